Context: an optimization exercise on an open-source flow, tuned for small area, a short achievable clock period and few clock cycles per item. The choices shown serve that exercise and are no tape-out recipe.
The RTL was checked by simulation tests, not by an equivalence proof against the original design.
The runs stand in the order in which they began. Some may have run side by side, so a run need not build on the results above it, and the first need not be the original design.
Not every run is shown, and edits may drop behaviour that the tests do not exercise.
No activity file was given, so power comes from the tool's default toggle rates.

`flow/config.mk`:
```
export PLATFORM = sky130hd
export DESIGN_NAME = mipsCore
export DESIGN_NICKNAME = mipsCore
export VERILOG_FILES = /design/flow/design.v
export SDC_FILE = /design/flow/constraint.sdc
export NUM_CORES = 4
export LEC_CHECK = 0
export CAP_MARGIN = 20
export CORE_MARGIN = 2
export CORE_UTILIZATION = 40
export SLEW_MARGIN = 20
```
`flow/constraint.sdc`:
```
create_clock -name core_clock -period 100.0 [get_ports {clk}]
set_input_delay 20.0000 -clock core_clock [delete_from_list [all_inputs] [get_ports {clk}]]
set_output_delay 20.0000 -clock core_clock [all_outputs]
set_load 0.01 [all_outputs]
```
`flow/design.v`:
```
`timescale 1ns/1ns
package mipsPkg;
    typedef enum logic [5:0] {
        OP_SPECIAL  = 6'b000000,
        OP_SPECIAL2 = 6'b011100,
        OP_ADDI     = 6'b001000,
        OP_ORI      = 6'b001101,
        OP_LUI      = 6'b001111
    } opcodeE;
    typedef enum logic [5:0] {
        FN_SLL  = 6'b000000,
        FN_MFHI = 6'b010000,
        FN_MTHI = 6'b010001,
        FN_MFLO = 6'b010010,
        FN_MTLO = 6'b010011,
        FN_MULT = 6'b011000,
        FN_DIV  = 6'b011010,
        FN_ADD  = 6'b100000,
        FN_SUB  = 6'b100010
    } funcE;
    typedef enum logic [5:0] {
        FN2_MADD = 6'b000000,
        FN2_MSUB = 6'b000100
    } func2E;
    typedef enum logic [2:0] {
        ALU_ADD, ALU_SUB, ALU_MUL, ALU_DIV, ALU_SLL, ALU_OR, ALU_LUI
    } aluOpE;
    typedef enum logic [1:0] {
        WB_NONE, WB_ALU, WB_HI, WB_LO
    } wbSelE;  
    typedef enum logic [2:0] {
        HL_NONE, HL_PRODUCT, HL_MOVE_HI, HL_MOVE_LO, HL_ACCUM_ADD, HL_ACCUM_SUB
    } hiLoOpE;
    typedef enum logic [1:0] {
        DEC_IDLE, DEC_BUSY, DEC_ACK
    } decStateE;
endpackage
`timescale 1ns/1ns
module instrDecode (
    input  logic                       clk,
    input  logic                       reset,
    input  logic                       instrReq,
    input  logic [32-1:0]     instr,
    output logic                       instrAck,
    input  logic                       retire,
    output logic [5-1:0] rsAddr,
    output logic [5-1:0] rtAddr,
    input  logic [32-1:0]     rsData,
    input  logic [32-1:0]     rtData,
    output logic                       decValid,  
    output mipsPkg::aluOpE             decAluOp,
    output logic [32-1:0]     decOpA,
    output logic [32-1:0]     decOpB,
    output logic [32-1:0]     decRsValue,
    output logic [5-1:0] decDestReg,
    output mipsPkg::wbSelE             decWbSel,
    output mipsPkg::hiLoOpE            decHiLoOp
);
    localparam int immWidth = 15 - 0 + 1;
    localparam int shamtWidth = 10 - 6 + 1;
    mipsPkg::decStateE                   state;
    mipsPkg::opcodeE                     opcode;
    mipsPkg::funcE                       func;
    mipsPkg::func2E                      func2;
    logic [immWidth-1:0]        imm;
    logic [32-1:0]     sextImm;
    logic [32-1:0]     zextImm;
    logic [32-1:0]     shamtVal;
    mipsPkg::aluOpE                      aluOpNext;
    logic [32-1:0]     opANext;
    logic [32-1:0]     opBNext;
    logic [5-1:0] destNext;
    mipsPkg::wbSelE                      wbSelNext;
    mipsPkg::hiLoOpE                     hiLoOpNext;
    logic                       accept;
    assign opcode = mipsPkg::opcodeE'(instr[31:26]);
    assign func = mipsPkg::funcE'(instr[5:0]);
    assign func2 = mipsPkg::func2E'(instr[5:0]);
    assign imm = instr[15:0];
    assign sextImm = {{(32 - immWidth){imm[immWidth-1]}}, imm};
    assign zextImm = {{(32 - immWidth){1'b0}}, imm};
    assign shamtVal = {{(32 - shamtWidth){1'b0}}, instr[10:6]};
    assign rsAddr = instr[25:21];
    assign rtAddr = instr[20:16];
    assign accept = (state == mipsPkg::DEC_IDLE) && instrReq;
    always_comb
    begin
        aluOpNext = mipsPkg::ALU_ADD;
        opANext = rsData;
        opBNext = rtData;
        destNext = instr[15:11];
        wbSelNext = mipsPkg::WB_NONE;  
        hiLoOpNext = mipsPkg::HL_NONE;
        case (opcode)
            mipsPkg::OP_SPECIAL:
                case (func)
                    mipsPkg::FN_ADD:  wbSelNext = mipsPkg::WB_ALU;
                    mipsPkg::FN_SUB:
                    begin
                        aluOpNext = mipsPkg::ALU_SUB;
                        wbSelNext = mipsPkg::WB_ALU;
                    end
                    mipsPkg::FN_SLL:
                    begin
                        aluOpNext = mipsPkg::ALU_SLL;
                        opANext = shamtVal;
                        wbSelNext = mipsPkg::WB_ALU;
                    end
                    mipsPkg::FN_MULT:
                    begin
                        aluOpNext = mipsPkg::ALU_MUL;
                        hiLoOpNext = mipsPkg::HL_PRODUCT;
                    end
                    mipsPkg::FN_DIV:
                    begin
                        aluOpNext = mipsPkg::ALU_DIV;
                        hiLoOpNext = mipsPkg::HL_PRODUCT;
                    end
                    mipsPkg::FN_MFHI: wbSelNext = mipsPkg::WB_HI;
                    mipsPkg::FN_MFLO: wbSelNext = mipsPkg::WB_LO;
                    mipsPkg::FN_MTHI: hiLoOpNext = mipsPkg::HL_MOVE_HI;
                    mipsPkg::FN_MTLO: hiLoOpNext = mipsPkg::HL_MOVE_LO;
                    default: ;
                endcase
            mipsPkg::OP_SPECIAL2:
            begin
                aluOpNext = mipsPkg::ALU_MUL;
                if (func2 == mipsPkg::FN2_MADD)
                    hiLoOpNext = mipsPkg::HL_ACCUM_ADD;
                else if (func2 == mipsPkg::FN2_MSUB)
                    hiLoOpNext = mipsPkg::HL_ACCUM_SUB;
            end
            mipsPkg::OP_ADDI:
            begin
                opBNext = sextImm;
                destNext = rtAddr;
                wbSelNext = mipsPkg::WB_ALU;
            end
            mipsPkg::OP_ORI, mipsPkg::OP_LUI:
            begin
                aluOpNext = (opcode == mipsPkg::OP_ORI) ? mipsPkg::ALU_OR : mipsPkg::ALU_LUI;
                opBNext = zextImm;
                destNext = rtAddr;
                wbSelNext = mipsPkg::WB_ALU;
            end
            default: ;
        endcase
    end
    always_ff @(posedge clk)
    begin
        if (reset)
        begin
            state <= mipsPkg::DEC_IDLE;
            instrAck <= 1'b0;
            decValid <= 1'b0;
        end
        else
        begin
            decValid <= accept;
            case (state)
                mipsPkg::DEC_IDLE: if (instrReq) state <= mipsPkg::DEC_BUSY;
                mipsPkg::DEC_BUSY:
                    if (retire)
                    begin
                        state <= mipsPkg::DEC_ACK;
                        instrAck <= 1'b1;
                    end
                mipsPkg::DEC_ACK:
                    if (!instrReq)  
                    begin
                        state <= mipsPkg::DEC_IDLE;
                        instrAck <= 1'b0;
                    end
                default: state <= mipsPkg::DEC_IDLE;
            endcase
        end
    end
    always_ff @(posedge clk)
    begin
        if (accept)
        begin
            decAluOp <= aluOpNext;
            decOpA <= opANext;
            decOpB <= opBNext;
            decRsValue <= rsData;
            decDestReg <= destNext;
            decWbSel <= wbSelNext;
            decHiLoOp <= hiLoOpNext;
        end
    end
endmodule
`timescale 1ns/1ns
module regFile (
    input  logic                       clk,
    input  logic                       reset,
    input  logic [5-1:0] rsAddr,
    input  logic [5-1:0] rtAddr,
    output logic [32-1:0]     rsData,
    output logic [32-1:0]     rtData,
    input  logic                       wrEn,
    input  logic [5-1:0] wrAddr,
    input  logic [32-1:0]     wrData
);
    logic [32-1:0] regs [32];
    always_ff @(posedge clk)
    begin
        if (reset)
        begin
            for (int i = 0; i < 32; i++)
                regs[i] <= '0;
        end
        else if (wrEn)
        begin
            regs[wrAddr] <= wrData;  
        end
    end
    assign rsData = regs[rsAddr];
    assign rtData = regs[rtAddr];
endmodule
`timescale 1ns/1ns
module aluExecute (
    input  logic           clk,
    input  logic           reset,
    input  logic                       decValid,
    input  mipsPkg::aluOpE             decAluOp,
    input  logic [32-1:0]     decOpA,
    input  logic [32-1:0]     decOpB,
    input  logic [32-1:0]     decRsValue,
    input  logic [5-1:0] decDestReg,
    input  mipsPkg::wbSelE             decWbSel,
    input  mipsPkg::hiLoOpE            decHiLoOp,
    output logic                       resValid,  
    output logic [32-1:0]     resAluLow,
    output logic [32-1:0]     resAluHigh,
    output logic [32-1:0]     resRsValue,
    output logic [5-1:0] resDestReg,
    output mipsPkg::wbSelE             resWbSel,
    output mipsPkg::hiLoOpE            resHiLoOp
);
    localparam int immWidth = 15 - 0 + 1;
    logic [2*32-1:0] product;
    logic [32-1:0]   lowRes;
    logic [32-1:0]   highRes;
    assign product = {{32{1'b0}}, decOpA} * {{32{1'b0}}, decOpB};
    always_comb
    begin
        lowRes = '0;
        highRes = '0;
        case (decAluOp)
            mipsPkg::ALU_ADD: lowRes = decOpA + decOpB;
            mipsPkg::ALU_SUB: lowRes = decOpA - decOpB;
            mipsPkg::ALU_MUL: {highRes, lowRes} = product;
            mipsPkg::ALU_DIV:
                if (decOpB == '0)
                begin
                    lowRes = '1;  
                    highRes = decOpA;
                end
                else
                begin
                    lowRes = decOpA / decOpB;
                    highRes = decOpA % decOpB;
                end
            mipsPkg::ALU_SLL: lowRes = decOpB << decOpA;
            mipsPkg::ALU_OR:  lowRes = decOpA | decOpB;
            mipsPkg::ALU_LUI:
                lowRes = {decOpB[immWidth-1:0], {(32 - immWidth){1'b0}}};
            default: ;
        endcase
    end
    always_ff @(posedge clk)
    begin
        if (reset)
            resValid <= 1'b0;
        else
            resValid <= decValid;
    end
    always_ff @(posedge clk)
    begin
        if (decValid)
        begin
            resAluLow <= lowRes;
            resAluHigh <= highRes;
            resRsValue <= decRsValue;
            resDestReg <= decDestReg;
            resWbSel <= decWbSel;
            resHiLoOp <= decHiLoOp;
        end
    end
endmodule
`timescale 1ns/1ns
module hiLoResult (
    input  logic                       clk,
    input  logic                       reset,
    input  logic                       resValid,
    input  logic [32-1:0]     resAluLow,
    input  logic [32-1:0]     resAluHigh,
    input  logic [32-1:0]     resRsValue,
    input  logic [5-1:0] resDestReg,
    input  mipsPkg::wbSelE             resWbSel,
    input  mipsPkg::hiLoOpE            resHiLoOp,
    output logic                       wrEn,
    output logic [5-1:0] wrAddr,
    output logic [32-1:0]     wrData,
    output logic                       retire,
    output logic                       wbValid,
    output logic [5-1:0] wbReg,
    output logic [32-1:0]     wbData
);
    logic [32-1:0]   hi;
    logic [32-1:0]   lo;
    logic [2*32-1:0] product;
    logic [2*32-1:0] accum;
    assign product = {resAluHigh, resAluLow};
    assign accum = {hi, lo};
    assign wrEn = resValid && (resWbSel != mipsPkg::WB_NONE);
    assign wrAddr = resDestReg;
    always_comb
    begin
        case (resWbSel)
            mipsPkg::WB_HI:   wrData = hi;  
            mipsPkg::WB_LO:   wrData = lo;
            default: wrData = resAluLow;
        endcase
    end
    always_ff @(posedge clk)
    begin
        if (reset)
        begin
            hi <= '0;
            lo <= '0;
        end
        else if (resValid)
        begin
            case (resHiLoOp)
                mipsPkg::HL_PRODUCT:   {hi, lo} <= product;
                mipsPkg::HL_MOVE_HI:   hi <= resRsValue;
                mipsPkg::HL_MOVE_LO:   lo <= resRsValue;
                mipsPkg::HL_ACCUM_ADD: {hi, lo} <= accum + product;  
                mipsPkg::HL_ACCUM_SUB: {hi, lo} <= accum - product;
                default: ;
            endcase
        end
    end
    always_ff @(posedge clk)
    begin
        if (reset)
        begin
            retire <= 1'b0;
            wbValid <= 1'b0;
        end
        else
        begin
            retire <= resValid;
            wbValid <= wrEn;
        end
    end
    always_ff @(posedge clk)
    begin
        if (wrEn)
        begin
            wbReg <= wrAddr;
            wbData <= wrData;
        end
    end
endmodule
`timescale 1ns/1ns
module mipsCore (
    input  logic                       clk,
    input  logic                       reset,
    input  logic                       instrReq,
    input  logic [32-1:0]     instr,
    output logic                       instrAck,
    output logic                       wbValid,
    output logic [5-1:0] wbReg,
    output logic [32-1:0]     wbData
);
    logic [5-1:0] rsAddr;
    logic [5-1:0] rtAddr;
    logic [32-1:0]     rsData;
    logic [32-1:0]     rtData;
    logic                       wrEn;
    logic [5-1:0] wrAddr;
    logic [32-1:0]     wrData;
    logic                       retire;
    logic                       decValid;
    mipsPkg::aluOpE             decAluOp;
    logic [32-1:0]     decOpA;
    logic [32-1:0]     decOpB;
    logic [32-1:0]     decRsValue;
    logic [5-1:0] decDestReg;
    mipsPkg::wbSelE             decWbSel;
    mipsPkg::hiLoOpE            decHiLoOp;
    logic                       resValid;
    logic [32-1:0]     resAluLow;
    logic [32-1:0]     resAluHigh;
    logic [32-1:0]     resRsValue;
    logic [5-1:0] resDestReg;
    mipsPkg::wbSelE             resWbSel;
    mipsPkg::hiLoOpE            resHiLoOp;
    instrDecode uDecode (
        .clk      (clk),
        .reset    (reset),
        .instrReq (instrReq),
        .instr    (instr),
        .instrAck (instrAck),
        .retire   (retire),
        .rsAddr   (rsAddr),
        .rtAddr   (rtAddr),
        .rsData   (rsData),
        .rtData   (rtData),
        .decValid     (decValid),
        .decAluOp     (decAluOp),
        .decOpA       (decOpA),
        .decOpB       (decOpB),
        .decRsValue   (decRsValue),
        .decDestReg   (decDestReg),
        .decWbSel     (decWbSel),
        .decHiLoOp    (decHiLoOp)
    );
    regFile uRegFile (
        .clk    (clk),
        .reset  (reset),
        .rsAddr (rsAddr),
        .rtAddr (rtAddr),
        .rsData (rsData),
        .rtData (rtData),
        .wrEn   (wrEn),
        .wrAddr (wrAddr),
        .wrData (wrData)
    );
    aluExecute uExecute (
        .clk     (clk),
        .reset   (reset),
        .decValid     (decValid),
        .decAluOp     (decAluOp),
        .decOpA       (decOpA),
        .decOpB       (decOpB),
        .decRsValue   (decRsValue),
        .decDestReg   (decDestReg),
        .decWbSel     (decWbSel),
        .decHiLoOp    (decHiLoOp),
        .resValid     (resValid),
        .resAluLow    (resAluLow),
        .resAluHigh   (resAluHigh),
        .resRsValue   (resRsValue),
        .resDestReg   (resDestReg),
        .resWbSel     (resWbSel),
        .resHiLoOp    (resHiLoOp)
    );
    hiLoResult uResult (
        .clk     (clk),
        .reset   (reset),
        .resValid     (resValid),
        .resAluLow    (resAluLow),
        .resAluHigh   (resAluHigh),
        .resRsValue   (resRsValue),
        .resDestReg   (resDestReg),
        .resWbSel     (resWbSel),
        .resHiLoOp    (resHiLoOp),
        .wrEn    (wrEn),
        .wrAddr  (wrAddr),
        .wrData  (wrData),
        .retire  (retire),
        .wbValid (wbValid),
        .wbReg   (wbReg),
        .wbData  (wbData)
    );
endmodule
```
`flow/run.sh`:
```
#!/bin/bash
# synth_recipe.tcl (not shown) runs the flow's synth.tcl, then flattens the netlist and writes it again
# the make line also repeats each setting of config.mk as NAME=value (left out here)
make -C /OpenROAD-flow-scripts/flow DESIGN_CONFIG=/design/flow/config.mk WORK_HOME=/design/flow/orfs CLKGATE_MAP_FILE= SYNTH_SCRIPT=/design/flow/synth_recipe.tcl finish
```
==> results.sh, run 1 <==
export IMPL_netlist_instances=14130
export IMPL_crit_path_start_kind="register"
export IMPL_ant_nets=0
export IMPL_numClockSinks=1347
export IMPL_slew_headroom_pct=9.542
export IMPL_post_cts_resized=0
export IMPL_netlist_area_leader_share_pct=27.92
export IMPL_synth_most_common_cell="nor2_1"
export IMPL_skew_ns=0.05944
export IMPL_fin_crit_sh_pct=85.68
export IMPL_path_max_fanout=43
export IMPL_yosys_warnings=4
export IMPL_die_area_um2=347900
export IMPL_r2r_start="uDecode.decOpB[12]$_DFFE_PP_"
export IMPL_via_count=114900
export IMPL_clockRootBuffer="clkbuf_16"
export IMPL_clkSlewWorstSetupHoldPaths_ns=0.06
export IMPL_grt_max_degree=129
export IMPL_synth_cell_type_count=118
export IMPL_fin_crit_ns=85.68
export IMPL_cts_setup_buffers=0
export IMPL_muxShareOfSynthArea_pct=12.39
export IMPL_drive_above_1_share_pct=11.58
export IMPL_nets=15680
export IMPL_async_reset_ff_share_pct=0
export IMPL_tightest_slew_ns=1.357
export IMPL_start_util_pct=40.11
export IMPL_drt_iter0_markers=14650
export IMPL_syn_area_um2=137300
export IMPL_place_hpwl_mm=390.2
export IMPL_synth_compound_area_share_pct=12.61
export IMPL_clock_path_buffers=3
export IMPL_grt_pass1_wl_mm=794.0
export IMPL_ys_flop_type="edfxtp_1"
export IMPL_clk_latency_ns=0.80
export IMPL_synth_comb_area_leader="adder cells"
export IMPL_ys_ff_latch=1347
export IMPL_end_kind="register"
export IMPL_numCtsBuffers=149
export IMPL_r2r_cells=288
export IMPL_critPathKind="reg2reg"
export IMPL_die_x_um=589.8
export IMPL_fillCellCount=32980
export IMPL_wl_mm=552.3
export IMPL_gr_usage_all_layers_pct=31.37
export IMPL_worstHoldPathType="reg2reg"
export IMPL_synth_common_cells="nor2_1, nand2_1, inv_1, edfxtp_1, ha_1"
export IMPL_clock_fmax_mhz=11.67
export IMPL_area_growth_pct=8.066
export IMPL_holdPathEnd="uExecute.resRsValue[7]$_DFFE_PP_"
export IMPL_finalHoldViolations=0
export IMPL_grt_pass1_vias=111500
export IMPL_synth_simple_area_share_pct=14.75
export IMPL_setup_viol=0
export IMPL_synth_nets=16020
export IMPL_max_cap_viol_count=0
export IMPL_hold_buffers=0
export IMPL_port_buffer_count=73
export IMPL_status="finished clean"
export IMPL_holdPathStages=0
export IMPL_hp_start="uDecode.decRsValue[7]$_DFFE_PP_"
export IMPL_viasPerCell=6.214
export IMPL_routabilityCongestion=1.054
export IMPL_cpPeakStageDelay_ns=0.82
export IMPL_cpMaxStageDelayCell="o21a_1"
export IMPL_yosys_top_cells_area="edfxtp_1, fa_1, mux4_2"
export IMPL_pin_count=74
export IMPL_num_rows=215
export IMPL_cpMostUsedCell="ha_1"
export IMPL_antenna_found_initial=58
export IMPL_ys_seq_area_share_pct=28.95
export IMPL_worstPathRequired_ns=100.55
export IMPL_core_area_um2=342200
export IMPL_drt_wirelength_per_cell_um=29.86
export IMPL_post_route_util_pct=43.35
export IMPL_synth_adder_area_share_pct=21.82
export IMPL_die_h_um=589.8
export IMPL_synth_area_leader_cell="edfxtp_1"
export IMPL_firstDrtPassIters=7
export IMPL_rsz0062_at_grt="false"
export IMPL_r2r_slack_ns=14.32
export IMPL_worst_r2r_endpoint="uExecute.resAluHigh[16]$_DFFE_PP_"
export IMPL_drv_slew=0
export IMPL_finalSetupTns_ns=0
export IMPL_synth_edf_count=1276
export IMPL_grt_overflow_total=0
export IMPL_route_detailed_drc=0
export IMPL_avgSynthCellArea_um2=9.715
export IMPL_synth_xor_area_share_pct=3.363
export IMPL_h_tree_depth=4
export IMPL_cp_arrival_ns=86.23
export IMPL_tritoncts="built"
==> through the flow <==
step	area [um^2]	setup slack [ns]	instances	hold slack [ns]
after global placement	143400	17.70	18190	0.4011
after global routing	148300	8.925	18470	0.4191
after floorplan	137300	27.60	14130	0.4003
after detailed placement	143400	16.51	18190	0.4045
after CTS	148100	16.18	18460	0.4181
final	148300	14.32	18500	0.4170
==> metal layers <==
layer  track usage (%)  vias to the layer above  wire length [um]
met1             39.43                    57590            205100
met2             48.96                     6779            248600
met4             20.28                       28             42350
li1                  -                    49070                 -
met3             6.825                     1485             56150
met5                 0                        -               161
==> critical path, delay by kind of cell (launching register included) <==
family / cells / cell delay (ns)
compound gates: 154 / 47.13
simple gates: 75 / 19.47
fa+ha+maj: 31 / 10.01
buf+inv: 20 / 4.77
mux: 8 / 3.34
flops: 1 / 0.35
==> flip-flops by register name, indices dropped and copies added (netlist names), 5 cells and up <==
name,cells
uRegFile.regs,1024
uDecode.decOpA,32
uDecode.decOpB,32
uDecode.decRsValue,32
uExecute.resAluHigh,32
uExecute.resAluLow,32
uExecute.resRsValue,32
uResult.hi,32
uResult.lo,32
uResult.wbData,32
uDecode.decDestReg,5
uExecute.resDestReg,5
uResult.wbReg,5
==> cell usage in the layout (no fill, tap or decap), types with 96 or more instances in the layout <==
cell,netlist,final
a211oi_1,99,98
a21o_1,228,228
a21oi_1,746,743
a31oi_1,102,102
and2_1,186,186
buf_4,4,339
clkbuf_16,0,150
edfxtp_1,1276,1276
fa_1,900,900
ha_1,954,954
inv_1,1302,1288
mux2_2,116,116
mux2i_1,104,104
mux4_2,650,650
nand2_1,1610,1577
nand2b_1,132,99
nand3_1,161,161
nor2_1,1851,1846
nor2b_1,98,96
nor3_1,212,211
o211ai_1,132,132
o21a_1,154,154
o21ai_0,495,481
xnor2_1,335,333
xor2_1,192,192
==> cell type report <==
cell class / count / area, um^2 / area share, %
tap: 4557 / 5702 / 3.844
sequential: 1347 / 39740 / 26.79
multi-input combinational: 10560 / 89760 / 60.51
clock buffer: 184 / 3901 / 2.630
inverter: 1309 / 4913 / 3.312
clock inverter: 87 / 782.0 / 0.5272
timing repair buffer: 419 / 3453 / 2.328
antenna: 33 / 82.58 / 0.05567
==> worst max path at each step <==
| stage | slack (ns) | from | to | cells after the start |
|---|---|---|---|---|
| 2_1_floorplan | 27.60 | uDecode.decOpB[0]$_DFFE_PP_ | uExecute.resAluHigh[17]$_DFFE_PP_ | 321 |
| 6_report | 14.32 | uDecode.decOpB[12]$_DFFE_PP_ | uExecute.resAluHigh[16]$_DFFE_PP_ | 288 |
| 3_5_place_dp | 16.51 | uDecode.decOpB[12]$_DFFE_PP_ | uExecute.resAluHigh[16]$_DFFE_PP_ | 283 |
| 4_1_cts | 16.18 | uDecode.decOpB[12]$_DFFE_PP_ | uExecute.resAluHigh[16]$_DFFE_PP_ | 283 |
| 5_1_grt | 8.92 | uDecode.decOpB[12]$_DFFE_PP_ | uExecute.resAluHigh[16]$_DFFE_PP_ | 293 |
| 3_3_place_gp | 17.70 | uDecode.decOpB[12]$_DFFE_PP_ | uExecute.resAluHigh[16]$_DFFE_PP_ | 283 |
==> cell families after synthesis <==
family | Yosys count
AND/OR/NAND/NOR | 4644
AO/OA/AOI/OAI | 2665
buffers and inverters | 2220
adder cells (fa/ha/maj) | 1854
flip-flops | 1347
multiplexers | 872
XOR/XNOR | 527
Testbench counts, summed over its fixed seeds: cycles 33,600, instrs 4,800.
Power of run 1 is left out: the tool's default activity adds up to more than one toggle a clock period on the data nets, which glitch-free logic cannot reach.
==> run 2: changes to the inputs <==
==> flow/design.v (replaced) <==
`timescale 1ns/1ns
package mipsPkg;
    typedef enum logic [5:0] {
        OP_SPECIAL  = 6'b000000,
        OP_SPECIAL2 = 6'b011100,
        OP_ADDI     = 6'b001000,
        OP_ORI      = 6'b001101,
        OP_LUI      = 6'b001111
    } opcodeE;
    typedef enum logic [5:0] {
        FN_SLL  = 6'b000000,
        FN_MFHI = 6'b010000,
        FN_MTHI = 6'b010001,
        FN_MFLO = 6'b010010,
        FN_MTLO = 6'b010011,
        FN_MULT = 6'b011000,
        FN_DIV  = 6'b011010,
        FN_ADD  = 6'b100000,
        FN_SUB  = 6'b100010
    } funcE;
    typedef enum logic [5:0] {
        FN2_MADD = 6'b000000,
        FN2_MSUB = 6'b000100
    } func2E;
    typedef enum logic [1:0] {
        PH_IDLE, PH_RS, PH_EX
    } phaseE;
endpackage
`timescale 1ns/1ns
module instrDecode (
    input  logic [32-1:0]     ir,
    output logic                       isAdd,
    output logic                       isSub,
    output logic                       isSll,
    output logic                       isMfhi,
    output logic                       isMflo,
    output logic                       isMthi,
    output logic                       isMtlo,
    output logic                       isMult,
    output logic                       isDiv,
    output logic                       isMadd,
    output logic                       isMsub,
    output logic                       isAddi,
    output logic                       isOri,
    output logic                       isLui,
    output logic                       writesReg,
    output logic                       usesHiLo,
    output logic [5-1:0] destReg
);
    logic [5:0] op;
    logic [5:0] fn;
    logic       sp;
    logic       sp2;
    assign op  = ir[31:26];
    assign fn  = ir[5:0];
    assign sp  = (op == mipsPkg::OP_SPECIAL);
    assign sp2 = (op == mipsPkg::OP_SPECIAL2);
    assign isAdd  = sp && (fn == mipsPkg::FN_ADD);
    assign isSub  = sp && (fn == mipsPkg::FN_SUB);
    assign isSll  = sp && (fn == mipsPkg::FN_SLL);
    assign isMfhi = sp && (fn == mipsPkg::FN_MFHI);
    assign isMflo = sp && (fn == mipsPkg::FN_MFLO);
    assign isMthi = sp && (fn == mipsPkg::FN_MTHI);
    assign isMtlo = sp && (fn == mipsPkg::FN_MTLO);
    assign isMult = sp && (fn == mipsPkg::FN_MULT);
    assign isDiv  = sp && (fn == mipsPkg::FN_DIV);
    assign isMadd = sp2 && (fn == mipsPkg::FN2_MADD);
    assign isMsub = sp2 && (fn == mipsPkg::FN2_MSUB);
    assign isAddi = (op == mipsPkg::OP_ADDI);
    assign isOri  = (op == mipsPkg::OP_ORI);
    assign isLui  = (op == mipsPkg::OP_LUI);
    assign writesReg = isAdd || isSub || isSll || isMfhi || isMflo || isAddi || isOri || isLui;
    assign usesHiLo  = isMfhi || isMflo || isMthi || isMtlo || isMult || isDiv || isMadd || isMsub;
    assign destReg   = sp ? ir[15:11] : ir[20:16];
endmodule
`timescale 1ns/1ns
module regFile (
    input  logic                       clk,
    input  logic                       clear,
    input  logic [5-1:0] rdAddr,
    output logic [32-1:0]     rdData,
    input  logic                       wrEn,
    input  logic [5-1:0] wrAddr,
    input  logic [32-1:0]     wrData
);
    logic [32-1:0] regs [32];
    logic [32-1:0] wrValue;
    assign wrValue = clear ? '0 : wrData;
    always_ff @(posedge clk)
    begin
        for (int i = 0; i < 32; i++)
            if (clear || (wrEn && wrAddr == i[5-1:0]))
                regs[i] <= wrValue;
    end
    assign rdData = regs[rdAddr];
endmodule
`timescale 1ns/1ns
module aluExecute (
    input  logic [2*32-1:0] acc,
    input  logic [32-1:0]   bop,
    input  logic [7:0]               aByte,
    input  logic [1:0]               k,
    input  logic                     sub,
    output logic [2*32-1:0] sum
);
    logic [32+7:0]   pp;
    logic [2*32-1:0] x;
    assign pp  = bop * aByte;
    assign x   = {24'b0, pp} << {k, 3'b000};
    assign sum = acc + (x ^ {(2*32){sub}}) + {63'b0, sub};
endmodule
`timescale 1ns/1ns
module hiLoResult #(
    parameter int ROWS = 4
) (
    input  logic [2*32-1:0] rqIn,
    input  logic [32-1:0]   divisor,
    output logic [2*32-1:0] rqOut
);
    always_comb
    begin
        logic [2*32-1:0] rq;
        logic [32:0]     part;
        logic [32+1:0]   diff;
        rq = rqIn;
        for (int j = 0; j < ROWS; j++)
        begin
            part = {rq[2*32-1:32], rq[32-1]};
            diff = {1'b0, part} - {2'b00, divisor};
            if (!diff[32+1])
                rq = {diff[32-1:0], rq[32-2:0], 1'b1};
            else
                rq = {part[32-1:0], rq[32-2:0], 1'b0};
        end
        rqOut = rq;
    end
endmodule
`timescale 1ns/1ns
module mipsCore (
    input  logic                       clk,
    input  logic                       reset,
    input  logic                       instrReq,
    input  logic [32-1:0]     instr,
    output logic                       instrAck,
    output logic                       wbValid,
    output logic [5-1:0] wbReg,
    output logic [32-1:0]     wbData
);
    localparam int DW = 32;
    mipsPkg::phaseE phase;
    logic           resetQ;    
    logic [DW-1:0]  ir;
    logic [DW-1:0]  opA;       
    logic [DW-1:0]  opB;       
    logic [DW-1:0]  hi;
    logic [DW-1:0]  lo;
    logic           mulBusy;
    logic           mulSub;
    logic [1:0]     mulStep;
    logic           divBusy;
    logic [2:0]     divStep;
    logic isAdd, isSub, isSll, isMfhi, isMflo, isMthi, isMtlo;
    logic isMult, isDiv, isMadd, isMsub, isAddi, isOri, isLui;
    logic writesReg, usesHiLo;
    logic [5-1:0] destReg;
    instrDecode uDecode (
        .ir        (ir),
        .isAdd     (isAdd),
        .isSub     (isSub),
        .isSll     (isSll),
        .isMfhi    (isMfhi),
        .isMflo    (isMflo),
        .isMthi    (isMthi),
        .isMtlo    (isMtlo),
        .isMult    (isMult),
        .isDiv     (isDiv),
        .isMadd    (isMadd),
        .isMsub    (isMsub),
        .isAddi    (isAddi),
        .isOri     (isOri),
        .isLui     (isLui),
        .writesReg (writesReg),
        .usesHiLo  (usesHiLo),
        .destReg   (destReg)
    );
    logic inEx;
    logic exGo;
    logic rsGo;
    assign rsGo = (phase == mipsPkg::PH_RS) && !(mulBusy && mulStep != 2'd3);
    assign inEx = (phase == mipsPkg::PH_EX);
    assign exGo = inEx && !mulBusy && !(usesHiLo && divBusy);
    logic [5-1:0] rdAddr;
    logic [DW-1:0]              rdData;
    logic [DW-1:0]              result;
    assign rdAddr = inEx ? ir[20:16] : ir[25:21];
    regFile uRegFile (
        .clk    (clk),
        .clear  (resetQ),
        .rdAddr (rdAddr),
        .rdData (rdData),
        .wrEn   (exGo && writesReg),
        .wrAddr (destReg),
        .wrData (result)
    );
    logic [15:0]     imm;
    logic [2*DW-1:0] acc;
    logic [DW-1:0]   bop;
    logic [7:0]      aByte;
    logic [1:0]      k;
    logic            sub;
    logic [2*DW-1:0] sum;
    assign imm = ir[15:0];
    always_comb
    begin
        if (mulBusy)
        begin
            acc = {hi, lo};
            bop = opB;
            aByte = opA[8*mulStep +: 8];
            k = mulStep;
            sub = mulSub;
        end
        else
        begin
            acc = '0;
            bop = rdData;
            aByte = 8'd1;
            k = 2'd0;
            sub = isSub || isMsub;
            if (isMult || isMadd || isMsub)
                aByte = opA[7:0];
            if (isMadd || isMsub)
                acc = {hi, lo};
            if (isAdd || isSub || isAddi)
                acc = {{DW{1'b0}}, opA};
            if (isOri)
                acc = {{DW{1'b0}}, opA & ~{16'b0, imm}};
            if (isAddi)
                bop = {{16{imm[15]}}, imm};
            if (isOri || isLui)
                bop = {16'b0, imm};
            if (isLui)
                k = 2'd2;
            if (isSll)
            begin
                aByte = 8'd1 << ir[6+2:6];
                k = ir[10:6+3];
            end
        end
    end
    aluExecute uExecute (
        .acc   (acc),
        .bop   (bop),
        .aByte (aByte),
        .k     (k),
        .sub   (sub),
        .sum   (sum)
    );
    logic [2*DW-1:0] divIn;
    logic [2*DW-1:0] divOut;
    assign divIn = divBusy ? {hi, lo} : {{DW{1'b0}}, opA};
    hiLoResult uResult (
        .rqIn    (divIn),
        .divisor (divBusy ? opB : rdData),
        .rqOut   (divOut)
    );
    always_comb
    begin
        if (isMfhi)
            result = hi;
        else if (isMflo)
            result = lo;
        else
            result = sum[DW-1:0];
    end
    always_ff @(posedge clk)
    begin
        resetQ <= reset;
        if (reset)
        begin
            phase <= mipsPkg::PH_IDLE;
            instrAck <= 1'b0;
            wbValid <= 1'b0;
            mulBusy <= 1'b0;
            divBusy <= 1'b0;
        end
        else
        begin
            instrAck <= instrReq && (instrAck || phase == mipsPkg::PH_IDLE);
            wbValid <= exGo && writesReg;
            case (phase)
                mipsPkg::PH_IDLE: if (instrReq && !instrAck) phase <= mipsPkg::PH_RS;
                mipsPkg::PH_RS:   if (rsGo) phase <= mipsPkg::PH_EX;
                default:          if (exGo) phase <= mipsPkg::PH_IDLE;
            endcase
            if (mulBusy)
            begin
                mulStep <= mulStep + 2'd1;
                if (mulStep == 2'd3)
                    mulBusy <= 1'b0;
            end
            else if (exGo && (isMult || isMadd || isMsub))
            begin
                mulBusy <= 1'b1;
                mulStep <= 2'd1;
                mulSub <= isMsub;
            end
            if (divBusy)
            begin
                divStep <= divStep + 3'd1;
                if (divStep == 3'd7)
                    divBusy <= 1'b0;
            end
            else if (exGo && isDiv)
            begin
                divBusy <= 1'b1;
                divStep <= 3'd1;
            end
        end
    end
    always_ff @(posedge clk)
    begin
        if (phase == mipsPkg::PH_IDLE)
            ir <= instr;
        if (rsGo)
            opA <= rdData;
        if (exGo && (isMult || isMadd || isMsub || isDiv))
            opB <= rdData;
        wbReg <= destReg;
        wbData <= result;
    end
    always_ff @(posedge clk)
    begin
        if (resetQ)
        begin
            hi <= '0;
            lo <= '0;
        end
        else if (mulBusy || (exGo && (isMult || isMadd || isMsub)))
        begin
            {hi, lo} <= sum;
        end
        else if (divBusy || (exGo && isDiv))
        begin
            {hi, lo} <= divOut;
        end
        else if (exGo && isMthi)
        begin
            hi <= opA;
        end
        else if (exGo && isMtlo)
        begin
            lo <= opA;
        end
    end
endmodule
==> results.sh, run 2 <==
export IMPL_clock_path_buffers=3
export IMPL_clock_fmax_mhz=46.12
export IMPL_die_area_um2=173600
export IMPL_cts_setup_buffers=0
export IMPL_mostFrequentLayoutCell="edfxtp_1"
export IMPL_grt_max_degree=65
export IMPL_end_kind="output pin"
export IMPL_hold_buffers=0
export IMPL_clockPowerShare_pct=28.5
export IMPL_placed_cells=8127
export IMPL_max_cap_viol_count=0
export IMPL_ys_flop_type="edfxtp_1"
export IMPL_place_hpwl_mm=168.8
export IMPL_drive_above_1_share_pct=8.983
export IMPL_netlist_instances=5950
export IMPL_pin_count=74
export IMPL_nets=6516
export IMPL_area_growth_pct=13.34
export IMPL_path_cells="clkdlybuf4s50_1"
export IMPL_gr_usage_all_layers_pct=29.73
export IMPL_cp_top_family="buffers and inverters"
export IMPL_worstPathRequired_ns=80.00
export IMPL_tightest_slew_ns=1.343
export IMPL_grt_pass1_vias=50140
export IMPL_power_leakage_nw=29.93
export IMPL_synth_common_cells="edfxtp_1, nand2_1, a21oi_1, nor2_1, inv_1"
export IMPL_rsz0062_at_grt="false"
export IMPL_wl_mm=263.2
export IMPL_largest_reg_flops=1024
export IMPL_total_power_mw=1.754
export IMPL_crit_path_start_kind="register"
export IMPL_fin_crit_sh_pct=21.68
export IMPL_cp_arrival_ns=1.68
export IMPL_avgSynthCellArea_um2=11.45
export IMPL_firstDrtPassIters=6
export IMPL_ys_ff_latch=1234
export IMPL_pwr_share_comb_pct=29.7
export IMPL_cpMaxStageDelayCell="clkdlybuf4s50_1"
export IMPL_seqPwrFrac_pct=41.8
export IMPL_grt_pass1_wl_mm=370.7
export IMPL_routabilityCongestion=0.9869
export IMPL_skew_ns=0.05374
export IMPL_synth_edf_count=1126
export IMPL_port_buffer_count=73
export IMPL_swShare_pct=34.91
export IMPL_syn_area_um2=68110
export IMPL_synth_cell_type_count=100
export IMPL_start_util_pct=40.23
export IMPL_route_detailed_drc=0
export IMPL_cp_depth=1
export IMPL_numClockSinks=1234
export IMPL_viasPerCell=6.258
export IMPL_drt_wirelength_per_cell_um=31.39
export IMPL_layout_common_cells="edfxtp_1, nand2_1, a21oi_1"
export IMPL_worstHoldPathType="reg2reg"
export IMPL_slew_headroom_pct=10.06
export IMPL_numCtsBuffers=135
export IMPL_synth_area_leader_cell="edfxtp_1"
export IMPL_post_cts_resized=0
export IMPL_ys_seq_area_share_pct=52.82
export IMPL_ant_nets=0
export IMPL_worst_hold_slack_ns=0.5019
export IMPL_netlist_area_leader_share_pct=49.65
export IMPL_yosys_top_cells_area="edfxtp_1, fa_1, ha_1"
export IMPL_path_max_fanout=3
export IMPL_via_count=52470
export IMPL_h_tree_depth=4
export IMPL_async_reset_ff_share_pct=0
export IMPL_ir_drop_uv=18.74
export IMPL_clockRootBuffer="clkbuf_16"
export IMPL_powerDensity_nw_per_um2=22.72
export IMPL_yosys_warnings=4
export IMPL_internal_power_mw=1.141
export IMPL_path_buf_inv=1
export IMPL_finalHoldViolations=0
export IMPL_die_h_um=416.6
export IMPL_status="finished clean"
export IMPL_r2r_start="phase[0]$_SDFFE_PP0P_"
export IMPL_r2r_slack_ns=80.80
export IMPL_regMostFlops="uRegFile.regs"
export IMPL_cpPeakStageDelay_ns=0.56
export IMPL_r2r_cells=69
export IMPL_tritoncts="built"
export IMPL_grt_overflow_total=0
export IMPL_setup_viol=0
export IMPL_clk_latency_ns=0.81
export IMPL_drv_slew=0
export IMPL_clkSlewWorstSetupHoldPaths_ns=0.06
export IMPL_num_rows=151
export IMPL_final_cells=8384
export IMPL_core_area_um2=169300
export IMPL_antenna_found_initial=13
export IMPL_net_switching_power_mw=0.6122
export IMPL_drt_iter0_markers=6798
export IMPL_die_x_um=416.6
export IMPL_crit_path_start="instrAck$_SDFF_PP0_"
export IMPL_synth_most_common_cell="edfxtp_1"
export IMPL_worst_r2r_endpoint="hi[0]$_SDFFE_PP0P_"
export IMPL_fillCellCount=15500
export IMPL_finalSetupTns_ns=0
export IMPL_critPathKind="reg2out"
export IMPL_fin_crit_ns=21.68
export IMPL_critPathCapture="instrAck"
export IMPL_synth_nets=6415
## run 2: cell count changes in the layout (fill, tap and decap cells not counted), moves of 150 or more
cell / previous run / this run
mux4_2: 650 / 8
nor2_1: 1846 / 366
edfxtp_1: 1276 / 1126
ha_1: 954 / 245
a22oi_1: 23 / 267
a21oi_1: 743 / 389
fa_1: 900 / 185
inv_1: 1288 / 306
nor3_1: 211 / 56
o21ai_0: 481 / 167
buf_4: 339 / 186
nand2_1: 1577 / 535
## run 2: area by class of cell
class	instances	area, um^2	area share, %
Tap cell	2218	2775	3.595
Sequential cell	1234	35980	46.61
Antenna cell	10	25.02	0.03242
Inverter	308	1159	1.501
Multi-Input combinational cell	4110	30630	39.69
Clock inverter	63	765.7	0.9920
Timing Repair Buffer	262	2168	2.809
Clock buffer	179	3680	4.767
## run 2: kinds of logic (layout without fill, tap and decap cells)
group                    after synthesis  after routing  share of synthesized area (%)
AO/OA/AOI/OAI                       1670           1670                          17.07
XOR/XNOR                             268            268                          3.447
adder cells (fa/ha/maj)              432            432                          9.968
buffers and inverters                606            812                          3.428
flip-flops                          1234           1234                          52.82
multiplexers                         117            117                          1.918
other                                  0             10                              0
AND/OR/NAND/NOR                     1623           1623                          11.35
## run 2: routing by layer
layer,share of wire (%),track usage [%],vias to the layer above
li1,-,-,22560
met1,38,38.26,26290
met2,46,47.71,3006
met3,10,6.109,602
met4,5.6,14.73,8
met5,0.019,0,-
## run 2: power groups by stage
| stage | sequential [mW] | clock (mW) | combinational [mW] |
|---|---|---|---|
| 5_1_grt | 0.739 | 0.523 | 0.550 |
| 6_report | 0.733 | 0.500 | 0.521 |
| 2_1_floorplan | 0.734 | 0 | 0.283 |
| 4_1_cts | 0.732 | 0.504 | 0.506 |
| 3_5_place_dp | 0.742 | 0 | 0.503 |
| 3_3_place_gp | 0.738 | 0 | 0.500 |
## run 2: worst min-delay path by stage
stage               slack (ns)  depth (start not counted)             endpoint           startpoint
floorplan                 0.45                          2   hi[3]$_SDFFE_PP0P_   hi[3]$_SDFFE_PP0P_
global placement          0.48                          2  lo[17]$_SDFFE_PP0P_  lo[17]$_SDFFE_PP0P_
detailed placement        0.48                          2  lo[25]$_SDFFE_PP0P_  lo[25]$_SDFFE_PP0P_
CTS                       0.49                          2  lo[25]$_SDFFE_PP0P_  lo[25]$_SDFFE_PP0P_
global route              0.52                          2  lo[25]$_SDFFE_PP0P_  lo[25]$_SDFFE_PP0P_
finish                    0.50                          2  lo[25]$_SDFFE_PP0P_  lo[25]$_SDFFE_PP0P_
## run 2: metrics by stage
| stage | util, % | cell area, um^2 | setup slack (ns) |
|---|---|---|---|
| after floorplan | - | 68110 | 79.32 |
| after global placement | 42.92 | 72650 | 78.81 |
| after detailed placement | 42.92 | 72650 | 78.76 |
| after CTS | 45.54 | 77090 | 78.25 |
| after global routing | 45.59 | 77170 | 78.28 |
| final | 45.60 | 77190 | 78.32 |
Testbench counts for the RTL of run 2, summed over its fixed seeds: cycles 19,682, instrs 4,800.
==> run 3: changes to the inputs <==
--- a/flow/design.v
+++ b/flow/design.v
@@ -95,6 +95,45 @@
     assign rdData = regs[rdAddr];
 endmodule
 `timescale 1ns/1ns
+module bkAdd #(
+    parameter int W = 32,
+    parameter int L = 5     
+) (
+    input  logic [W-1:0] a,
+    input  logic [W-1:0] b,
+    input  logic         ci,
+    output logic [W-1:0] s
+);
+    always_comb
+    begin
+        logic [W-1:0] g;
+        logic [W-1:0] p;
+        logic [W-1:0] gg;
+        logic [W-1:0] pp;
+        g = a & b;
+        p = a ^ b;
+        gg = g;
+        pp = p;
+        gg[0] = g[0] | (p[0] & ci);
+        for (int l = 0; l < L; l++)
+            for (int i = 0; i < W; i++)
+                if (((i + 1) % (2 << l)) == 0)
+                begin
+                    gg[i] = gg[i] | (pp[i] & gg[i - (1 << l)]);
+                    pp[i] = pp[i] & pp[i - (1 << l)];
+                end
+        for (int l = L - 2; l >= 0; l--)
+            for (int i = 0; i < W; i++)
+                if (((i + 1) % (2 << l)) == (1 << l) && i >= (2 << l))
+                begin
+                    gg[i] = gg[i] | (pp[i] & gg[i - (1 << l)]);
+                    pp[i] = pp[i] & pp[i - (1 << l)];
+                end
+        s[0] = p[0] ^ ci;
+        for (int i = 1; i < W; i++)
+            s[i] = p[i] ^ gg[i-1];
+    end
+endmodule
 module aluExecute (
     input  logic [2*32-1:0] acc,
     input  logic [32-1:0]   bop,
@@ -107,33 +146,41 @@
     logic [2*32-1:0] x;
     assign pp  = bop * aByte;
     assign x   = {24'b0, pp} << {k, 3'b000};
-    assign sum = acc + (x ^ {(2*32){sub}}) + {63'b0, sub};
+    bkAdd #(.W(2*32), .L(6)) uAdd (
+        .a  (acc),
+        .b  (x ^ {(2*32){sub}}),
+        .ci (sub),
+        .s  (sum)
+    );
 endmodule
 `timescale 1ns/1ns
 module hiLoResult #(
-    parameter int ROWS = 4
+    parameter int ROWS = 2
 ) (
     input  logic [2*32-1:0] rqIn,
     input  logic [32-1:0]   divisor,
     output logic [2*32-1:0] rqOut
 );
-    always_comb
-    begin
-        logic [2*32-1:0] rq;
-        logic [32:0]     part;
-        logic [32+1:0]   diff;
-        rq = rqIn;
-        for (int j = 0; j < ROWS; j++)
-        begin
-            part = {rq[2*32-1:32], rq[32-1]};
-            diff = {1'b0, part} - {2'b00, divisor};
-            if (!diff[32+1])
-                rq = {diff[32-1:0], rq[32-2:0], 1'b1};
-            else
-                rq = {part[32-1:0], rq[32-2:0], 1'b0};
-        end
-        rqOut = rq;
+    localparam int DW = 32;
+    logic [2*DW-1:0] rq [ROWS+1];
+    assign rq[0] = rqIn;
+    for (genvar j = 0; j < ROWS; j++)
+    begin : gRow
+        logic [DW:0] part;
+        logic [DW:0] diff;
+        logic        ge;
+        assign part = {rq[j][2*DW-1:DW], rq[j][DW-1]};
+        bkAdd #(.W(DW+1), .L(6)) uSub (
+            .a  (part),
+            .b  ({1'b1, ~divisor}),
+            .ci (1'b1),
+            .s  (diff)
+        );
+        assign ge = part[DW] | ~diff[DW];
+        assign rq[j+1] = ge ? {diff[DW-1:0], rq[j][DW-2:0], 1'b1}
+                            : {part[DW-1:0], rq[j][DW-2:0], 1'b0};
     end
+    assign rqOut = rq[ROWS];
 endmodule
 `timescale 1ns/1ns
 module mipsCore (
@@ -158,7 +205,8 @@
     logic           mulSub;
     logic [1:0]     mulStep;
     logic           divBusy;
-    logic [2:0]     divStep;
+    logic           divZero;
+    logic [3:0]     divStep;
     logic isAdd, isSub, isSll, isMfhi, isMflo, isMthi, isMtlo;
     logic isMult, isDiv, isMadd, isMsub, isAddi, isOri, isLui;
     logic writesReg, usesHiLo;
@@ -186,9 +234,11 @@
     logic inEx;
     logic exGo;
     logic rsGo;
-    assign rsGo = (phase == mipsPkg::PH_RS) && !(mulBusy && mulStep != 2'd3);
-    assign inEx = (phase == mipsPkg::PH_EX);
-    assign exGo = inEx && !mulBusy && !(usesHiLo && divBusy);
+    logic isMul;
+    assign inEx  = (phase == mipsPkg::PH_EX);
+    assign exGo  = inEx && !mulBusy && !(usesHiLo && divBusy);
+    assign isMul = isMult || isMadd || isMsub;
+    assign rsGo  = (phase == mipsPkg::PH_RS) && !(mulBusy && mulStep != 2'd3);
     logic [5-1:0] rdAddr;
     logic [DW-1:0]              rdData;
     logic [DW-1:0]              result;
@@ -227,7 +277,7 @@
             aByte = 8'd1;
             k = 2'd0;
             sub = isSub || isMsub;
-            if (isMult || isMadd || isMsub)
+            if (isMul)
                 aByte = opA[7:0];
             if (isMadd || isMsub)
                 acc = {hi, lo};
@@ -256,12 +306,22 @@
         .sub   (sub),
         .sum   (sum)
     );
-    logic [2*DW-1:0] divIn;
+    logic            divShort;
+    logic            divisorZero;
     logic [2*DW-1:0] divOut;
-    assign divIn = divBusy ? {hi, lo} : {{DW{1'b0}}, opA};
+    logic [DW:0]     ltChain;   
+    assign divisorZero = (rdData == '0);
+    assign ltChain[0] = 1'b0;
+    for (genvar i = 0; i < DW; i++)
+    begin : gLt
+        logic a;
+        assign a = (i < DW - 2) ? opA[i+2] : 1'b0;
+        assign ltChain[i+1] = (~a & rdData[i]) | (~(a ^ rdData[i]) & ltChain[i]);
+    end
+    assign divShort = divisorZero || ltChain[DW];
     hiLoResult uResult (
-        .rqIn    (divIn),
-        .divisor (divBusy ? opB : rdData),
+        .rqIn    ({hi, lo}),
+        .divisor (opB),
         .rqOut   (divOut)
     );
     always_comb
@@ -299,7 +359,7 @@
                 if (mulStep == 2'd3)
                     mulBusy <= 1'b0;
             end
-            else if (exGo && (isMult || isMadd || isMsub))
+            else if (exGo && isMul)
             begin
                 mulBusy <= 1'b1;
                 mulStep <= 2'd1;
@@ -307,14 +367,15 @@
             end
             if (divBusy)
             begin
-                divStep <= divStep + 3'd1;
-                if (divStep == 3'd7)
+                divStep <= divStep + 4'd1;
+                if (divStep == 4'd15)
                     divBusy <= 1'b0;
             end
             else if (exGo && isDiv)
             begin
                 divBusy <= 1'b1;
-                divStep <= 3'd1;
+                divStep <= divShort ? 4'd15 : 4'd0;
+                divZero <= divisorZero;
             end
         end
     end
@@ -324,7 +385,7 @@
             ir <= instr;
         if (rsGo)
             opA <= rdData;
-        if (exGo && (isMult || isMadd || isMsub || isDiv))
+        if (exGo && (isMul || isDiv))
             opB <= rdData;
         wbReg <= destReg;
         wbData <= result;
@@ -336,13 +397,18 @@
             hi <= '0;
             lo <= '0;
         end
-        else if (mulBusy || (exGo && (isMult || isMadd || isMsub)))
+        else if (mulBusy || (exGo && isMul))
         begin
             {hi, lo} <= sum;
         end
-        else if (divBusy || (exGo && isDiv))
+        else if (divBusy)
+        begin
+            hi <= divOut[2*DW-1:DW];
+            lo <= divOut[DW-1:0] | {DW{divZero}};
+        end
+        else if (exGo && isDiv)
         begin
-            {hi, lo} <= divOut;
+            {hi, lo} <= divShort ? {2'b0, opA, 30'b0} : {{DW{1'b0}}, opA};
         end
         else if (exGo && isMthi)
         begin
==> flow/flow/run.sh (new file) <==
#!/bin/bash
# The standard layout, with faster port buffers than buffer_ports picks by
# default (the ports still get one buffer each).
set -euo pipefail
export BUFFER_PORTS_ARGS="-buffer_cell sky130_fd_sc_hd__buf_4"
bash standard.sh > standard_flow.log 2>&1
==> flow/standard.sh (new file) <==
#!/bin/bash
# synth_recipe.tcl (not shown) runs the flow's synth.tcl, then flattens the netlist and writes it again
# the make line also repeats each setting of config.mk as NAME=value (left out here)
make -C /OpenROAD-flow-scripts/flow DESIGN_CONFIG=/design/flow/config.mk WORK_HOME=/design/flow/orfs CLKGATE_MAP_FILE= SYNTH_SCRIPT=/design/flow/synth_recipe.tcl "${@:-finish}"
--- a/flow/config.mk
+++ b/flow/config.mk
@@ -7,5 +7,8 @@
 export LEC_CHECK = 0
 export CAP_MARGIN = 20
 export CORE_MARGIN = 2
-export CORE_UTILIZATION = 40
+export CORE_UTILIZATION = 55
+export CTS_CLUSTER_DIAMETER = 150
+export CTS_CLUSTER_SIZE = 20
+export PLACE_DENSITY = 0.7
 export SLEW_MARGIN = 20
removed: flow/run.sh
==> results.sh, run 3 <==
export IMPL_status="finished clean"
export IMPL_ys_ff_latch=1236
export IMPL_num_rows=126
export IMPL_layout_common_cells="edfxtp_1, nand2_1, inv_1"
export IMPL_nets=5794
export IMPL_place_hpwl_mm=154.0
export IMPL_finalSetupTns_ns=0
export IMPL_grt_pass1_wl_mm=338.4
export IMPL_cts_setup_buffers=0
export IMPL_drt_iter0_markers=9601
export IMPL_end_kind="output pin"
export IMPL_avgSynthCellArea_um2=12.35
export IMPL_path_cells="buf_4"
export IMPL_max_cap_viol_count=0
export IMPL_drv_slew=0
export IMPL_drt_wirelength_per_cell_um=34.92
export IMPL_worstHoldPathType="reg2reg"
export IMPL_clk_latency_ns=0.68
export IMPL_skew_ns=0.04147
export IMPL_core_area_um2=117900
export IMPL_hold_buffers=0
export IMPL_antenna_found_initial=12
export IMPL_yosys_top_cells_area="edfxtp_1, fa_1, ha_1"
export IMPL_clockRootBuffer="clkbuf_16"
export IMPL_tightest_slew_ns=1.277
export IMPL_h_tree_depth=3
export IMPL_slew_headroom_pct=14.65
export IMPL_area_growth_pct=8.053
export IMPL_post_cts_resized=0
export IMPL_total_power_mw=1.504
export IMPL_power_leakage_nw=26.60
export IMPL_cpPeakStageDelay_ns=0.35
export IMPL_synth_area_leader_cell="edfxtp_1"
export IMPL_synth_edf_count=1128
export IMPL_routabilityCongestion=1.009
export IMPL_grt_overflow_total=0
export IMPL_async_reset_ff_share_pct=0
export IMPL_synth_common_cells="edfxtp_1, nand2_1, inv_1, a22oi_1, nor2_1"
export IMPL_synth_cell_type_count=95
export IMPL_setup_viol=0
export IMPL_start_util_pct=55.39
export IMPL_drive_above_1_share_pct=10.23
export IMPL_die_h_um=348.6
export IMPL_numClockSinks=1236
export IMPL_critPathKind="reg2out"
export IMPL_clock_path_buffers=3
export IMPL_crit_path_start_kind="register"
export IMPL_cpMaxStageDelayCell="dfxtp_1"
export IMPL_fin_crit_ns=21.15
export IMPL_ir_drop_uv=17.35
export IMPL_grt_max_degree=72
export IMPL_port_buffer_count=73
export IMPL_viasPerCell=7.214
export IMPL_syn_area_um2=65320
export IMPL_wl_mm=240.4
export IMPL_die_x_um=348.6
export IMPL_post_route_util_pct=59.85
export IMPL_grt_pass1_vias=46020
export IMPL_synth_nets=5782
export IMPL_mostFrequentLayoutCell="edfxtp_1"
export IMPL_path_buf_inv=1
export IMPL_ys_flop_type="edfxtp_1"
export IMPL_yosys_warnings=7
export IMPL_cp_top_family="flip-flops"
export IMPL_numCtsBuffers=72
export IMPL_clkSlewWorstSetupHoldPaths_ns=0.09
export IMPL_regMostFlops="uRegFile.regs"
export IMPL_tritoncts="built"
export IMPL_netlist_instances=5290
export IMPL_powerDensity_nw_per_um2=21.31
export IMPL_worstPathRequired_ns=80.00
export IMPL_ys_seq_area_share_pct=55.17
export IMPL_ant_nets=0
export IMPL_die_area_um2=121500
export IMPL_path_max_fanout=1
export IMPL_pin_count=74
export IMPL_route_detailed_drc=0
export IMPL_cp_arrival_ns=1.15
export IMPL_firstDrtPassIters=9
export IMPL_via_count=49660
export IMPL_gr_usage_all_layers_pct=39.08
export IMPL_clock_fmax_mhz=47.28
export IMPL_largest_reg_flops=1024
export IMPL_synth_most_common_cell="edfxtp_1"
export IMPL_finalHoldViolations=0
export IMPL_fin_crit_sh_pct=21.15
export IMPL_rsz0062_at_grt="false"
export IMPL_netlist_area_leader_share_pct=51.86
[run 3: cell count changes in the layout (fill, tap and decap cells not counted), moves of 59 or more]
cell and delta:
and2_1 -61, a221oi_1 -60, nor2_1 -124, clkbuf_16 -68
a21oi_1 -177, fa_1 +59, clkdlybuf4s50_1 -73, nand2_1 -63
xnor2_1 -116
[run 3: per-stage QoR]
step	area [um^2]	worst slack, ns	hold WS, ns	cells
after CTS	70420	78.84	0.5046	6871
after global placement	68280	79.11	0.4793	6757
after detailed placement	68340	79.07	0.4942	6760
final	70580	78.85	0.5036	6884
after global routing	70550	78.83	0.5407	6875
after floorplan	65320	79.24	0.4608	5290
[run 3: where the power goes]
| part | internal (mW) | switching [mW] | leakage, nW |
|---|---|---|---|
| registers | 0.709 | 0.0360 | 12.3 |
| clock network | 0.141 | 0.172 | 1.00 |
| logic | 0.121 | 0.325 | 13.3 |
| total | 0.971 | 0.533 | 26.6 |
[run 3: logic make-up (layout without fill, tap and decap cells)]
kind of cell,after synthesis,count (layout),synth area share [%]
AOI/OAI and AO/OA,1415,1415,15.42
xor gates and xnor gates,161,161,2.159
adders and majority gates,457,457,11.56
buffers and inverters,571,620,3.483
DFF,1236,1236,55.17
muxes,154,154,2.630
other,0,9,0
and+or+nand+nor,1296,1296,9.580
[run 3: final timing paths]
kind | slack [ns] | from | cells past startpoint | endpoint
setup reg to reg | 82.78 | phase[1]$_SDFFE_PP0P_ | 47 | hi[30]$_SDFFE_PP0P_
hold / removal | 0.50 | lo[25]$_SDFFE_PP0P_ | 2 | lo[25]$_SDFFE_PP0P_
hold reg to reg | 0.50 | lo[25]$_SDFFE_PP0P_ | 2 | lo[25]$_SDFFE_PP0P_
setup / recovery | 78.85 | wbData[8]$_DFF_P_ | 1 | wbData[8]
[run 3: routing by layer]
metal  vias up  share of wire, %  global-route usage, %
met2      4373                41                  53.72
li1      20060                 -                      -
met3       791                16                  11.91
met4        10               6.4                  20.62
met5         -             0.025                      0
met1     24420                37                  55.68
[run 3: cell type report]
type                    instances  area (um^2)
inverters                     268         1006
fillers                      9340        47350
flip-flops and latches       1236        36040
diodes                          9        22.52
well taps                    1536         1922
multi-input cells            3483        27650
repair buffers                241         1851
clock buffers                 102         1914
clock inverters                 9        168.9
Testbench counts for the RTL of run 3, summed over its fixed seeds: cycles 19,534, instrs 4,800.
==> run 4: changes to the inputs <==
--- a/flow/design.v
+++ b/flow/design.v
@@ -155,7 +155,7 @@
 endmodule
 `timescale 1ns/1ns
 module hiLoResult #(
-    parameter int ROWS = 2
+    parameter int ROWS = 4
 ) (
     input  logic [2*32-1:0] rqIn,
     input  logic [32-1:0]   divisor,
@@ -206,7 +206,7 @@
     logic [1:0]     mulStep;
     logic           divBusy;
     logic           divZero;
-    logic [3:0]     divStep;
+    logic [2:0]     divStep;
     logic isAdd, isSub, isSll, isMfhi, isMflo, isMthi, isMtlo;
     logic isMult, isDiv, isMadd, isMsub, isAddi, isOri, isLui;
     logic writesReg, usesHiLo;
@@ -231,14 +231,36 @@
         .usesHiLo  (usesHiLo),
         .destReg   (destReg)
     );
+    logic reqHiLo;
+    logic canStart;
     logic inEx;
     logic exGo;
-    logic rsGo;
     logic isMul;
+    instrDecode uReqDecode (
+        .ir        (instr),
+        .isAdd     (),
+        .isSub     (),
+        .isSll     (),
+        .isMfhi    (),
+        .isMflo    (),
+        .isMthi    (),
+        .isMtlo    (),
+        .isMult    (),
+        .isDiv     (),
+        .isMadd    (),
+        .isMsub    (),
+        .isAddi    (),
+        .isOri     (),
+        .isLui     (),
+        .writesReg (),
+        .usesHiLo  (reqHiLo),
+        .destReg   ()
+    );
+    assign canStart = (phase == mipsPkg::PH_IDLE) && (!mulBusy || mulStep[1])
+                      && !(reqHiLo && divBusy && divStep <= 3'd5);
     assign inEx  = (phase == mipsPkg::PH_EX);
-    assign exGo  = inEx && !mulBusy && !(usesHiLo && divBusy);
+    assign exGo  = inEx;
     assign isMul = isMult || isMadd || isMsub;
-    assign rsGo  = (phase == mipsPkg::PH_RS) && !(mulBusy && mulStep != 2'd3);
     logic [5-1:0] rdAddr;
     logic [DW-1:0]              rdData;
     logic [DW-1:0]              result;
@@ -315,7 +337,7 @@
     for (genvar i = 0; i < DW; i++)
     begin : gLt
         logic a;
-        assign a = (i < DW - 2) ? opA[i+2] : 1'b0;
+        assign a = (i < DW - 4) ? opA[i+4] : 1'b0;
         assign ltChain[i+1] = (~a & rdData[i]) | (~(a ^ rdData[i]) & ltChain[i]);
     end
     assign divShort = divisorZero || ltChain[DW];
@@ -346,12 +368,12 @@
         end
         else
         begin
-            instrAck <= instrReq && (instrAck || phase == mipsPkg::PH_IDLE);
+            instrAck <= instrReq && (instrAck || canStart);
             wbValid <= exGo && writesReg;
             case (phase)
-                mipsPkg::PH_IDLE: if (instrReq && !instrAck) phase <= mipsPkg::PH_RS;
-                mipsPkg::PH_RS:   if (rsGo) phase <= mipsPkg::PH_EX;
-                default:          if (exGo) phase <= mipsPkg::PH_IDLE;
+                mipsPkg::PH_IDLE: if (instrReq && !instrAck && canStart) phase <= mipsPkg::PH_RS;
+                mipsPkg::PH_RS:   phase <= mipsPkg::PH_EX;
+                default:          phase <= mipsPkg::PH_IDLE;
             endcase
             if (mulBusy)
             begin
@@ -367,23 +389,22 @@
             end
             if (divBusy)
             begin
-                divStep <= divStep + 4'd1;
-                if (divStep == 4'd15)
+                divStep <= divStep + 3'd1;
+                if (divStep == 3'd7)
                     divBusy <= 1'b0;
             end
             else if (exGo && isDiv)
             begin
                 divBusy <= 1'b1;
-                divStep <= divShort ? 4'd15 : 4'd0;
+                divStep <= divShort ? 3'd7 : 3'd0;
                 divZero <= divisorZero;
             end
         end
     end
     always_ff @(posedge clk)
     begin
-        if (phase == mipsPkg::PH_IDLE)
-            ir <= instr;
-        if (rsGo)
+        ir <= instr;
+        if (phase == mipsPkg::PH_RS)
             opA <= rdData;
         if (exGo && (isMul || isDiv))
             opB <= rdData;
@@ -408,7 +429,7 @@
         end
         else if (exGo && isDiv)
         begin
-            {hi, lo} <= divShort ? {2'b0, opA, 30'b0} : {{DW{1'b0}}, opA};
+            {hi, lo} <= divShort ? {4'b0, opA, 28'b0} : {{DW{1'b0}}, opA};
         end
         else if (exGo && isMthi)
         begin
==> flow/config.mk (replaced) <==
export PLATFORM = sky130hd
export DESIGN_NAME = mipsCore
export DESIGN_NICKNAME = mipsCore
export VERILOG_FILES = /design/flow/design.v
export SDC_FILE = /design/flow/constraint.sdc
export NUM_CORES = 4
export LEC_CHECK = 0
export CAP_MARGIN = 30
export CORE_MARGIN = 2
export CORE_UTILIZATION = 45
export CTS_CLUSTER_DIAMETER = 150
export CTS_CLUSTER_SIZE = 20
export PLACE_DENSITY = 0.65
export SLEW_MARGIN = 30
==> results.sh, run 4 <==
export IMPL_start_util_pct=45.24
export IMPL_synth_common_cells="edfxtp_1, nand2_1, inv_1, a22oi_1, nor2_1"
export IMPL_slew_headroom_pct=28.09
export IMPL_tightest_slew_ns=1.079
export IMPL_die_area_um2=153500
export IMPL_grt_pass1_wl_mm=362.8
export IMPL_clock_path_buffers=3
export IMPL_powerDensity_nw_per_um2=17.12
export IMPL_max_cap_viol_count=0
export IMPL_worstHoldPathType="reg2reg"
export IMPL_viasPerCell=6.659
export IMPL_ys_ff_latch=1235
export IMPL_r2r_slack_ns=83.80
export IMPL_drive_above_1_share_pct=9.577
export IMPL_clock_fmax_mhz=46.72
export IMPL_seqPwrFrac_pct=53.7
export IMPL_setup_viol=0
export IMPL_path_max_fanout=1
export IMPL_synth_edf_count=1095
export IMPL_routabilityCongestion=1.025
export IMPL_worstPathRequired_ns=80.00
export IMPL_area_growth_pct=8.911
export IMPL_final_cells=7744
export IMPL_grt_pass1_vias=48860
export IMPL_fin_crit_ns=21.41
export IMPL_layout_common_cells="edfxtp_1, nand2_1, inv_1"
export IMPL_wl_mm=258.3
export IMPL_core_area_um2=149600
export IMPL_stdcell_area_um2=73710
export IMPL_synth_cell_type_count=92
export IMPL_ir_drop_uv=18.28
export IMPL_path_buf_inv=1
export IMPL_ys_seq_area_share_pct=52.73
export IMPL_end_kind="output pin"
export IMPL_cts_setup_buffers=0
export IMPL_grt_max_degree=66
export IMPL_finalHoldViolations=0
export IMPL_tritoncts="built"
export IMPL_net_switching_power_mw=0.3977
export IMPL_clockRootBuffer="clkbuf_16"
export IMPL_drv_slew=0
export IMPL_h_tree_depth=3
export IMPL_swShare_pct=31.52
export IMPL_yosys_top_cells_area="edfxtp_1, fa_1, ha_1"
export IMPL_avgSynthCellArea_um2=11.97
export IMPL_ys_flop_type="edfxtp_1"
export IMPL_mostFrequentLayoutCell="edfxtp_1"
export IMPL_antenna_found_initial=13
export IMPL_regMostFlops="uRegFile.regs"
export IMPL_power_leakage_nw=28.05
export IMPL_largest_reg_flops=1024
export IMPL_clkSlewWorstSetupHoldPaths_ns=0.09
export IMPL_syn_area_um2=67680
export IMPL_die_x_um=391.8
export IMPL_cpPeakStageDelay_ns=0.48
export IMPL_cpMaxStageDelayCell="dfxtp_1"
export IMPL_placed_cells=7622
export IMPL_clk_latency_ns=0.75
export IMPL_skew_ns=0.08782
export IMPL_synth_nets=6242
export IMPL_synth_area_leader_cell="edfxtp_1"
export IMPL_async_reset_ff_share_pct=0
export IMPL_internal_power_mw=0.8639
export IMPL_synth_most_common_cell="edfxtp_1"
export IMPL_cp_arrival_ns=1.41
export IMPL_nets=6269
export IMPL_pwr_share_comb_pct=20.9
export IMPL_clockPowerShare_pct=25.4
export IMPL_place_hpwl_mm=169.2
export IMPL_hold_buffers=0
export IMPL_grt_overflow_total=0
export IMPL_route_detailed_drc=0
export IMPL_gr_usage_all_layers_pct=33.20
export IMPL_post_cts_resized=0
export IMPL_rsz0062_at_grt="false"
export IMPL_yosys_warnings=7
export IMPL_pin_count=74
export IMPL_critPathKind="reg2out"
export IMPL_netlist_instances=5656
export IMPL_drt_wirelength_per_cell_um=33.35
export IMPL_netlist_area_leader_share_pct=48.59
export IMPL_crit_path_start_kind="register"
export IMPL_firstDrtPassIters=9
export IMPL_placed_cell_area_um2=71480
export IMPL_ant_nets=0
export IMPL_finalSetupTns_ns=0
export IMPL_path_cells="buf_4"
export IMPL_status="finished clean"
export IMPL_drt_iter0_markers=7803
export IMPL_fin_crit_sh_pct=21.41
export IMPL_via_count=51570
export IMPL_die_h_um=391.8
export IMPL_post_route_util_pct=49.27
export IMPL_num_rows=142
export IMPL_numCtsBuffers=73
export IMPL_cp_top_family="flip-flops"
export IMPL_numClockSinks=1235
export IMPL_port_buffer_count=73
-- run 4: kinds of logic (layout without fill, tap and decap cells) --
logic type | after synthesis | count (layout) | synth area share (%)
AO/OA/AOI/OAI | 1573 | 1573 | 16.26
XOR/XNOR | 189 | 189 | 2.446
adder cells (fa/ha/maj) | 551 | 551 | 13.25
buffers and inverters | 614 | 680 | 3.544
flip-flops | 1235 | 1235 | 52.73
multiplexers | 168 | 168 | 2.731
other | 0 | 6 | 0
AND/OR/NAND/NOR | 1326 | 1326 | 9.044
-- run 4: cell type report --
type | instances | area [um^2]
fillers | 13230 | 75890
flip-flops and latches | 1235 | 35690
multi-input cells | 3807 | 30240
well taps | 2016 | 2522
clock buffers | 102 | 1936
repair buffers | 247 | 1887
inverters | 319 | 1197
clock inverters | 12 | 212.7
diodes | 6 | 15.01
-- run 4: path summary, 6_finish.rpt --
kind | endpoint | startpoint | cells after the start
setup reg to reg | hi[31]$_SDFFE_PP0P_ | phase[1]$_SDFFE_PP0P_ | 51
setup / recovery | wbValid | wbValid$_SDFF_PP0_ | 1
hold reg to reg | phase[0]$_SDFFE_PP0P_ | instrAck$_SDFF_PP0_ | 1
hold / removal | phase[0]$_SDFFE_PP0P_ | instrAck$_SDFF_PP0_ | 1
-- run 4: metal layers --
layer | routed length (um) | up-vias | global-route usage (%) | share of wire [%]
met1 | 92210 | 25430 | 43.09 | 36
met4 | 21330 | 4 | 22.58 | 8.3
met5 | 33 | - | 0 | 0.013
met2 | 112000 | 4019 | 50.00 | 43
li1 | - | 21270 | - | -
met3 | 32680 | 849 | 7.041 | 13
-- run 4: per-stage QoR --
stage	setup slack (ns)	hold slack (ns)	total power [mW]
6_report	78.59	0.4578	1.262
3_3_place_gp	78.81	0.4540	0.9311
4_1_cts	78.62	0.4586	1.247
2_1_floorplan	79.19	0.4513	0.8102
3_5_place_dp	78.92	0.4465	0.9383
5_1_grt	78.60	0.4811	1.291
-- run 4: power by group through the flow --
stage | logic, mW | registers (mW) | clock network [mW]
CTS | 0.251 | 0.676 | 0.320
global route | 0.272 | 0.682 | 0.338
detailed placement | 0.250 | 0.688 | 0
finish | 0.263 | 0.678 | 0.321
floorplan | 0.128 | 0.682 | 0
global placement | 0.246 | 0.685 | 0
Testbench counts for the RTL of run 4, summed over its fixed seeds: cycles 19,253, instrs 4,800.
==> run 5: changes to the inputs <==
--- a/flow/design.v
+++ b/flow/design.v
@@ -77,7 +77,7 @@
 module regFile (
     input  logic                       clk,
     input  logic                       clear,
-    input  logic [5-1:0] rdAddr,
+    input  logic [32-1:0]      rdSel,
     output logic [32-1:0]     rdData,
     input  logic                       wrEn,
     input  logic [5-1:0] wrAddr,
@@ -92,7 +92,12 @@
             if (clear || (wrEn && wrAddr == i[5-1:0]))
                 regs[i] <= wrValue;
     end
-    assign rdData = regs[rdAddr];
+    always_comb
+    begin
+        rdData = '0;
+        for (int i = 0; i < 32; i++)
+            rdData = rdData | (regs[i] & {32{rdSel[i]}});
+    end
 endmodule
 `timescale 1ns/1ns
 module bkAdd #(
@@ -155,7 +160,7 @@
 endmodule
 `timescale 1ns/1ns
 module hiLoResult #(
-    parameter int ROWS = 4
+    parameter int ROWS = 2
 ) (
     input  logic [2*32-1:0] rqIn,
     input  logic [32-1:0]   divisor,
@@ -206,7 +211,7 @@
     logic [1:0]     mulStep;
     logic           divBusy;
     logic           divZero;
-    logic [2:0]     divStep;
+    logic [3:0]     divStep;
     logic isAdd, isSub, isSll, isMfhi, isMflo, isMthi, isMtlo;
     logic isMult, isDiv, isMadd, isMsub, isAddi, isOri, isLui;
     logic writesReg, usesHiLo;
@@ -257,18 +262,17 @@
         .destReg   ()
     );
     assign canStart = (phase == mipsPkg::PH_IDLE) && (!mulBusy || mulStep[1])
-                      && !(reqHiLo && divBusy && divStep <= 3'd5);
+                      && !(reqHiLo && divBusy && divStep <= 4'd13);
     assign inEx  = (phase == mipsPkg::PH_EX);
     assign exGo  = inEx;
     assign isMul = isMult || isMadd || isMsub;
-    logic [5-1:0] rdAddr;
+    logic [32-1:0]      rdSel;   
     logic [DW-1:0]              rdData;
     logic [DW-1:0]              result;
-    assign rdAddr = inEx ? ir[20:16] : ir[25:21];
     regFile uRegFile (
         .clk    (clk),
         .clear  (resetQ),
-        .rdAddr (rdAddr),
+        .rdSel  (rdSel),
         .rdData (rdData),
         .wrEn   (exGo && writesReg),
         .wrAddr (destReg),
@@ -389,14 +393,14 @@
             end
             if (divBusy)
             begin
-                divStep <= divStep + 3'd1;
-                if (divStep == 3'd7)
+                divStep <= divStep + 4'd1;
+                if (divStep == 4'd15)
                     divBusy <= 1'b0;
             end
             else if (exGo && isDiv)
             begin
                 divBusy <= 1'b1;
-                divStep <= divShort ? 3'd7 : 3'd0;
+                divStep <= divShort ? 4'd14 : 4'd0;
                 divZero <= divisorZero;
             end
         end
@@ -404,6 +408,10 @@
     always_ff @(posedge clk)
     begin
         ir <= instr;
+        if (phase == mipsPkg::PH_IDLE)
+            rdSel <= 32'(1) << instr[25:21];
+        else
+            rdSel <= 32'(1) << ir[20:16];
         if (phase == mipsPkg::PH_RS)
             opA <= rdData;
         if (exGo && (isMul || isDiv))
@@ -425,7 +433,7 @@
         else if (divBusy)
         begin
             hi <= divOut[2*DW-1:DW];
-            lo <= divOut[DW-1:0] | {DW{divZero}};
+            lo <= divOut[DW-1:0] | {DW{divZero && divStep == 4'd15}};
         end
         else if (exGo && isDiv)
         begin
==> flow/config.mk (replaced) <==
export PLATFORM = sky130hd
export DESIGN_NAME = mipsCore
export DESIGN_NICKNAME = mipsCore
export VERILOG_FILES = /design/flow/design.v
export SDC_FILE = /design/flow/constraint.sdc
export NUM_CORES = 4
export LEC_CHECK = 0
export CAP_MARGIN = 25
export CORE_MARGIN = 2
export CORE_UTILIZATION = 55
export CTS_CLUSTER_DIAMETER = 150
export CTS_CLUSTER_SIZE = 20
export PLACE_DENSITY = 0.7
export SLEW_MARGIN = 25
==> results.sh, run 5 <==
export IMPL_critPathKind="reg2out"
export IMPL_fin_crit_ns=21.20
export IMPL_setup_viol=0
export IMPL_tritoncts="built"
export IMPL_die_x_um=343.6
export IMPL_hp_start="lo[1]$_SDFFE_PP0P_"
export IMPL_start_util_pct=55.48
export IMPL_ys_ff_latch=1263
export IMPL_path_cells="buf_4"
export IMPL_port_buffer_count=73
export IMPL_antenna_found_initial=23
export IMPL_ir_drop_uv=15.80
export IMPL_r2r_cells=45
export IMPL_drt_wirelength_per_cell_um=34.51
export IMPL_post_place_ws_ns=78.25
export IMPL_synth_nets=5558
export IMPL_crit_path_start_kind="register"
export IMPL_cpMaxStageDelayCell="dfxtp_1"
export IMPL_fin_crit_sh_pct=21.20
export IMPL_worstPathRequired_ns=80.00
export IMPL_grt_pass1_vias=43430
export IMPL_route_detailed_drc=0
export IMPL_area_growth_pct=8.622
export IMPL_worst_hold_slack_ns=0.4917
export IMPL_powerDensity_nw_per_um2=17.98
export IMPL_numCtsBuffers=73
export IMPL_skew_ns=0.04795
export IMPL_rsz0062_at_grt="false"
export IMPL_synth_cell_type_count=86
export IMPL_cpPeakStageDelay_ns=0.37
export IMPL_netlist_instances=5066
export IMPL_grt_busiest_layer="met1"
export IMPL_avgSynthCellArea_um2=12.52
export IMPL_pin_count=74
export IMPL_fillCellCount=8887
export IMPL_wl_mm=230.4
export IMPL_grt_overflow_total=0
export IMPL_clock_fmax_mhz=47.16
export IMPL_path_max_fanout=3
export IMPL_grt_pass1_wl_mm=321.5
export IMPL_synth_edf_count=1096
export IMPL_clock_path_buffers=3
export IMPL_total_power_mw=1.239
export IMPL_status="finished clean"
export IMPL_viasPerCell=7.075
export IMPL_worst_r2r_endpoint="hi[31]$_SDFFE_PP0P_"
export IMPL_ys_seq_area_share_pct=57.15
export IMPL_async_reset_ff_share_pct=0
export IMPL_num_rows=124
export IMPL_via_count=47240
export IMPL_holdPathStages=2
export IMPL_largest_reg_flops=1024
export IMPL_max_cap_viol_count=0
export IMPL_drive_above_1_share_pct=9.022
export IMPL_numClockSinks=1263
export IMPL_placed_cells=6546
export IMPL_grt_max_degree=77
export IMPL_ant_nets=0
export IMPL_h_tree_depth=3
export IMPL_cp_top_family="flip-flops"
export IMPL_synth_area_leader_cell="edfxtp_1"
export IMPL_worstHoldPathType="reg2reg"
export IMPL_end_kind="output pin"
export IMPL_tightest_slew_ns=1.247
export IMPL_drv_slew=0
export IMPL_syn_area_um2=63440
export IMPL_holdPathEnd="lo[1]$_SDFFE_PP0P_"
export IMPL_path_buf_inv=1
export IMPL_gr_usage_met2_pct=54.15
export IMPL_finalSetupTns_ns=0
export IMPL_timing_final_ws_setup_ns=78.80
export IMPL_cp_arrival_ns=1.20
export IMPL_grt_use_met1_pct=55.40
export IMPL_routabilityCongestion=1.025
export IMPL_finalHoldViolations=0
export IMPL_die_h_um=343.6
export IMPL_drt_iter0_markers=8804
export IMPL_core_area_um2=114300
export IMPL_yosys_top_cells_area="edfxtp_1, fa_1, a22oi_1"
export IMPL_layout_common_cells="edfxtp_1, a22oi_1, nand2_1"
export IMPL_clk_latency_ns=0.71
export IMPL_r2r_start="rdSel[22]$_SDFF_PN0_"
export IMPL_nets=5602
export IMPL_place_hpwl_mm=145.6
export IMPL_synth_most_common_cell="edfxtp_1"
export IMPL_netlist_area_leader_share_pct=51.88
export IMPL_hold_buffers=0
export IMPL_synth_common_cells="edfxtp_1, a22oi_1, nand2_1, inv_1, nor2_1"
export IMPL_regMostFlops="uRegFile.regs"
export IMPL_firstDrtPassIters=8
export IMPL_use_met3_pct=12.25
export IMPL_r2r_slack_ns=85.85
export IMPL_final_cells=6677
export IMPL_power_leakage_nw=26.33
export IMPL_clockRootBuffer="clkbuf_16"
export IMPL_cts_setup_buffers=0
export IMPL_gr_usage_all_layers_pct=38.59
export IMPL_slew_headroom_pct=16.00
export IMPL_mostFrequentLayoutCell="edfxtp_1"
export IMPL_post_cts_resized=0
export IMPL_clkSlewWorstSetupHoldPaths_ns=0.11
export IMPL_yosys_warnings=7
export IMPL_die_area_um2=118100
export IMPL_ys_flop_type="edfxtp_1"
## run 5: layout make-up
type | instances | area (um^2) | area share (%)
well taps | 1512 | 1892 | 2.745
clock inverters | 8 | 146.4 | 0.2124
repair buffers | 232 | 1758 | 2.551
multi-input cells | 3233 | 25660 | 37.24
flip-flops and latches | 1263 | 36300 | 52.68
clock buffers | 111 | 1969 | 2.858
diodes | 11 | 27.53 | 0.03994
inverters | 307 | 1155 | 1.676
## run 5: kinds of logic (layout without fill, tap and decap cells)
kind of cell,count (synthesis),after routing,synth area share (%)
AOI/OAI and AO/OA,1390,1390,15.35
buffers and inverters,570,658,3.392
muxes,73,73,1.339
other,0,11,0
and+or+nand+nor,1155,1155,8.695
DFF,1263,1263,57.15
xor gates and xnor gates,158,158,2.181
adders and majority gates,457,457,11.90
## run 5: per-stage QoR
| stage | util (%) | cell area, um^2 |
|---|---|---|
| 2_1_floorplan | - | 63440 |
| 3_3_place_gp | 58.31 | 66670 |
| 3_5_place_dp | 58.37 | 66740 |
| 4_1_cts | 60.22 | 68850 |
| 5_1_grt | 60.24 | 68890 |
| 6_report | 60.27 | 68910 |
## run 5: per-layer routing
metal / share of wire [%] / wire, um
met1: 37 / 84310
met2: 41 / 95430
met3: 17 / 38400
met4: 5.2 / 12090
met5: 0.073 / 169
## run 5: how the worst max path moves through the flow
stage	start	to	slack (ns)	cells past startpoint
finish	instrAck$_SDFF_PP0_	instrAck	78.80	1
global route	instrAck$_SDFF_PP0_	instrAck	78.76	1
CTS	instrAck$_SDFF_PP0_	instrAck	78.77	1
detailed placement	instr[27]	instrAck$_SDFF_PP0_	78.25	7
global placement	instr[27]	instrAck$_SDFF_PP0_	78.21	7
floorplan	instr[27]	phase[0]$_SDFFE_PP0P_	79.20	5
## run 5: power breakdown
group	internal (mW)	switching [mW]	total (mW)	leakage, nW
registers	0.665	0.0253	0.691	12.6
logic	0.0608	0.173	0.234	12.8
clock network	0.139	0.175	0.315	1.01
Testbench counts for the RTL of run 5, summed over its fixed seeds: cycles 19,386, instrs 4,800.
==> run 6: changes to the inputs <==
--- a/flow/design.v
+++ b/flow/design.v
@@ -236,36 +236,14 @@
         .usesHiLo  (usesHiLo),
         .destReg   (destReg)
     );
-    logic reqHiLo;
-    logic canStart;
     logic inEx;
     logic exGo;
+    logic rsGo;
     logic isMul;
-    instrDecode uReqDecode (
-        .ir        (instr),
-        .isAdd     (),
-        .isSub     (),
-        .isSll     (),
-        .isMfhi    (),
-        .isMflo    (),
-        .isMthi    (),
-        .isMtlo    (),
-        .isMult    (),
-        .isDiv     (),
-        .isMadd    (),
-        .isMsub    (),
-        .isAddi    (),
-        .isOri     (),
-        .isLui     (),
-        .writesReg (),
-        .usesHiLo  (reqHiLo),
-        .destReg   ()
-    );
-    assign canStart = (phase == mipsPkg::PH_IDLE) && (!mulBusy || mulStep[1])
-                      && !(reqHiLo && divBusy && divStep <= 4'd13);
     assign inEx  = (phase == mipsPkg::PH_EX);
-    assign exGo  = inEx;
+    assign exGo  = inEx && !mulBusy && !(usesHiLo && divBusy);
     assign isMul = isMult || isMadd || isMsub;
+    assign rsGo  = (phase == mipsPkg::PH_RS) && !(mulBusy && mulStep != 2'd3);
     logic [32-1:0]      rdSel;   
     logic [DW-1:0]              rdData;
     logic [DW-1:0]              result;
@@ -372,12 +350,12 @@
         end
         else
         begin
-            instrAck <= instrReq && (instrAck || canStart);
+            instrAck <= instrReq && (instrAck || phase == mipsPkg::PH_IDLE);
             wbValid <= exGo && writesReg;
             case (phase)
-                mipsPkg::PH_IDLE: if (instrReq && !instrAck && canStart) phase <= mipsPkg::PH_RS;
-                mipsPkg::PH_RS:   phase <= mipsPkg::PH_EX;
-                default:          phase <= mipsPkg::PH_IDLE;
+                mipsPkg::PH_IDLE: if (instrReq && !instrAck) phase <= mipsPkg::PH_RS;
+                mipsPkg::PH_RS:   if (rsGo) phase <= mipsPkg::PH_EX;
+                default:          if (exGo) phase <= mipsPkg::PH_IDLE;
             endcase
             if (mulBusy)
             begin
@@ -407,12 +385,13 @@
     end
     always_ff @(posedge clk)
     begin
-        ir <= instr;
+        if (phase == mipsPkg::PH_IDLE)
+            ir <= instr;
         if (phase == mipsPkg::PH_IDLE)
             rdSel <= 32'(1) << instr[25:21];
-        else
+        else if (rsGo)
             rdSel <= 32'(1) << ir[20:16];
-        if (phase == mipsPkg::PH_RS)
+        if (rsGo)
             opA <= rdData;
         if (exGo && (isMul || isDiv))
             opB <= rdData;
==> results.sh, run 6 <==
export IMPL_skew_ns=0.09782
export IMPL_pin_count=74
export IMPL_cpPeakStageDelay_ns=0.36
export IMPL_worstHoldPathType="reg2reg"
export IMPL_drive_above_1_share_pct=9.826
export IMPL_critPathKind="reg2out"
export IMPL_ir_drop_uv=20.48
export IMPL_routabilityCongestion=1.045
export IMPL_worstPathRequired_ns=80.00
export IMPL_clock_fmax_mhz=47.14
export IMPL_wl_mm=234.4
export IMPL_drt_iter0_markers=8144
export IMPL_h_tree_depth=3
export IMPL_tritoncts="built"
export IMPL_port_buffer_count=73
export IMPL_cp_depth=1
export IMPL_crit_path_start_kind="register"
export IMPL_nets=5519
export IMPL_fin_crit_sh_pct=21.21
export IMPL_power_leakage_nw=25.78
export IMPL_die_area_um2=119100
export IMPL_r2r_cells=35
export IMPL_num_rows=125
export IMPL_netlist_instances=4974
export IMPL_syn_area_um2=63980
export IMPL_tightest_slew_ns=1.257
export IMPL_finalHoldViolations=0
export IMPL_gr_usage_all_layers_pct=38.83
export IMPL_ys_ff_latch=1263
export IMPL_r2r_slack_ns=86.65
export IMPL_grt_max_degree=80
export IMPL_rsz0062_at_grt="false"
export IMPL_clkSlewWorstSetupHoldPaths_ns=0.10
export IMPL_route_detailed_drc=0
export IMPL_place_hpwl_mm=152.6
export IMPL_layout_common_cells="edfxtp_1, a22oi_1, nand2_1"
export IMPL_critPathCapture="instrAck"
export IMPL_synth_cell_type_count=100
export IMPL_regMostFlops="uRegFile.regs"
export IMPL_clk_latency_ns=0.75
export IMPL_via_count=46650
export IMPL_r2r_start="rdSel[3]$_SDFFCE_PP0P_"
export IMPL_powerDensity_nw_per_um2=24.35
export IMPL_antenna_found_initial=14
export IMPL_end_kind="output pin"
export IMPL_mostFrequentLayoutCell="edfxtp_1"
export IMPL_die_h_um=345.1
export IMPL_area_growth_pct=8.364
export IMPL_ant_nets=0
export IMPL_cpMaxStageDelayCell="dfxtp_1"
export IMPL_synth_edf_count=1155
export IMPL_synth_nets=5464
export IMPL_hp_start="lo[2]$_SDFFE_PP0P_"
export IMPL_ys_seq_area_share_pct=57.59
export IMPL_path_buf_inv=1
export IMPL_clock_path_buffers=3
export IMPL_core_area_um2=115700
export IMPL_path_max_fanout=3
export IMPL_async_reset_ff_share_pct=0
export IMPL_grt_overflow_total=0
export IMPL_largest_reg_flops=1024
export IMPL_setup_viol=0
export IMPL_hold_buffers=0
export IMPL_cp_arrival_ns=1.21
export IMPL_firstDrtPassIters=9
export IMPL_slew_headroom_pct=16.19
export IMPL_drv_slew=0
export IMPL_cp_top_family="flip-flops"
export IMPL_avgSynthCellArea_um2=12.86
export IMPL_clockRootBuffer="clkbuf_16"
export IMPL_ys_flop_type="edfxtp_1"
export IMPL_yosys_top_cells_area="edfxtp_1, fa_1, a22oi_1"
export IMPL_start_util_pct=55.28
export IMPL_synth_most_common_cell="edfxtp_1"
export IMPL_finalSetupTns_ns=0
export IMPL_status="finished clean"
export IMPL_path_cells="buf_4"
export IMPL_fillCellCount=9149
export IMPL_fin_crit_ns=21.21
export IMPL_drt_wirelength_per_cell_um=35.49
export IMPL_worst_r2r_endpoint="uRegFile.regs[16][30]$_DFFE_PP_"
export IMPL_synth_area_leader_cell="edfxtp_1"
export IMPL_numCtsBuffers=75
export IMPL_numClockSinks=1263
export IMPL_die_x_um=345.1
export IMPL_grt_pass1_wl_mm=327.5
export IMPL_grt_pass1_vias=44300
export IMPL_viasPerCell=7.064
export IMPL_holdPathStages=2
export IMPL_netlist_area_leader_share_pct=54.21
export IMPL_crit_path_start="instrAck$_SDFF_PP0_"
export IMPL_cts_setup_buffers=0
export IMPL_max_cap_viol_count=0
export IMPL_synth_common_cells="edfxtp_1, a22oi_1, nand2_1, inv_1, nor2_1"
export IMPL_yosys_warnings=7
export IMPL_post_route_util_pct=59.90
export IMPL_post_cts_resized=0
## run 6: cell count changes after synthesis, moves of 38 or more
cell      previous run  this run
clkbuf_1           234       196
dfxtp_1            167       108
edfxtp_1          1096      1155
nand2_1            376       333
nor2b_1             21        63
xnor2_1            114        76
xor2_1              44        84
## run 6: report_power, final
part           internal (mW)  leakage [nW]  switching (mW)
Sequential             0.789          12.4          0.0521
Combinational          0.145          12.3           0.378
Clock                  0.144          1.06           0.180
## run 6: final cells by class
cell class	count	area (um^2)	area share [%]
multi-input cells	3154	25430	36.68
clock buffers	105	2011	2.900
repair buffers	228	1735	2.503
diodes	12	30.03	0.04331
clock inverters	11	209.0	0.3014
inverters	307	1152	1.662
well taps	1524	1907	2.750
flip-flops and latches	1263	36850	53.16
## run 6: worst min-delay path by stage
stage | endpoint | slack, ns
2_1_floorplan | lo[3]$_SDFFE_PP0P_ | 0.44
3_3_place_gp | lo[2]$_SDFFE_PP0P_ | 0.48
3_5_place_dp | lo[2]$_SDFFE_PP0P_ | 0.48
4_1_cts | lo[2]$_SDFFE_PP0P_ | 0.50
5_1_grt | lo[2]$_SDFFE_PP0P_ | 0.53
6_report | lo[2]$_SDFFE_PP0P_ | 0.50
## run 6: logic make-up (layout without fill, tap and decap cells)
group | count (synthesis) | count (layout) | synth area share (%)
compound gates | 1359 | 1359 | 15.04
xor+xnor | 160 | 160 | 2.190
fa+ha+maj | 455 | 455 | 11.76
buf+inv | 557 | 651 | 3.370
flops | 1263 | 1263 | 57.59
mux | 95 | 95 | 1.731
other cells | 0 | 12 | 0
simple gates | 1085 | 1085 | 8.317
## run 6: through the flow
| stage | instance area (um^2) | worst slack [ns] | hold slack, ns | instances | total power [mW] |
|---|---|---|---|---|---|
| 6_report | 69330 | 78.79 | 0.5021 | 6604 | 1.688 |
| 5_1_grt | 69300 | 78.75 | 0.5326 | 6592 | 1.734 |
| 4_1_cts | 69110 | 78.76 | 0.4977 | 6591 | 1.654 |
| 3_5_place_dp | 66890 | 78.68 | 0.4836 | 6475 | 1.338 |
| 3_3_place_gp | 66840 | 78.72 | 0.4805 | 6474 | 1.324 |
| 2_1_floorplan | 63980 | 79.20 | 0.4441 | 4974 | 1.093 |
## run 6: metal layers
| layer | GRT usage (%) | part of all wire [%] | vias up |
|---|---|---|---|
| li1 | - | - | 18960 |
| met1 | 51.90 | 36 | 23150 |
| met2 | 57.06 | 43 | 3729 |
| met3 | 11.98 | 15 | 791 |
| met4 | 20.78 | 6.4 | 16 |
| met5 | 0.3201 | 0.039 | - |
Testbench counts for the RTL of run 6, summed over its fixed seeds: cycles 19,366, instrs 4,800.
==> run 7: changes to the inputs <==
==> flow/design.v: back to that of run 5 <==
==> flow/config.mk (replaced) <==
export PLATFORM = sky130hd
export DESIGN_NAME = mipsCore
export DESIGN_NICKNAME = mipsCore
export VERILOG_FILES = /design/flow/design.v
export SDC_FILE = /design/flow/constraint.sdc
export NUM_CORES = 4
export LEC_CHECK = 0
export CAP_MARGIN = 20
export CORE_MARGIN = 2
export CORE_UTILIZATION = 55
export CTS_CLUSTER_DIAMETER = 150
export CTS_CLUSTER_SIZE = 24
export PLACE_DENSITY = 0.7
export SLEW_MARGIN = 20
==> results.sh, run 7 <==
export IMPL_grt_max_degree=77
export IMPL_path_max_fanout=3
export IMPL_synth_common_cells="edfxtp_1, a22oi_1, nand2_1, inv_1, nor2_1"
export IMPL_port_buffer_count=73
export IMPL_netlist_area_leader_share_pct=51.88
export IMPL_clock_fmax_mhz=47.13
export IMPL_tightest_slew_ns=1.245
export IMPL_placed_cell_area_um2=66680
export IMPL_drv_slew=0
export IMPL_critPathCapture="instrAck"
export IMPL_ys_seq_area_share_pct=57.15
export IMPL_r2r_start="rdSel[22]$_SDFF_PN0_"
export IMPL_yosys_warnings=7
export IMPL_stdcell_area_um2=68490
export IMPL_multi_input_area_um2=25640
export IMPL_rsz0062_at_grt="false"
export IMPL_clkSlewWorstSetupHoldPaths_ns=0.11
export IMPL_timing_final_ws_setup_ns=78.78
export IMPL_routabilityCongestion=1.025
export IMPL_cp_top_family="flip-flops"
export IMPL_h_tree_depth=2
export IMPL_ant_nets=0
export IMPL_netlist_instances=5066
export IMPL_worst_hold_slack_ns=0.4699
export IMPL_r2r_cells=45
export IMPL_setup_viol=0
export IMPL_fillCellCount=8959
export IMPL_r2r_slack_ns=85.91
export IMPL_powerDensity_nw_per_um2=17.58
export IMPL_post_cts_resized=0
export IMPL_critPathKind="reg2out"
export IMPL_status="finished clean"
export IMPL_skew_ns=0.04375
export IMPL_grt_pass1_vias=43710
export IMPL_worstHoldPathType="reg2reg"
export IMPL_ys_flop_type="edfxtp_1"
export IMPL_cpMaxStageDelayCell="dfxtp_1"
export IMPL_wl_mm=229.9
export IMPL_synth_edf_count=1096
export IMPL_pin_count=74
export IMPL_regArea_um2=36300
export IMPL_die_area_um2=118100
export IMPL_slew_headroom_pct=16.45
export IMPL_ys_ff_latch=1263
export IMPL_via_count=47020
export IMPL_clk_latency_ns=0.73
export IMPL_die_x_um=343.6
export IMPL_numClockSinks=1263
export IMPL_yosys_top_cells_area="edfxtp_1, fa_1, a22oi_1"
export IMPL_largest_reg_flops=1024
export IMPL_cp_arrival_ns=1.22
export IMPL_layout_common_cells="edfxtp_1, a22oi_1, nand2_1"
export IMPL_avgSynthCellArea_um2=12.52
export IMPL_grt_overflow_total=0
export IMPL_syn_area_um2=63440
export IMPL_finalSetupTns_ns=0
export IMPL_die_h_um=343.6
export IMPL_worstPathRequired_ns=80.00
export IMPL_end_kind="output pin"
export IMPL_crit_path_start_kind="register"
export IMPL_core_area_um2=114300
export IMPL_post_place_ws_ns=78.25
export IMPL_mostFrequentLayoutCell="edfxtp_1"
export IMPL_area_growth_pct=7.952
export IMPL_max_cap_viol_count=0
export IMPL_viasPerCell=7.066
export IMPL_clock_path_buffers=3
export IMPL_drive_above_1_share_pct=8.630
export IMPL_place_hpwl_mm=146.0
export IMPL_start_util_pct=55.48
export IMPL_path_cells="buf_4"
export IMPL_post_route_util_pct=59.90
export IMPL_ir_drop_uv=16.65
export IMPL_tritoncts="built"
export IMPL_finalHoldViolations=0
export IMPL_num_rows=124
export IMPL_drt_iter0_markers=8640
export IMPL_power_leakage_nw=26.12
export IMPL_path_buf_inv=1
export IMPL_clockRootBuffer="clkbuf_16"
export IMPL_synth_area_leader_cell="edfxtp_1"
export IMPL_worst_r2r_endpoint="hi[31]$_SDFFE_PP0P_"
export IMPL_fin_crit_ns=21.22
export IMPL_async_reset_ff_share_pct=0
export IMPL_firstDrtPassIters=8
export IMPL_crit_path_start="instrAck$_SDFF_PP0_"
export IMPL_gr_usage_all_layers_pct=38.52
export IMPL_nets=5588
export IMPL_grt_pass1_wl_mm=321.4
export IMPL_hold_buffers=0
export IMPL_cpPeakStageDelay_ns=0.37
export IMPL_cp_depth=1
export IMPL_synth_nets=5558
export IMPL_numCtsBuffers=59
export IMPL_route_detailed_drc=0
export IMPL_fin_crit_sh_pct=21.22
export IMPL_antenna_found_initial=15
export IMPL_cts_setup_buffers=0
export IMPL_regMostFlops="uRegFile.regs"
export IMPL_synth_most_common_cell="edfxtp_1"
export IMPL_drt_wirelength_per_cell_um=34.55
export IMPL_synth_cell_type_count=86
## run 7: cell count changes after synthesis, moves of 24 or more
cell      delta
mux2_2      -33
o211ai_1    +25
o31ai_1     +24
xnor2_1     +38
nand2_1     +43
dfxtp_1     +59
edfxtp_1    -59
and2_1      +24
a211oi_1    -31
xor2_1      -40
nor2b_1     -42
clkbuf_1    +38
## run 7: cells by family (layout without fill, tap and decap cells)
logic type,after synthesis,count (layout),share of synthesized area [%]
and+or+nand+nor,1155,1155,8.695
muxes,73,73,1.339
adders and majority gates,457,457,11.90
AOI/OAI and AO/OA,1390,1390,15.35
DFF,1263,1263,57.15
buffers and inverters,570,637,3.392
xor gates and xnor gates,158,158,2.181
other,0,9,0
## run 7: through the flow
| stage | instances | power (mW) |
|---|---|---|
| final | 6654 | 1.204 |
| after global routing | 6645 | 1.232 |
| after CTS | 6642 | 1.190 |
| after detailed placement | 6544 | 0.9231 |
| after global placement | 6544 | 0.9160 |
| after floorplan | 5066 | 0.8038 |
## run 7: worst min path at each step
stage,startpoint,end,slack (ns),cells past startpoint
global route,instrAck$_SDFF_PP0_,phase[0]$_SDFFE_PP0P_,0.48,1
detailed placement,instrAck$_SDFF_PP0_,phase[0]$_SDFFE_PP0P_,0.46,1
global placement,instrAck$_SDFF_PP0_,phase[0]$_SDFFE_PP0P_,0.44,1
finish,instrAck$_SDFF_PP0_,phase[0]$_SDFFE_PP0P_,0.47,1
CTS,instrAck$_SDFF_PP0_,phase[0]$_SDFFE_PP0P_,0.47,1
floorplan,lo[10]$_SDFFE_PP0P_,lo[10]$_SDFFE_PP0P_,0.45,2
## run 7: per-layer routing
| layer | track usage, % | share of wire (%) |
|---|---|---|
| met1 | 55.23 | 37 |
| met2 | 54.50 | 42 |
| met3 | 11.81 | 16 |
| met4 | 16.34 | 5.1 |
| met5 | 0 | 0.061 |
## run 7: power breakdown
| group | internal [mW] | total [mW] | switching [mW] |
|---|---|---|---|
| logic | 0.0605 | 0.234 | 0.173 |
| registers | 0.665 | 0.691 | 0.0254 |
| clock network | 0.114 | 0.279 | 0.166 |
| total | 0.839 | 1.20 | 0.365 |
## run 7: layout make-up
class	count	share of cell area, %
Clock inverter	6	0.1315
Tap cell	1512	2.762
Inverter	307	1.686
Clock buffer	92	2.368
Antenna cell	9	0.03288
Timing Repair Buffer	232	2.583
Sequential cell	1263	53.00
Multi-Input combinational cell	3233	37.43
Testbench counts for the RTL of run 7, summed over its fixed seeds: cycles 19,386, instrs 4,800.

==> port drivers added, routing unchanged <==
The results above use ideal ports. As a check the final layouts listed here were re-extracted and re-timed, cells and wires unchanged. Step 1 assumes that a clkbuf_16 drives the clock port and a buf_2 every other input. Step 2 times the ports against the registers' clock, not the clock port: input delays grow and output delays shrink by t, the midpoint of the rising clock arrivals with the driver on. Three values: ideal ports, drivers, drivers and shift; two values: the first two.
run | t, ns | slack for setup (ns) | clock arrival spread, ns | cell pins on the clock port's net
run 1 | 0.867 | 14.323 / 14.323 / 14.323 | 0.065 / 0.065 | 1
run 2 | 0.855 | 78.319 / 78.247 / 78.751 | 0.054 / 0.054 | 1
run 3 | 0.736 | 78.850 / 78.775 / 79.054 | 0.042 / 0.041 | 1
run 4 | 0.777 | 78.594 / 78.523 / 78.926 | 0.088 / 0.088 | 1
run 5 | 0.760 | 78.796 / 78.718 / 78.164 | 0.048 / 0.048 | 1
run 6 | 0.781 | 78.786 / 78.705 / 78.446 | 0.098 / 0.098 | 1
run 7 | 0.782 | 78.780 / 78.706 / 78.203 | 0.044 / 0.043 | 1
After both steps every run listed still meets setup and hold. For run 5, which loses most, drivers alone change the setup slack by -0.078 ns; drivers and shift together by -0.632 ns.
